This design comes from an exercise in tuning for small area, a short achievable clock period and few clock cycles per item on the open sky130 flow, not from production work.
Only simulation tests tie the RTL to the original design; equivalence was not proved.
Runs are listed by start time; runs that overlapped did not see each other's results, and the first one shown may already differ from the original design.
Some runs may be left out. An edit can pass the tests and still lose a function that they never use.
No activity file was given, so power comes from the tool's default toggle rates.

===== flow/config.mk =====
export PLATFORM = sky130hd
export DESIGN_NAME = life_generation_step_core
export DESIGN_NICKNAME = life_generation_step_core
export VERILOG_FILES = /design/flow/design.v
export SDC_FILE = /design/flow/constraint.sdc
export NUM_CORES = 4
export LEC_CHECK = 0
export CAP_MARGIN = 20
export CORE_MARGIN = 2
export CORE_UTILIZATION = 45
export PLACE_DENSITY = 0.65
export SLEW_MARGIN = 20

===== flow/constraint.sdc =====
create_clock -name core_clock -period 7.0 [get_ports {clock}]
set_input_delay 1.4000 -clock core_clock [delete_from_list [all_inputs] [get_ports {clock}]]
set_output_delay 1.4000 -clock core_clock [all_outputs]
set_load 0.01 [all_outputs]

===== flow/design.v =====
`default_nettype none
package lgs_pkg;
   localparam int MAX_SIDE = 64;
   localparam int ROW_W    = 64;
   localparam int IDX_W    = $clog2(MAX_SIDE);
   localparam int SIDE_W   = IDX_W + 1;
   localparam int COUNT_W  = 4;
   localparam logic [SIDE_W-1:0] BOARD_SIZE_RESET = SIDE_W'(MAX_SIDE);
   localparam logic [COUNT_W-1:0] KEEP_COUNT  = COUNT_W'(2);
   localparam logic [COUNT_W-1:0] BIRTH_COUNT = COUNT_W'(3);
   localparam int CSR_DATA_W  = 32;
   localparam int CSR_ADDR_W  = 3;
   localparam int CSR_IDX_LSB = 2;
   localparam logic [CSR_ADDR_W-CSR_IDX_LSB-1:0] REG_BOARD_SIZE = '0;
   function automatic logic [SIDE_W-1:0] side_in_use(input logic [SIDE_W-1:0] size);
      logic [SIDE_W-1:0] s;
      s = size;
      if (s == '0) begin
         s = SIDE_W'(1);
      end
      if (s > SIDE_W'(MAX_SIDE)) begin
         s = SIDE_W'(MAX_SIDE);
      end
      side_in_use = s;
   endfunction
   function automatic logic [ROW_W-1:0] from_lower(input logic [ROW_W-1:0] w,
                                                   input logic [SIDE_W-1:0] side);
      logic [IDX_W-1:0] last;
      last = IDX_W'(side - SIDE_W'(1));
      from_lower = {w[ROW_W-2:0], w[last]};
   endfunction
   function automatic logic [ROW_W-1:0] from_upper(input logic [ROW_W-1:0] w,
                                                   input logic [SIDE_W-1:0] side);
      logic [IDX_W-1:0] last;
      logic [ROW_W-1:0] res;
      last = IDX_W'(side - SIDE_W'(1));
      for (int c = 0; c < ROW_W - 1; c++) begin
         res[c] = (IDX_W'(c) == last) ? w[0] : w[c+1];
      end
      res[ROW_W-1] = w[0];
      from_upper = res;
   endfunction
   function automatic logic [ROW_W-1:0] life_row(input logic [ROW_W-1:0] above,
                                                 input logic [ROW_W-1:0] here,
                                                 input logic [ROW_W-1:0] below,
                                                 input logic [SIDE_W-1:0] side);
      logic [ROW_W-1:0] al, ar, hl, hr, bl, br;
      logic [ROW_W-1:0] res;
      logic [COUNT_W-1:0] cnt;
      al = from_lower(above, side);
      ar = from_upper(above, side);
      hl = from_lower(here, side);
      hr = from_upper(here, side);
      bl = from_lower(below, side);
      br = from_upper(below, side);
      for (int c = 0; c < ROW_W; c++) begin
         cnt = COUNT_W'(al[c]) + COUNT_W'(above[c]) + COUNT_W'(ar[c])
             + COUNT_W'(hl[c]) + COUNT_W'(hr[c])
             + COUNT_W'(bl[c]) + COUNT_W'(below[c]) + COUNT_W'(br[c]);
         res[c] = ((cnt == BIRTH_COUNT) || ((cnt == KEEP_COUNT) && here[c]))
                  && (SIDE_W'(c) < side);
      end
      life_row = res;
   endfunction
endpackage
`default_nettype wire
`default_nettype none
module lgs_ram #(
   parameter int WIDTH  = 64,
   parameter int DEPTH  = 64,
   parameter int ADDR_W = $clog2(DEPTH)
) (
   input  wire logic              clock,
   input  wire logic              wr_en,
   input  wire logic [ADDR_W-1:0] wr_addr,
   input  wire logic [WIDTH-1:0]  wr_data,
   input  wire logic              rd_en,
   input  wire logic [ADDR_W-1:0] rd_addr,
   output logic      [WIDTH-1:0]  rd_data
);
   logic [WIDTH-1:0] mem_ff [DEPTH];
   logic [WIDTH-1:0] rd_data_ff;
   always_ff @(posedge clock) begin
      if (wr_en) begin
         mem_ff[wr_addr] <= wr_data;
      end
      if (rd_en) begin
         rd_data_ff <= mem_ff[rd_addr];
      end
   end
   assign rd_data = rd_data_ff;
endmodule
`default_nettype wire
`default_nettype none
module life_generation_step_core (
   input  wire logic                                     clock,
   input  wire logic                                     reset,
   input  wire logic                                     req_valid,
   output logic                                          req_stall,
   input  wire logic [lgs_pkg::ROW_W-1:0]                req_row_bits,
   output logic                                          rsp_valid,
   input  wire logic                                     rsp_stall,
   output logic      [lgs_pkg::ROW_W-1:0]                rsp_next_row_bits,
   output logic      [lgs_pkg::IDX_W-1:0]                rsp_row_number,
   output logic                                          rsp_last_row,
   input  wire logic                                     csr_psel,
   input  wire logic                                     csr_penable,
   input  wire logic                                     csr_pwrite,
   input  wire logic [lgs_pkg::CSR_ADDR_W-1:0]           csr_paddr,
   input  wire logic [lgs_pkg::CSR_DATA_W-1:0]           csr_pwdata,
   output logic      [lgs_pkg::CSR_DATA_W-1:0]           csr_prdata,
   output logic                                          csr_pready
);
   localparam int W = lgs_pkg::ROW_W;
   logic [6:0] bsz_ff;
   logic [6:0] side;
   logic [5:0] last;
   logic       side1, side2, side63;
   logic [5:0] vlen;
   logic [5:0] seg_en;      
   assign side   = (bsz_ff == 7'd0) ? 7'd1 : (bsz_ff > 7'd64) ? 7'd64 : bsz_ff;
   assign last   = 6'(side - 7'd1);
   assign side1  = (side == 7'd1);
   assign side2  = (side == 7'd2);
   assign side63 = (side == 7'd63);
   assign vlen   = 6'(side - 7'd3);
   always_comb begin
      if (vlen >= 6'd32) begin
         seg_en[5]   = 1'b1;
         seg_en[4:0] = 5'(vlen - 6'd30);
      end else begin
         seg_en[5]   = 1'b0;
         seg_en[4:0] = vlen[4:0];
      end
   end
   logic csr_write;
   assign csr_pready = 1'b1;
   assign csr_write  = csr_psel && csr_penable && csr_pwrite && !csr_paddr[2];
   assign csr_prdata = csr_paddr[2] ? 32'd0 : {25'd0, bsz_ff};
   logic [5:0] q_ff;         
   logic [5:0] ld_cnt_ff;    
   logic [5:0] ld_slot_ff;   
   logic [5:0] ld_off_ff;    
   logic       em_act_ff;    
   logic [5:0] em_cnt_ff;    
   logic [5:0] em_slot_ff;   
   logic [5:0] nxt_off_ff;   
   logic       out_v_ff;
   logic [W-1:0] out_bits_ff;
   logic [5:0] out_row_ff;
   logic       out_last_ff;
   logic [5:0] q_inc;
   logic       out_free, fire, ld_last, slot_hit, safe, accept, complete;
   assign q_inc    = (q_ff == last) ? 6'd0 : q_ff + 6'd1;
   assign out_free = !out_v_ff || !rsp_stall;
   assign fire     = em_act_ff && (q_ff == em_slot_ff) && out_free;
   assign ld_last  = (ld_cnt_ff == last);
   assign slot_hit = (ld_cnt_ff == 6'd0) ? (!em_act_ff || (q_ff == nxt_off_ff))
                                         : (q_ff == ld_slot_ff);
   assign safe     = !em_act_ff
                   || (!ld_last && ((7'(em_cnt_ff) > 7'(ld_cnt_ff) + 7'd1)
                                    || ((7'(em_cnt_ff) == 7'(ld_cnt_ff) + 7'd1) && fire)));
   assign req_stall = !(slot_hit && safe);
   assign accept    = req_valid && slot_hit && safe;
   assign complete  = accept && ld_last;
   always_ff @(posedge clock) begin
      if (reset) begin
         bsz_ff    <= 7'd64;
         q_ff      <= '0;
         ld_cnt_ff <= '0;
         em_act_ff <= 1'b0;
         out_v_ff  <= 1'b0;
      end else begin
         if (csr_write) begin
            bsz_ff <= csr_pwdata[6:0];
         end
         q_ff <= csr_write ? 6'd0 : q_inc;
         if (accept) begin
            if (ld_last) begin
               ld_cnt_ff <= '0;
            end else begin
               ld_cnt_ff <= ld_cnt_ff + 6'd1;
            end
         end
         if (complete) begin
            em_act_ff <= 1'b1;
         end else if (fire && (em_cnt_ff == last)) begin
            em_act_ff <= 1'b0;
         end
         out_v_ff <= fire || (out_v_ff && rsp_stall);
      end
      if (accept) begin
         ld_slot_ff <= q_inc;
         if (ld_cnt_ff == 6'd0) begin
            ld_off_ff <= q_ff;
         end
      end
      if (complete) begin
         em_cnt_ff  <= '0;
         em_slot_ff <= (ld_cnt_ff == 6'd0) ? q_ff : ld_off_ff;
         nxt_off_ff <= (ld_cnt_ff == 6'd0) ? q_inc
                     : ((ld_off_ff == last) ? 6'd0 : ld_off_ff + 6'd1);
      end else if (fire) begin
         em_cnt_ff  <= em_cnt_ff + 6'd1;
         em_slot_ff <= q_inc;
      end
      if (fire) begin
         out_row_ff  <= em_cnt_ff;
         out_last_ff <= (em_cnt_ff == last);
      end
   end
   logic [W-1:0] in_row;
   always_comb begin
      in_row[0] = req_row_bits[0];
      for (int c = 1; c < W - 1; c++) begin
         in_row[c] = (7'(c) == side) ? req_row_bits[0] : req_row_bits[c];
      end
      in_row[W-1] = req_row_bits[last];
   end
   logic [W-1:0] s0_ff, a_ff, b_ff, prev_ff;
   logic [W-1:0] seg1_ff  [1];
   logic [W-1:0] seg2_ff  [2];
   logic [W-1:0] seg4_ff  [4];
   logic [W-1:0] seg8_ff  [8];
   logic [W-1:0] seg16_ff [16];
   logic [W-1:0] seg30_ff [30];
   logic [W-1:0] x1, x2, x4, x8, x16, x30;
   assign x1  = seg_en[0] ? seg1_ff[0]   : s0_ff;
   assign x2  = seg_en[1] ? seg2_ff[1]   : x1;
   assign x4  = seg_en[2] ? seg4_ff[3]   : x2;
   assign x8  = seg_en[3] ? seg8_ff[7]   : x4;
   assign x16 = seg_en[4] ? seg16_ff[15] : x8;
   assign x30 = seg_en[5] ? seg30_ff[29] : x16;
   always_ff @(posedge clock) begin
      s0_ff <= accept ? in_row : b_ff;
      seg1_ff[0] <= s0_ff;
      seg2_ff[0] <= x1;
      for (int i = 1; i < 2; i++) seg2_ff[i] <= seg2_ff[i-1];
      seg4_ff[0] <= x2;
      for (int i = 1; i < 4; i++) seg4_ff[i] <= seg4_ff[i-1];
      seg8_ff[0] <= x4;
      for (int i = 1; i < 8; i++) seg8_ff[i] <= seg8_ff[i-1];
      seg16_ff[0] <= x8;
      for (int i = 1; i < 16; i++) seg16_ff[i] <= seg16_ff[i-1];
      seg30_ff[0] <= x16;
      for (int i = 1; i < 30; i++) seg30_ff[i] <= seg30_ff[i-1];
      a_ff <= x30;
      b_ff <= side2 ? s0_ff : a_ff;
      if (complete) begin
         prev_ff <= in_row;
      end else if (fire) begin
         prev_ff <= b_ff;
      end
   end
   logic [W-1:0] above, here, below;
   logic [W-1:0] vs, vc;       
   logic [W-1:0] next_row;
   assign above = prev_ff;
   assign here  = side1 ? prev_ff : b_ff;
   assign below = (side1 || side2) ? prev_ff : a_ff;
   always_comb begin
      for (int c = 0; c < W; c++) begin
         vs[c] = above[c] ^ here[c] ^ below[c];
         vc[c] = (above[c] & here[c]) | (above[c] & below[c]) | (here[c] & below[c]);
      end
      for (int c = 0; c < W; c++) begin
         int l, r;
         logic [3:0] t;
         logic ls, lc, rs, rc;
         l = (c + W - 1) % W;
         r = (c + 1) % W;
         ls = vs[l];
         lc = vc[l];
         rs = vs[r];
         rc = vc[r];
         if (c == W - 2) begin
            rs = side63 ? vs[0] : vs[r];
            rc = side63 ? vc[0] : vc[r];
         end
         t = {3'd0, ls} + {2'd0, lc, 1'b0} + {3'd0, vs[c]} + {2'd0, vc[c], 1'b0}
           + {3'd0, rs} + {2'd0, rc, 1'b0};
         next_row[c] = ((t == 4'd3) || (here[c] && (t == 4'd4))) && (7'(c) < side);
      end
   end
   always_ff @(posedge clock) begin
      if (fire) begin
         out_bits_ff <= next_row;
      end
   end
   assign rsp_valid         = out_v_ff;
   assign rsp_next_row_bits = out_bits_ff;
   assign rsp_row_number    = out_row_ff;
   assign rsp_last_row      = out_last_ff;
endmodule
`default_nettype wire

===== flow/run.sh =====
#!/bin/bash
# synth_recipe.tcl (not shown) runs the flow's synth.tcl, then flattens the netlist and writes it again
# the make line also repeats each setting of config.mk as NAME=value (left out here)
make -C /OpenROAD-flow-scripts/flow DESIGN_CONFIG=/design/flow/config.mk WORK_HOME=/design/flow/orfs CLKGATE_MAP_FILE= SYNTH_SCRIPT=/design/flow/synth_recipe.tcl finish

==> metrics.csv, run 1 <==
metric;value;unit
outcome;finished clean;
area leader, netlist;dfxtp_1;
clk buf depth;4;
CTS tree;done;
Layout Skew;0.0819;ns
# setup viols final;0;
Residual DRC;0;
yosys warns;7;
drt pass-1 iters;17;
# hold bufs at CTS;0;
first-pass GRT wire length;303;mm
number of global-route vias before repair;51025;
# port buffers;158;
Post-Route Utilization;0.528;
Final Slew Violations;0;
row count;179;
P&R area growth vs syn;16.7;%
max_cap viols;0;
DR WL/cell;18.3;µm
GPL Wtd Cong;0.921;
DR vias;49349;
Power Dens Cells;408;nW/µm²
worst vdd ir;220;µV
Starting Density;0.453;
top-area cell type share of the netlist area;0.766;
commonest non-fill, non-tap cell in the layout;dfxtp_1;
register area share after synthesis;0.811;
total power;0.0512;W
Worst Hold Depth;0;
antenna violations before repair;30;
most used routing layer;met2;
Die W;493;µm
post-cts resize count;0;
CP required;5.60;ns
Setup Buffers After CTS;0;
Syn Std Cell Area;108000;µm²
final net count;7875;
CTS root buf;clkbuf_16;
WP data arrival;4.67;ns
Avg Synthesized Cell Area;15.3;µm²
fin crit period;6.07;ns
Worst-Margin Slew;1.17;ns
reg2reg setup slack;1.60;ns
unrepaired setup endpoints after global routing;no;
largest cells by area after synthesis;dfxtp_1 (77%), edfxtp_1 (4.4%), fa_1 (3.6%);
Reg2Reg Launch Point;bsz_ff[6]$_SDFFE_PP1P_;
clock latency (worst-skew pair);0.98;ns
DRT iter0 DRCs;2913;
Worst Setup SP;bsz_ff[2]$_SDFFE_PP0P_;
total track usage;0.164;
M2 GR Usage;0.264;
worst hold start;seg4_ff[1][10]$_DFF_P_;
Fin Setup TNS;0;ns
Die ar.;243000;µm²
CP Launch Type;register;
hold path endpoint;seg4_ff[2][10]$_DFF_P_;
main flop type after synthesis;dfxtp_1;
CP Cell Sequence;buf_4 > nor4_4 > a211oi_2 > xor2_1 > nand4_1 > or2_1 > a41o_2 > inv_2 > clkdlybuf4s50_1;
RR Endpoint;a_ff[2]$_DFF_P_;
Async SR Flop Fraction;0;
r2r worst-path depth;14;
met1 Track Usage GR;0.197;
H-tree depth;5;
Fin. Hold Viols;0;
pin count of the biggest net entering global routing;155;
Top Ports;212;
share of cells above drive strength 1;0.135;
final period utilization;0.867;
CP Capture Type;output port;
clock-pin slew on the worst setup and hold paths;0.06;ns
DP Wirelength;127;mm
ANT nets after route;0;
Crit Path Max Fanout;18;
EDFF count, synth;159;
drt total wl;200;mm
Via density;4.52;
total CTS buffers;384;
critical path type;reg2out;
Overflow after GRT;0;
#FFs+latches synth;4282;
critical path's largest stage delay;0.83;ns
Crit-path slowest cell;nor4_4;
most frequent cells in the layout;dfxtp_1 (4120), nand2_1 (553), clkbuf_16 (390);
Clock Sinks;4282;
Mapped Cells;7032;
HP Class;reg2reg;
f_max;165;MHz
core area;238000;µm²
Max-slew headroom;0.215;
met3 Track Usage GR;0.0296;
synth unique cells;74;
Die H;493;µm
P_leak;51.4;nW
-- layer usage --
metal  vias up  wire [µm]
li1      23771          -
met1     23902      84000
met2      1174      93600
met3       502       7920
met4         0      14300
met5         -          0
-- through the flow --
step	setup WS, ns	hold slack (ns)	instances	area [µm²]
final	0.931	0.250	10918	126000
after global routing	0.795	0.250	10915	126000
after CTS	0.854	0.249	10895	126000
after detailed placement	1.41	0.312	10213	113000
after global placement	1.49	0.309	10213	113000
after floorplan	1.08	0.310	7056	108000
-- critical path, delay by kind of cell, from the launching register on --
kind,cells,cell delay (ns)
buffers and inverters,3,1.14
DFF,1,0.40
AOI/OAI and AO/OA,2,0.69
xor gates and xnor gates,1,0.22
and+or+nand+nor,3,1.29
-- registers in the layout, indices dropped and copies added (netlist names) --
| signal | cells |
|---|---|
| seg16_ff | 1024 |
| seg8_ff | 512 |
| seg30_ff | 1920 |
| seg2_ff | 128 |
| out_last_ff | 1 |
| q_ff | 6 |
| em_cnt_ff | 6 |
| seg4_ff | 256 |
| s0_ff | 64 |
| a_ff | 64 |
| ld_slot_ff | 6 |
| ld_off_ff | 6 |
| out_row_ff | 6 |
| seg1_ff | 64 |
| out_bits_ff | 64 |
| prev_ff | 64 |
| nxt_off_ff | 6 |
| out_v_ff | 1 |
| em_slot_ff | 6 |
| b_ff | 64 |
| ld_cnt_ff | 6 |
| em_act_ff | 1 |
| bsz_ff | 7 |
-- final cells by class --
class                   instances  area [µm²]
fillers                     18902      112000
flip-flops and latches       4282       87300
multi-input cells            2339       18700
clock buffers                 546       11200
well taps                    3167        3960
repair buffers                211        2000
clock inverters               136        1620
inverters                     215         808
diodes                         22        55.1
-- report_power, final --
| group | internal, W | total, W | switching [W] |
|---|---|---|---|
| registers | 0.0276 | 0.0283 | 0.000796 |
| logic | 0.000838 | 0.00215 | 0.00131 |
| clock network | 0.0121 | 0.0207 | 0.00859 |
-- kinds of logic (layout without fill, tap and decap cells) --
kind of cell,after synthesis,count (layout),synth area share
AND/OR/NAND/NOR,981,981,0.0385
adder cells (fa/ha/maj),336,336,0.0524
other,2,48,0.0000697
buffers and inverters,435,1108,0.0175
XOR/XNOR,56,56,0.00473
multiplexers,430,430,0.0463
flip-flops,4282,4282,0.811
AO/OA/AOI/OAI,510,510,0.0296
-- how the worst max path moves through the flow --
stage / end / slack (ns) / cells after the start
global route: req_stall / 0.79 / 12
detailed placement: a_ff[15]$_DFF_P_ / 1.41 / 18
global placement: a_ff[15]$_DFF_P_ / 1.49 / 15
floorplan: req_stall / 1.08 / 6
finish: req_stall / 0.93 / 9
CTS: req_stall / 0.85 / 12
-- Yosys cell counts, types with 14 or more instances --
library cell	number
dfxtp_1	4123
nand2_1	556
mux2_2	284
inv_1	212
fa_1	192
nor2_1	184
edfxtp_1	159
ha_1	144
o21ai_0	141
a21oi_1	119
clkbuf_1	117
nand3_1	114
mux2i_1	89
o21ai_1	83
a222oi_1	65
mux2_4	50
buf_2	48
nor3_1	41
buf_4	40
xnor2_1	29
a221oi_1	27
a31oi_1	26
xor2_1	26
nand4_1	14
Testbench counts, summed over its fixed seeds: cycles 4,692, rows 3,301.
==> run 2: changes to the inputs <==
--- a/flow/design.v
+++ b/flow/design.v
@@ -113,109 +113,203 @@
 );
    localparam int W = lgs_pkg::ROW_W;
    logic [6:0] bsz_ff;
-   logic [6:0] side;
-   logic [5:0] last;
-   logic       side1, side2, side63;
-   logic [5:0] vlen;
-   logic [5:0] seg_en;      
-   assign side   = (bsz_ff == 7'd0) ? 7'd1 : (bsz_ff > 7'd64) ? 7'd64 : bsz_ff;
-   assign last   = 6'(side - 7'd1);
-   assign side1  = (side == 7'd1);
-   assign side2  = (side == 7'd2);
-   assign side63 = (side == 7'd63);
-   assign vlen   = 6'(side - 7'd3);
-   always_comb begin
-      if (vlen >= 6'd32) begin
-         seg_en[5]   = 1'b1;
-         seg_en[4:0] = 5'(vlen - 6'd30);
-      end else begin
-         seg_en[5]   = 1'b0;
-         seg_en[4:0] = vlen[4:0];
-      end
-   end
-   logic csr_write;
+   logic [5:0] last_ff;      
+   logic [5:0] lm1_ff;       
+   logic       side2_ff, side63_ff, tiny_ff;
+   logic [5:0] seg_en_ff;    
+   logic       side1;
+   logic [1:0] cp_last;      
+   logic       csr_write;
+   logic [6:0] w_side;       
+   logic [5:0] w_vlen;
    assign csr_pready = 1'b1;
    assign csr_write  = csr_psel && csr_penable && csr_pwrite && !csr_paddr[2];
    assign csr_prdata = csr_paddr[2] ? 32'd0 : {25'd0, bsz_ff};
+   assign side1   = tiny_ff && !side2_ff;
+   assign cp_last = side1 ? 2'd3 : side2_ff ? 2'd1 : 2'd0;
+   assign w_side  = lgs_pkg::side_in_use(csr_pwdata[6:0]);
+   assign w_vlen  = (w_side <= 7'd2) ? 6'd1 : 6'(w_side - 7'd3);
+   always_ff @(posedge clock) begin
+      if (reset) begin
+         bsz_ff    <= 7'd64;
+         last_ff   <= 6'd63;
+         lm1_ff    <= 6'd63;
+         side2_ff  <= 1'b0;
+         side63_ff <= 1'b0;
+         tiny_ff   <= 1'b0;
+         seg_en_ff <= 6'b111111;
+      end else if (csr_write) begin
+         bsz_ff    <= csr_pwdata[6:0];
+         last_ff   <= 6'(w_side - 7'd1);
+         lm1_ff    <= (w_side <= 7'd2) ? 6'd3 : 6'(w_side - 7'd1);
+         side2_ff  <= (w_side == 7'd2);
+         side63_ff <= (w_side == 7'd63);
+         tiny_ff   <= (w_side <= 7'd2);
+         seg_en_ff <= (w_vlen >= 6'd32) ? {1'b1, 5'(w_vlen - 6'd30)} : {1'b0, w_vlen[4:0]};
+      end
+   end
    logic [5:0] q_ff;         
    logic [5:0] ld_cnt_ff;    
    logic [5:0] ld_slot_ff;   
    logic [5:0] ld_off_ff;    
+   logic [1:0] cp_ff;        
    logic       em_act_ff;    
    logic [5:0] em_cnt_ff;    
    logic [5:0] em_slot_ff;   
    logic [5:0] nxt_off_ff;   
+   logic [6:0] d_ff;         
    logic       out_v_ff;
    logic [W-1:0] out_bits_ff;
    logic [5:0] out_row_ff;
    logic       out_last_ff;
-   logic [5:0] q_inc;
-   logic       out_free, fire, ld_last, slot_hit, safe, accept, complete;
-   assign q_inc    = (q_ff == last) ? 6'd0 : q_ff + 6'd1;
-   assign out_free = !out_v_ff || !rsp_stall;
-   assign fire     = em_act_ff && (q_ff == em_slot_ff) && out_free;
-   assign ld_last  = (ld_cnt_ff == last);
-   assign slot_hit = (ld_cnt_ff == 6'd0) ? (!em_act_ff || (q_ff == nxt_off_ff))
-                                         : (q_ff == ld_slot_ff);
-   assign safe     = !em_act_ff
-                   || (!ld_last && ((7'(em_cnt_ff) > 7'(ld_cnt_ff) + 7'd1)
-                                    || ((7'(em_cnt_ff) == 7'(ld_cnt_ff) + 7'd1) && fire)));
-   assign req_stall = !(slot_hit && safe);
-   assign accept    = req_valid && slot_hit && safe;
-   assign complete  = accept && ld_last;
+   logic       here_ff;      
+   logic       p_ff, qq_ff;  
+   logic       cw_ff;        
+   logic       qlast_ff;     
+   logic       ldlast_ff;    
+   logic       emlast_ff;    
+   logic [5:0] q_inc, ld_off_inc;
+   logic       fire, ok, accept, cwr, wr, complete, first, out_v_n, em_act_n;
+   logic       x_es, x_lo, x_qlo, x_no, x_ls, y_ld1, y_em1, q_l, cpf0, cpf1;
+   logic       d_eq0, d_eq1, d_eq2, d_gt0, d_gt1, d_gt2;
+   logic       here_n, qlast_n, ldlast_n, emlast_n, hit_n, fin_n, tiny_n;
+   logic       deq1_n, dgt1_n, safe_a, can_a, can_b, cw_n, p_n;
+   assign q_inc      = qlast_ff ? 6'd0 : q_ff + 6'd1;
+   assign ld_off_inc = (ld_off_ff == lm1_ff) ? 6'd0 : ld_off_ff + 6'd1;
+   assign fire       = em_act_ff && here_ff && (!out_v_ff || !rsp_stall);
+   assign ok         = p_ff || (qq_ff && !rsp_stall);
+   assign req_stall  = !ok;
+   assign accept     = req_valid && ok;
+   assign cwr        = req_valid && cw_ff;
+   assign wr         = accept || cwr;
+   assign complete   = accept && ldlast_ff;
+   assign first      = (ld_cnt_ff == 6'd0) && (cp_ff == 2'd0);
+   assign out_v_n    = fire || (out_v_ff && rsp_stall);
+   assign em_act_n   = complete || (em_act_ff && !(fire && emlast_ff));
+   assign x_es  = (q_inc == em_slot_ff);
+   assign x_lo  = (q_inc == ld_off_ff);
+   assign x_qlo = (q_ff == ld_off_ff);
+   assign x_no  = (q_inc == nxt_off_ff);
+   assign x_ls  = (q_inc == ld_slot_ff);
+   assign y_ld1 = (ld_cnt_ff + 6'd1 == last_ff);
+   assign y_em1 = (em_cnt_ff + 6'd1 == last_ff);
+   assign q_l   = (q_inc == lm1_ff);
+   assign cpf0  = (cp_ff == cp_last);
+   assign cpf1  = (cp_ff + 2'd1 == cp_last);
+   assign d_eq0 = (d_ff == 7'd0);
+   assign d_eq1 = (d_ff == 7'd1);
+   assign d_eq2 = (d_ff == 7'd2);
+   assign d_gt0 = !d_ff[6] && (d_ff > 7'd0);
+   assign d_gt1 = !d_ff[6] && (d_ff > 7'd1);
+   assign d_gt2 = !d_ff[6] && (d_ff > 7'd2);
+   always_comb begin
+      here_n   = fire || (complete ? x_lo : x_es);
+      qlast_n  = !csr_write && q_l;
+      emlast_n = complete ? side1 : (fire ? y_em1 : emlast_ff);
+      if (csr_write) begin
+         ldlast_n = (w_side == 7'd1);
+         hit_n    = 1'b1;
+         fin_n    = (w_side > 7'd2);
+         tiny_n   = (w_side <= 7'd2);
+      end else begin
+         tiny_n = tiny_ff;
+         if (accept) begin
+            ldlast_n = ldlast_ff ? side1 : y_ld1;
+            hit_n    = ldlast_ff ? x_qlo : 1'b1;
+            fin_n    = !tiny_ff;
+         end else if (cwr) begin
+            ldlast_n = ldlast_ff;
+            hit_n    = side1;
+            fin_n    = cpf1;
+         end else begin
+            ldlast_n = ldlast_ff;
+            hit_n    = first ? (!em_act_n || x_no) : x_ls;
+            fin_n    = cpf0;
+         end
+      end
+      if (complete) begin
+         deq1_n = 1'b0;
+         dgt1_n = 1'b0;
+      end else if (fire && !accept) begin
+         deq1_n = d_eq0;
+         dgt1_n = d_gt0;
+      end else if (!fire && accept) begin
+         deq1_n = d_eq2;
+         dgt1_n = d_gt2;
+      end else begin
+         deq1_n = d_eq1;
+         dgt1_n = d_gt1;
+      end
+      safe_a = !em_act_n || (!tiny_n && !ldlast_n && dgt1_n);
+      can_a  = hit_n && fin_n && safe_a;
+      can_b  = hit_n && fin_n && em_act_n && !tiny_n && !ldlast_n && deq1_n && here_n;
+      cw_n   = tiny_n && hit_n && !em_act_n && !fin_n;
+      p_n    = can_a || (can_b && !out_v_n);
+   end
    always_ff @(posedge clock) begin
       if (reset) begin
-         bsz_ff    <= 7'd64;
          q_ff      <= '0;
          ld_cnt_ff <= '0;
+         cp_ff     <= '0;
          em_act_ff <= 1'b0;
          out_v_ff  <= 1'b0;
+         qlast_ff  <= 1'b0;
+         ldlast_ff <= 1'b0;
+         p_ff      <= 1'b1;
+         qq_ff     <= 1'b0;
+         cw_ff     <= 1'b0;
       end else begin
-         if (csr_write) begin
-            bsz_ff <= csr_pwdata[6:0];
+         q_ff      <= csr_write ? 6'd0 : q_inc;
+         if (cwr) begin
+            cp_ff <= cp_ff + 2'd1;
+         end else if (accept) begin
+            cp_ff <= 2'd0;
          end
-         q_ff <= csr_write ? 6'd0 : q_inc;
          if (accept) begin
-            if (ld_last) begin
-               ld_cnt_ff <= '0;
-            end else begin
-               ld_cnt_ff <= ld_cnt_ff + 6'd1;
-            end
+            ld_cnt_ff <= ldlast_ff ? 6'd0 : ld_cnt_ff + 6'd1;
          end
-         if (complete) begin
-            em_act_ff <= 1'b1;
-         end else if (fire && (em_cnt_ff == last)) begin
-            em_act_ff <= 1'b0;
-         end
-         out_v_ff <= fire || (out_v_ff && rsp_stall);
+         em_act_ff <= em_act_n;
+         out_v_ff  <= out_v_n;
+         qlast_ff  <= qlast_n;
+         ldlast_ff <= ldlast_n;
+         p_ff      <= p_n;
+         qq_ff     <= can_b;
+         cw_ff     <= cw_n;
+      end
+      if (wr && first) begin
+         ld_off_ff <= q_ff;
       end
-      if (accept) begin
+      if (cwr) begin
+         ld_slot_ff <= {4'd0, q_ff[1:0] + (side2_ff ? 2'd2 : 2'd1)};
+      end else if (accept) begin
          ld_slot_ff <= q_inc;
-         if (ld_cnt_ff == 6'd0) begin
-            ld_off_ff <= q_ff;
-         end
       end
       if (complete) begin
          em_cnt_ff  <= '0;
-         em_slot_ff <= (ld_cnt_ff == 6'd0) ? q_ff : ld_off_ff;
-         nxt_off_ff <= (ld_cnt_ff == 6'd0) ? q_inc
-                     : ((ld_off_ff == last) ? 6'd0 : ld_off_ff + 6'd1);
-      end else if (fire) begin
-         em_cnt_ff  <= em_cnt_ff + 6'd1;
-         em_slot_ff <= q_inc;
+         em_slot_ff <= ld_off_ff;
+         nxt_off_ff <= ld_off_inc;
+         d_ff       <= '0;
+      end else begin
+         if (fire) begin
+            em_cnt_ff  <= em_cnt_ff + 6'd1;
+            em_slot_ff <= q_inc;
+         end
+         d_ff <= d_ff + 7'(fire) - 7'(accept);
       end
+      here_ff   <= here_n;
+      emlast_ff <= emlast_n;
       if (fire) begin
          out_row_ff  <= em_cnt_ff;
-         out_last_ff <= (em_cnt_ff == last);
+         out_last_ff <= emlast_ff;
       end
    end
    logic [W-1:0] in_row;
    always_comb begin
       in_row[0] = req_row_bits[0];
       for (int c = 1; c < W - 1; c++) begin
-         in_row[c] = (7'(c) == side) ? req_row_bits[0] : req_row_bits[c];
+         in_row[c] = (6'(c - 1) == last_ff) ? req_row_bits[0] : req_row_bits[c];
       end
-      in_row[W-1] = req_row_bits[last];
+      in_row[W-1] = req_row_bits[last_ff];
    end
    logic [W-1:0] s0_ff, a_ff, b_ff, prev_ff;
    logic [W-1:0] seg1_ff  [1];
@@ -225,14 +319,14 @@
    logic [W-1:0] seg16_ff [16];
    logic [W-1:0] seg30_ff [30];
    logic [W-1:0] x1, x2, x4, x8, x16, x30;
-   assign x1  = seg_en[0] ? seg1_ff[0]   : s0_ff;
-   assign x2  = seg_en[1] ? seg2_ff[1]   : x1;
-   assign x4  = seg_en[2] ? seg4_ff[3]   : x2;
-   assign x8  = seg_en[3] ? seg8_ff[7]   : x4;
-   assign x16 = seg_en[4] ? seg16_ff[15] : x8;
-   assign x30 = seg_en[5] ? seg30_ff[29] : x16;
+   assign x1  = seg_en_ff[0] ? seg1_ff[0]   : s0_ff;
+   assign x2  = seg_en_ff[1] ? seg2_ff[1]   : x1;
+   assign x4  = seg_en_ff[2] ? seg4_ff[3]   : x2;
+   assign x8  = seg_en_ff[3] ? seg8_ff[7]   : x4;
+   assign x16 = seg_en_ff[4] ? seg16_ff[15] : x8;
+   assign x30 = seg_en_ff[5] ? seg30_ff[29] : x16;
    always_ff @(posedge clock) begin
-      s0_ff <= accept ? in_row : b_ff;
+      s0_ff <= wr ? in_row : b_ff;
       seg1_ff[0] <= s0_ff;
       seg2_ff[0] <= x1;
       for (int i = 1; i < 2; i++) seg2_ff[i] <= seg2_ff[i-1];
@@ -245,7 +339,7 @@
       seg30_ff[0] <= x16;
       for (int i = 1; i < 30; i++) seg30_ff[i] <= seg30_ff[i-1];
       a_ff <= x30;
-      b_ff <= side2 ? s0_ff : a_ff;
+      b_ff <= a_ff;
       if (complete) begin
          prev_ff <= in_row;
       end else if (fire) begin
@@ -256,8 +350,8 @@
    logic [W-1:0] vs, vc;       
    logic [W-1:0] next_row;
    assign above = prev_ff;
-   assign here  = side1 ? prev_ff : b_ff;
-   assign below = (side1 || side2) ? prev_ff : a_ff;
+   assign here  = b_ff;
+   assign below = a_ff;
    always_comb begin
       for (int c = 0; c < W; c++) begin
          vs[c] = above[c] ^ here[c] ^ below[c];
@@ -274,12 +368,12 @@
          rs = vs[r];
          rc = vc[r];
          if (c == W - 2) begin
-            rs = side63 ? vs[0] : vs[r];
-            rc = side63 ? vc[0] : vc[r];
+            rs = side63_ff ? vs[0] : vs[r];
+            rc = side63_ff ? vc[0] : vc[r];
          end
          t = {3'd0, ls} + {2'd0, lc, 1'b0} + {3'd0, vs[c]} + {2'd0, vc[c], 1'b0}
            + {3'd0, rs} + {2'd0, rc, 1'b0};
-         next_row[c] = ((t == 4'd3) || (here[c] && (t == 4'd4))) && (7'(c) < side);
+         next_row[c] = ((t == 4'd3) || (here[c] && (t == 4'd4))) && (6'(c) <= last_ff);
       end
    end
    always_ff @(posedge clock) begin
--- a/flow/config.mk
+++ b/flow/config.mk
@@ -7,6 +7,9 @@
 export LEC_CHECK = 0
 export CAP_MARGIN = 20
 export CORE_MARGIN = 2
-export CORE_UTILIZATION = 45
-export PLACE_DENSITY = 0.65
+export CORE_UTILIZATION = 65
+export CTS_CLUSTER_DIAMETER = 80
+export CTS_CLUSTER_SIZE = 30
+export PLACE_DENSITY = 0.75
+export SETUP_SLACK_MARGIN = 3.8
 export SLEW_MARGIN = 20
==> run 2 against run 1 <==
Still clean on timing, DRC and antenna. Non-clock buffer count down 16. Sequential power about the same. Via count down 9.1%. First-iteration DRC count up 2.5%. Combinational power down 13%. Setup slack better by 2.8 ns. Register-to-register slack better by 2.3 ns. Sequential share of layout area up 6.7 points. Area after synthesis down 1.1%.
==> metrics.csv, run 2 <==
metric;value;unit;change
outcome;finished clean;;
Reg2Reg Launch Point;last_ff[3]$_SDFFE_PP1P_;;
max_cap viols;0;;unchanged
pin count of the biggest net entering global routing;73;;-53%
total track usage;0.217;;+0.0537
f_max;304;MHz;+85%
top-count cell post-synth;dfxtp_1;;
synth unique cells;75;;+1.4%
Fin. Hold Viols;0;;unchanged
Placed Area;111000;µm²;-2.0%
#FFs+latches synth;4318;;+0.84%
Top Ports;212;;unchanged
main flop type after synthesis;dfxtp_1;;
Worst-Margin Slew;1.13;ns;-0.0380 ns
Placement Setup Slack;2.00;ns;+0.592 ns
final instance area;115000;µm²;-8.1%
CP Capture Type;output port;;
Die W;409;µm;-17%
first-pass GRT wire length;275;mm;-9.2%
# hold bufs at CTS;0;;unchanged
Layout Skew;0.0339;ns;-0.0480 ns
antenna violations before repair;38;;+27%
commonest non-fill, non-tap cell in the layout;dfxtp_1;;
Crit Path Max Fanout;2;;-16
Power Dens Cells;365;nW/µm²;-11%
Critical Path Sink;req_stall;;
CTS root buf;clkbuf_16;;
top-area cell type share of the netlist area;0.782;;+0.0158
Worst Setup SP;rsp_stall;;
most frequent cells in the layout;dfxtp_1 (4150), mux2_2 (327), inv_1 (217);;
synth cell count leaders;dfxtp_1 (4162), mux2_2 (327), inv_1 (218);;
row count;148;;-17%
EDFF count, synth;156;;-1.9%
Mapped Cells;6636;;-5.6%
P_leak;46.8;nW;-8.9%
DP Wirelength;115;mm;-9.0%
P&R area growth vs syn;8.42;%;
Overflow after GRT;0;;unchanged
area leader, netlist;dfxtp_1;;
HP Class;reg2reg;;
GPL Wtd Cong;0.864;;-6.2%
drt pass-1 iters;8;;-9
max FFs per register;1920;;unchanged
clock latency (worst-skew pair);0.81;ns;-0.17 ns
Fin Setup TNS;0;ns;unchanged
DR WL/cell;20.0;µm;+9.0%
number of global-route vias before repair;45737;;-10%
Starting Density;0.654;;+0.202
Syn Std Cell Area;106000;µm²;-1.1%
fin crit period;3.28;ns;-2.78 ns
worst hold slack;0.321;ns;+0.0709 ns
ANT nets after route;0;;unchanged
Residual DRC;0;;unchanged
Clock Sinks;4318;;+0.84%
DRT iter0 DRCs;2985;;+2.5%
DR vias;44871;;-9.1%
RR Endpoint;prev_ff[63]$_DFFE_PP_;;
WP data arrival;1.88;ns;-2.79 ns
Die ar.;167000;µm²;-31%
Cells after DPL;8859;;-13%
Async SR Flop Fraction;0;;unchanged
register area share after synthesis;0.826;;+0.0155
clk buf depth;3;;-1
Post-Layout Cell Count;9101;;-17%
CTS tree;done;;
unrepaired setup endpoints after global routing;yes;;
Biggest register;seg30_ff;;
core area;163000;µm²;-32%
CP Launch Type;input port;;
clock-pin slew on the worst setup and hold paths;0.10;ns;+0.04 ns
drt total wl;182;mm;-9.1%
reg2reg setup slack;3.88;ns;+2.28 ns
share of cells above drive strength 1;0.0929;;-0.0418
r2r worst-path depth;6;;-8
Largest regs;seg30_ff (1920), seg16_ff (1024), seg8_ff (512);;
Avg Synthesized Cell Area;16.0;µm²;+4.8%
Max-slew headroom;0.241;;+0.0256
largest cells by area after synthesis;dfxtp_1 (78%), edfxtp_1 (4.4%), fa_1 (3.6%);;
Final WS setup;3.72;ns;+2.78 ns
Die H;409;µm;-17%
final period utilization;0.469;;-0.398
Via density;4.93;;+9.1%
yosys warns;7;;unchanged
critical path type;in2out;;
final net count;7317;;-7.1%
worst vdd ir;321;µV;+46%
H-tree depth;4;;-1
total CTS buffers;168;;-56%
# setup viols final;0;;unchanged
CP required;5.60;ns;about the same
# port buffers;158;;unchanged
Final Slew Violations;0;;unchanged
-- run 2: cell count changes after synthesis, moves of 39 or more --
cell / change
nand2_1: -340
o21ai_1: -78
a222oi_1: -65
mux2_1: +63
mux2_4: -50
nor3_1: +48
o21ai_0: -44
mux2_2: +43
buf_2: -42
dfxtp_1: +39
-- run 2: how the worst min path moves through the flow --
| stage | from | end | slack (ns) | cells past startpoint |
|---|---|---|---|---|
| 6_report | seg30_ff[9][48]$_DFF_P_ | seg30_ff[10][48]$_DFF_P_ | 0.32 | 0 |
| 2_1_floorplan | seg16_ff[9][0]$_DFF_P_ | seg16_ff[10][0]$_DFF_P_ | 0.31 | 0 |
| 4_1_cts | seg30_ff[23][62]$_DFF_P_ | seg30_ff[24][62]$_DFF_P_ | 0.32 | 0 |
| 3_3_place_gp | seg16_ff[2][30]$_DFF_P_ | seg16_ff[3][30]$_DFF_P_ | 0.31 | 0 |
| 3_5_place_dp | seg16_ff[13][20]$_DFF_P_ | seg16_ff[14][20]$_DFF_P_ | 0.31 | 0 |
| 5_1_grt | seg30_ff[9][7]$_DFF_P_ | seg30_ff[10][7]$_DFF_P_ | 0.32 | 0 |
-- run 2: worst max-delay path, cell delays in order --
cell and delay (ns):
buf_4 0.15, nor2b_4 0.14, nor2_4 0.05, clkbuf_2 0.13
-- run 2: logic make-up after synthesis --
kind of cell / count (synthesis) / share of synthesized area
muxes: 484 / 0.0510
xor gates and xnor gates: 67 / 0.00551
and+or+nand+nor: 670 / 0.0282
AOI/OAI and AO/OA: 359 / 0.0194
DFF: 4318 / 0.826
adders and majority gates: 350 / 0.0547
other: 2 / 0.0000705
buffers and inverters: 386 / 0.0147
-- run 2: final cells by class --
| type | count | area [µm²] |
|---|---|---|
| clock buffers | 196 | 4360 |
| clock inverters | 32 | 464 |
| diodes | 7 | 17.5 |
| multi-input cells | 1956 | 17200 |
| inverters | 221 | 846 |
| repair buffers | 195 | 1830 |
| well taps | 2175 | 2720 |
| repair inverters | 1 | 5.00 |
| flip-flops and latches | 4318 | 88000 |
| fillers | 10263 | 47300 |
-- run 2: routing by layer --
metal | vias up | share of wire | global-route usage | wire length [µm]
met5 | - | 0.0012 | 0 | 216
met4 | 36 | 0.019 | 0.0499 | 3490
met3 | 247 | 0.072 | 0.0503 | 13000
met2 | 1005 | 0.44 | 0.331 | 79900
met1 | 21868 | 0.47 | 0.319 | 85000
li1 | 21715 | - | - | -
-- run 2: report_power, final --
| part | internal (W) | leakage (nW) | switching, W |
|---|---|---|---|
| sequential | 0.0277 | 36.0 | 0.000852 |
| clock | 0.00463 | 2.35 | 0.00704 |
| combinational | 0.000799 | 8.38 | 0.00108 |
| total | 0.0331 | 46.8 | 0.00898 |
-- run 2: through the flow --
step	util	power, W
5_1_grt	0.709	0.0437
6_report	0.709	0.0421
3_5_place_dp	0.679	0.0309
4_1_cts	0.709	0.0424
3_3_place_gp	0.679	0.0307
2_1_floorplan	-	0.0300
-- run 2: repair_timing --
item / 4_1_cts / 5_1_grt
endpoints found under the setup margin: 321 / 50
cloned: 0 / 1
setup buffers: 4 / 2
pin swaps: 1 / 2
gates resized for setup: 117 / 21
hold endpoints to repair: 0 / 0
Testbench counts for the RTL of run 2, summed over its fixed seeds: cycles 4,692, rows 3,301.
==> run 3: changes to the inputs <==
--- a/flow/design.v
+++ b/flow/design.v
@@ -207,10 +207,10 @@
       qlast_n  = !csr_write && q_l;
       emlast_n = complete ? side1 : (fire ? y_em1 : emlast_ff);
       if (csr_write) begin
-         ldlast_n = (w_side == 7'd1);
+         ldlast_n = (csr_pwdata[6:1] == 6'd0);
          hit_n    = 1'b1;
-         fin_n    = (w_side > 7'd2);
-         tiny_n   = (w_side <= 7'd2);
+         fin_n    = !((csr_pwdata[6:2] == 5'd0) && !(csr_pwdata[1] && csr_pwdata[0]));
+         tiny_n   = (csr_pwdata[6:2] == 5'd0) && !(csr_pwdata[1] && csr_pwdata[0]);
       end else begin
          tiny_n = tiny_ff;
          if (accept) begin
@@ -359,8 +359,7 @@
       end
       for (int c = 0; c < W; c++) begin
          int l, r;
-         logic [3:0] t;
-         logic ls, lc, rs, rc;
+         logic ls, lc, rs, rc, s1, k1, s2, k2, x, y;
          l = (c + W - 1) % W;
          r = (c + 1) % W;
          ls = vs[l];
@@ -371,9 +370,11 @@
             rs = side63_ff ? vs[0] : vs[r];
             rc = side63_ff ? vc[0] : vc[r];
          end
-         t = {3'd0, ls} + {2'd0, lc, 1'b0} + {3'd0, vs[c]} + {2'd0, vc[c], 1'b0}
-           + {3'd0, rs} + {2'd0, rc, 1'b0};
-         next_row[c] = ((t == 4'd3) || (here[c] && (t == 4'd4))) && (6'(c) <= last_ff);
+         {k1, s1} = 2'(ls) + 2'(vs[c]) + 2'(rs);
+         {k2, s2} = 2'(lc) + 2'(vc[c]) + 2'(rc);
+         x = k1 ^ s2;
+         y = k2 ^ s2;
+         next_row[c] = (s1 ? (x & !k2) : (here[c] & !x & y)) && (6'(c) <= last_ff);
       end
    end
    always_ff @(posedge clock) begin
==> flow/flow/run.sh (new file) <==
#!/bin/bash
# The standard layout (standard.sh, unchanged synthesis and steps), except that
# buffer_ports puts plain buf_2 cells on the ports instead of the delay cells it picks
# by default. make's full output goes to standard.log in this folder.
set -uo pipefail
export BUFFER_PORTS_ARGS="-buffer_cell sky130_fd_sc_hd__buf_2"
bash standard.sh > standard.log 2>&1
status=$?
tail -20 standard.log
exit $status
==> flow/standard.sh (new file) <==
#!/bin/bash
# synth_recipe.tcl (not shown) runs the flow's synth.tcl, then flattens the netlist and writes it again
# the make line also repeats each setting of config.mk as NAME=value (left out here)
make -C /OpenROAD-flow-scripts/flow DESIGN_CONFIG=/design/flow/config.mk WORK_HOME=/design/flow/orfs CLKGATE_MAP_FILE= SYNTH_SCRIPT=/design/flow/synth_recipe.tcl "${@:-finish}"
removed: flow/run.sh
==> run 3 against run 2 <==
Critical path type unchanged. Synthesized cell count shrank 0.81%. Largest power group unchanged. Still clean on timing, DRC and antenna. Total power shrank 0.16%. Count of clock-buffer cells in the layout grew 1.
==> metrics.csv, run 3 <==
metric;value;unit;change
final period utilization;0.463;;-0.00598
largest cells by area after synthesis;dfxtp_1 (79%), edfxtp_1 (4.4%), mux2_2 (4.1%);;
outcome;finished clean;;
Async SR Flop Fraction;0;;unchanged
max_cap viols;0;;unchanged
clk buf depth;3;;unchanged
Overflow after GRT;0;;unchanged
DR vias;44985;;+0.25%
unrepaired setup endpoints after global routing;yes;;
total track usage;0.215;;-0.00264
Avg Synthesized Cell Area;16.1;µm²;+0.31%
Syn Std Cell Area;106000;µm²;-0.50%
critical path's largest stage delay;0.15;ns;about the same
reg2reg setup slack;3.90;ns;+0.02 ns
drt pass-1 iters;6;;-2
Power Dens Cells;368;nW/µm²;+0.96%
main flop type after synthesis;dfxtp_1;;
WP data arrival;1.84;ns;-0.04 ns
CP Launch Type;input port;;
first-pass GRT wire length;273;mm;-0.93%
EDFF count, synth;156;;unchanged
DP Wirelength;112;mm;-2.9%
Starting Density;0.652;;-0.00181
H-tree depth;4;;unchanged
synth cell count leaders;dfxtp_1 (4162), mux2_2 (382), nor2_1 (299);;
pin count of the biggest net entering global routing;88;;+21%
worst path buffer plus inverter count;2;;unchanged
Residual DRC;0;;unchanged
P_leak;46.7;nW;-0.23%
family with the most delay on the worst path;buffers and inverters;;
Cells after DPL;8804;;-0.62%
worst vdd ir;362;µV;+13%
Fin Setup TNS;0;ns;unchanged
drt total wl;178;mm;-1.9%
total CTS buffers;167;;-0.60%
clock-pin slew on the worst setup and hold paths;0.11;ns;about the same
DRT iter0 DRCs;3274;;+9.7%
HP Class;reg2reg;;
Crit-path slowest cell;nor2b_4;;
GPL Wtd Cong;0.904;;+4.6%
CTS root buf;clkbuf_16;;
synth unique cells;75;;unchanged
area leader, netlist;dfxtp_1;;
Max-slew headroom;0.331;;+0.0896
top-count cell post-synth;dfxtp_1;;
number of global-route vias before repair;45942;;+0.45%
Top Ports;212;;unchanged
fin crit period;3.24;ns;-0.0419 ns
core area;162000;µm²;-0.23%
Fin. Hold Viols;0;;unchanged
worst hold slack;0.317;ns;-0.00479 ns
# setup viols final;0;;unchanged
CTS tree;done;;
#FFs+latches synth;4318;;unchanged
antenna violations before repair;37;;-2.6%
Clock Sinks;4318;;unchanged
Via density;4.97;;+0.86%
Layout Skew;0.0329;ns;-0.00100 ns
CP Capture Type;output port;;
clock latency (worst-skew pair);0.81;ns;about the same
CP required;5.60;ns;about the same
f_max;308;MHz;+1.3%
Biggest register;seg30_ff;;
Worst-Margin Slew;1.00;ns;-0.126 ns
Mapped Cells;6582;;-0.81%
Final WS setup;3.76;ns;+0.0419 ns
commonest non-fill, non-tap cell in the layout;dfxtp_1;;
top-area cell type share of the netlist area;0.786;;+0.00396
most frequent cells in the layout;dfxtp_1 (4151), mux2_2 (382), nor2_1 (292);;
Final Slew Violations;0;;unchanged
DR WL/cell;19.7;µm;-1.3%
yosys warns;7;;unchanged
Post-Layout Cell Count;9046;;-0.60%
P&R area growth vs syn;7.76;%;
max FFs per register;1920;;unchanged
Placement Setup Slack;2.93;ns;+0.925 ns
share of cells above drive strength 1;0.125;;+0.0325
# port buffers;158;;unchanged
Crit Path Max Fanout;3;;+1
ANT nets after route;0;;unchanged
Largest regs;seg30_ff (1920), seg16_ff (1024), seg8_ff (512);;
Die H;408;µm;-0.25%
row count;148;;unchanged
critical path type;in2out;;
register area share after synthesis;0.831;;+0.00419
Die ar.;166000;µm²;-0.50%
Die W;408;µm;-0.25%
final net count;7137;;-2.5%
CP Cell Sequence;buf_8 > nor2b_4 > nor2_2 > buf_2;;
==> run 3: layout make-up <==
type	instances	area, µm²
antenna	6	15.0
inverter	47	190
fill	10232	48200
sequential	4318	88000
clock inverter	27	428
tap	2175	2720
timing repair buffer	201	1180
clock buffer	197	4370
multi-input combinational	2075	17200
==> run 3: cell families (layout without fill, tap and decap cells) <==
family          after synthesis  count (layout)  share of synthesized area
compound gates              432             432                     0.0233
flops                      4318            4318                      0.831
mux                         479             479                     0.0524
fa+ha+maj                   221             221                     0.0398
simple gates                799             799                     0.0354
xor+xnor                    118             118                    0.00975
other cells                   2              32                  0.0000709
buf+inv                     213             472                    0.00888
==> run 3: metal layers <==
layer | part of all wire | global-route usage | vias to the layer above
li1 | - | - | 21668
met1 | 0.47 | 0.314 | 21938
met2 | 0.44 | 0.329 | 1077
met3 | 0.072 | 0.0491 | 272
met4 | 0.021 | 0.0511 | 30
met5 | 0.00090 | 0 | -
==> run 3: timing repair <==
item,4_1_cts,5_1_grt
setup buffers,4,8
gates resized for setup,12,16
hold endpoints to repair,0,0
endpoints found under the setup margin,49,72
hold buffers,0,0
pin swaps,1,2
==> run 3: worst reg2reg max path, stage by stage, from the launching register on <==
cell and delay, ns:
dfxtp_2 0.59, buf_4 0.48, nor2b_2 0.55, and2_2 0.41
nand2_1 0.12, mux2i_1 0.54, o21ai_0 0.14
==> run 3: stage by stage <==
step	utilization	area (µm²)	power, W
after detailed placement	0.672	109000	0.0309
after global routing	0.703	114000	0.0436
after CTS	0.702	114000	0.0423
final	0.703	114000	0.0420
after floorplan	-	106000	0.0301
after global placement	0.672	109000	0.0307
==> run 3: power by group <==
part | internal [W] | leakage, nW | total, W | switching, W
combinational | 0.000767 | 8.23 | 0.00175 | 0.000987
clock | 0.00458 | 2.33 | 0.0116 | 0.00701
sequential | 0.0278 | 36.1 | 0.0287 | 0.000880
total | 0.0332 | 46.7 | 0.0420 | 0.00888
==> run 3: worst paths after layout <==
path	start	endpoint	cells past startpoint
worst max-delay path	rsp_stall	req_stall	4
worst min register to register	seg16_ff[4][20]$_DFF_P_	seg16_ff[5][20]$_DFF_P_	0
worst max register to register	last_ff[2]$_SDFFE_PP1P_	prev_ff[5]$_DFFE_PP_	6
worst min-delay path	seg16_ff[4][20]$_DFF_P_	seg16_ff[5][20]$_DFF_P_	0
Testbench counts for the RTL of run 3, summed over its fixed seeds: cycles 4,692, rows 3,301.
==> run 4: changes to the inputs <==
--- a/flow/design.v
+++ b/flow/design.v
@@ -298,10 +298,6 @@
       end
       here_ff   <= here_n;
       emlast_ff <= emlast_n;
-      if (fire) begin
-         out_row_ff  <= em_cnt_ff;
-         out_last_ff <= emlast_ff;
-      end
    end
    logic [W-1:0] in_row;
    always_comb begin
@@ -319,12 +315,12 @@
    logic [W-1:0] seg16_ff [16];
    logic [W-1:0] seg30_ff [30];
    logic [W-1:0] x1, x2, x4, x8, x16, x30;
-   assign x1  = seg_en_ff[0] ? seg1_ff[0]   : s0_ff;
-   assign x2  = seg_en_ff[1] ? seg2_ff[1]   : x1;
-   assign x4  = seg_en_ff[2] ? seg4_ff[3]   : x2;
-   assign x8  = seg_en_ff[3] ? seg8_ff[7]   : x4;
-   assign x16 = seg_en_ff[4] ? seg16_ff[15] : x8;
-   assign x30 = seg_en_ff[5] ? seg30_ff[29] : x16;
+   assign x1  = ~(seg_en_ff[0] ? seg1_ff[0]   : s0_ff);
+   assign x2  = ~(seg_en_ff[1] ? seg2_ff[1]   : x1);
+   assign x4  = ~(seg_en_ff[2] ? seg4_ff[3]   : x2);
+   assign x8  = ~(seg_en_ff[3] ? seg8_ff[7]   : x4);
+   assign x16 = ~(seg_en_ff[4] ? seg16_ff[15] : x8);
+   assign x30 = ~(seg_en_ff[5] ? seg30_ff[29] : x16);
    always_ff @(posedge clock) begin
       s0_ff <= wr ? in_row : b_ff;
       seg1_ff[0] <= s0_ff;
@@ -378,8 +374,10 @@
       end
    end
    always_ff @(posedge clock) begin
-      if (fire) begin
+      if (!out_v_ff || !rsp_stall) begin
          out_bits_ff <= next_row;
+         out_row_ff  <= em_cnt_ff;
+         out_last_ff <= emlast_ff;
       end
    end
    assign rsp_valid         = out_v_ff;
--- a/flow/config.mk
+++ b/flow/config.mk
@@ -11,5 +11,5 @@
 export CTS_CLUSTER_DIAMETER = 80
 export CTS_CLUSTER_SIZE = 30
 export PLACE_DENSITY = 0.75
-export SETUP_SLACK_MARGIN = 3.8
+export SETUP_SLACK_MARGIN = 4.0
 export SLEW_MARGIN = 20
==> run 4 against run 3 <==
Sequential share of layout area fell by 0.14 points. Largest power group unchanged. Critical path type unchanged. Clock skew rose by 0.00098 ns. Critical endpoint unchanged. Area after synthesis fell by 0.27%.
==> metrics.csv, run 4 <==
metric;value;unit;change
GPL Wtd Cong;0.858;;-5.1%
Worst-Margin Slew;1.20;ns;+0.201 ns
clock-pin slew on the worst setup and hold paths;0.11;ns;about the same
r2r worst-path depth;8;;+2
DRT iter0 DRCs;3217;;-1.7%
max FFs per register;1920;;unchanged
Biggest register;seg30_ff;;
register area share after synthesis;0.833;;+0.00226
CP Launch Type;input port;;
HP Class;reg2reg;;
Fin Setup TNS;0;ns;unchanged
Reg2Reg Launch Point;last_ff[2]$_SDFFE_PP1P_;;
CTS tree;done;;
Max-slew headroom;0.189;;-0.141
commonest non-fill, non-tap cell in the layout;dfxtp_1;;
synth unique cells;79;;+5.3%
top-area cell type share of the netlist area;0.788;;+0.00214
# setup viols final;0;;unchanged
DR WL/cell;20.1;µm;+2.0%
worst vdd ir;350;µV;-3.4%
met1 Track Usage GR;0.316;;+0.00217
Worst Hold Depth;0;;unchanged
Cells after DPL;8845;;+0.47%
RR Endpoint;prev_ff[63]$_DFFE_PP_;;
share of cells above drive strength 1;0.0751;;-0.0503
Mapped Cells;6641;;+0.90%
Die ar.;166000;µm²;-0.27%
WP data arrival;1.83;ns;about the same
final period utilization;0.462;;-0.00135
unrepaired setup endpoints after global routing;yes;;
most frequent cells in the layout;dfxtp_1 (4149), mux2i_1 (454), nor2_1 (313);;
Final Slew Violations;0;;unchanged
Placed Area;109000;µm²;-0.24%
f_max;309;MHz;+0.29%
pin count of the biggest net entering global routing;82;;-6.8%
DP Wirelength;114;mm;+1.5%
Die H;407;µm;-0.13%
M2 GR Usage;0.332;;+0.00299
P&R area growth vs syn;8.27;%;
final net count;7209;;+1.0%
Residual DRC;0;;unchanged
Async SR Flop Fraction;0;;unchanged
Post-Layout Cell Count;9129;;+0.92%
clock latency (worst-skew pair);0.84;ns;+0.03 ns
#FFs+latches synth;4318;;unchanged
Via density;5.02;;+0.91%
drt pass-1 iters;6;;unchanged
CP Capture Type;output port;;
Crit Path Max Fanout;3;;unchanged
drt total wl;183;mm;+2.9%
area leader, netlist;dfxtp_1;;
total CTS buffers;170;;+1.8%
met3 Track Usage GR;0.0564;;+0.00737
# port buffers;158;;unchanged
top-count cell post-synth;dfxtp_1;;
yosys warns;7;;unchanged
hold path endpoint;seg30_ff[20][15]$_DFF_P_;;
reg2reg setup slack;4.02;ns;+0.12 ns
CP required;5.60;ns;about the same
Power Dens Cells;386;nW/µm²;+4.8%
ANT nets after route;0;;unchanged
P_leak;48.9;nW;+4.8%
first-pass GRT wire length;278;mm;+1.8%
Layout Skew;0.0338;ns;+0.000982 ns
worst hold start;seg30_ff[19][15]$_DFF_P_;;
Post-Route Utilization;0.711;;+0.00782
fin crit period;3.23;ns;-0.00946 ns
H-tree depth;4;;unchanged
critical path type;in2out;;
Die W;407;µm;-0.13%
Fin. Hold Viols;0;;unchanged
Starting Density;0.657;;+0.00415
outcome;finished clean;;
largest cells by area after synthesis;dfxtp_1 (79%), edfxtp_1 (4.4%), mux2i_1 (4.3%);;
max_cap viols;0;;unchanged
total track usage;0.220;;+0.00570
row count;147;;-0.68%
Top Ports;212;;unchanged
Avg Synthesized Cell Area;15.9;µm²;-1.2%
EDFF count, synth;156;;unchanged
DR vias;45813;;+1.8%
antenna violations before repair;47;;+27%
core area;161000;µm²;-0.90%
CTS root buf;clkbuf_16;;
Syn Std Cell Area;106000;µm²;-0.27%
number of global-route vias before repair;46545;;+1.3%
Overflow after GRT;0;;unchanged
Clock Sinks;4318;;unchanged
most used routing layer;met2;;
main flop type after synthesis;dfxtp_1;;
Largest regs;seg30_ff (1920), seg16_ff (1024), seg8_ff (512);;
final instance area;114000;µm²;+0.20%
synth cell count leaders;dfxtp_1 (4162), mux2i_1 (456), nor2_1 (318);;
clk buf depth;3;;unchanged
run 4: critical path: stages:
cell and delay [ns]:
buf_12 0.11, nor2b_4 0.13, nor2_4 0.05, buf_6 0.14
run 4: layout make-up:
class	count	area, µm²
antenna	20	50.0
clock buffer	205	4450
clock inverter	34	489
fill	9995	46500
inverter	56	245
multi-input combinational	2123	17000
sequential	4318	88000
tap	2160	2700
timing repair buffer	213	1380
run 4: kinds of logic after synthesis:
logic type / count (synthesis) / share of synthesized area
xor+xnor: 109 / 0.00903
mux: 483 / 0.0476
simple gates: 806 / 0.0348
compound gates: 476 / 0.0264
fa+ha+maj: 221 / 0.0399
buf+inv: 226 / 0.00945
other cells: 2 / 0.0000711
flops: 4318 / 0.833
run 4: report_power, final:
part,switching (W),internal (W)
clock,0.00714,0.00470
sequential,0.00117,0.0282
combinational,0.00172,0.00126
run 4: repair_timing:
item                       in CTS  in global routing
resized for setup              29                 40
gates cloned                    3                  0
setup buffers                  11                 11
hold buffers                    0                  0
pin swaps                       6                  9
setup endpoints to repair     125                 62
run 4: routing by layer:
layer	up-vias	part of all wire
met5	-	0.0014
met4	44	0.028
met3	315	0.072
met2	1156	0.44
met1	22338	0.46
li1	21960	-
run 4: worst max path at each step:
stage,slack [ns],end,start,cells after the start
finish,3.77,req_stall,rsp_stall,4
global placement,2.75,d_ff[6]$_SDFF_PN0_,rsp_stall,15
global route,3.75,req_stall,rsp_stall,4
floorplan,3.21,seg_en_ff[2]$_SDFFE_PP1P_,csr_pwdata[2],14
CTS,3.77,req_stall,rsp_stall,4
detailed placement,2.69,cw_ff$_SDFF_PP0_,req_valid,10
run 4: metrics by stage:
step	hold slack, ns	total power, W	setup slack (ns)
detailed placement	0.312	0.0327	2.69
global route	0.311	0.0458	3.75
floorplan	0.310	0.0314	3.21
CTS	0.315	0.0444	3.77
global placement	0.310	0.0325	2.75
finish	0.306	0.0441	3.77
Testbench counts for the RTL of run 4, summed over its fixed seeds: cycles 4,692, rows 3,301.
==> run 5: changes to the inputs <==
--- a/flow/config.mk
+++ b/flow/config.mk
@@ -7,9 +7,9 @@
 export LEC_CHECK = 0
 export CAP_MARGIN = 20
 export CORE_MARGIN = 2
-export CORE_UTILIZATION = 65
+export CORE_UTILIZATION = 70
 export CTS_CLUSTER_DIAMETER = 80
 export CTS_CLUSTER_SIZE = 30
-export PLACE_DENSITY = 0.75
+export PLACE_DENSITY = 0.8
 export SETUP_SLACK_MARGIN = 4.0
 export SLEW_MARGIN = 20
==> run 5 against run 4 <==
Critical path depth stayed put. Sequential power about the same. Clock power is essentially flat. Synthesized cell count stayed put. Die area fell by 7.1%. Cell area shrank 0.15%. Sequential share of layout area is 0.12 points higher. Setup slack gained 0.011 ns. Count of clock-buffer cells in the layout rose by 6. Worst hold slack better by 0.011 ns. Highest routed layer unchanged.
==> metrics.csv, run 5 <==
metric;value;unit;change
outcome;finished clean;;
Residual DRC;0;;unchanged
# port buffers;158;;unchanged
CP required;5.60;ns;about the same
Seq pwr share;0.665;;about the same
DRT iter0 DRCs;3050;;-5.2%
unrepaired setup endpoints after global routing;yes;;
# setup viols final;0;;unchanged
top-count cell post-synth;dfxtp_1;;
Avg Synthesized Cell Area;15.9;µm²;unchanged
Cells after DPL;8698;;-1.7%
Layout Skew;0.0361;ns;+0.00224 ns
core area;150000;µm²;-6.8%
Final WS setup;3.78;ns;+0.0114 ns
Largest regs;seg30_ff (1920), seg16_ff (1024), seg8_ff (512);;
reg2reg setup slack;3.97;ns;-0.05 ns
Biggest register;seg30_ff;;
CP Cell Sequence;buf_12 > nor2b_4 > nor2_4 > buf_6;;
Fin. Hold Viols;0;;unchanged
main flop type after synthesis;dfxtp_1;;
critical path's largest stage delay;0.13;ns;about the same
drt total wl;195;mm;+6.2%
ANT nets after route;0;;unchanged
Overflow after GRT;0;;unchanged
GPL Wtd Cong;0.896;;+4.4%
Power Dens Cells;388;nW/µm²;+0.54%
share of cells above drive strength 1;0.0755;;+0.000386
row count;142;;-3.4%
final period utilization;0.460;;-0.00162
#FFs+latches synth;4318;;unchanged
worst hold start;seg30_ff[9][24]$_DFF_P_;;
area leader, netlist;dfxtp_1;;
worst vdd ir;362;µV;+3.5%
total power;0.0443;W;+0.38%
WP data arrival;1.82;ns;about the same
f_max;310;MHz;+0.35%
# hold bufs at CTS;0;;unchanged
r2r worst-path depth;6;;-2
max_cap viols;0;;unchanged
Mapped Cells;6641;;unchanged
cell-internal power;0.0341;W;about the same
P_leak;48.8;nW;-0.11%
critical path type;in2out;;
most frequent cells in the layout;dfxtp_1 (4147), mux2i_1 (450), nor2_1 (312);;
Placement Setup Slack;2.53;ns;-0.156 ns
RR Endpoint;prev_ff[35]$_DFFE_PP_;;
switching pwr;0.0102;W;+1.5%
top-area cell type share of the netlist area;0.788;;unchanged
Max-slew headroom;0.339;;+0.150
drt pass-1 iters;8;;+2
Syn Std Cell Area;106000;µm²;unchanged
DR vias;46331;;+1.1%
CP Launch Type;input port;;
Top Ports;212;;unchanged
number of global-route vias before repair;47879;;+2.9%
total CTS buffers;168;;-1.2%
Reg2Reg Launch Point;last_ff[2]$_SDFFE_PP1P_;;
Fin Setup TNS;0;ns;unchanged
clock-pin slew on the worst setup and hold paths;0.10;ns;about the same
fin crit period;3.22;ns;-0.0114 ns
P&R area growth vs syn;8.10;%;
clock latency (worst-skew pair);0.82;ns;-0.02 ns
antenna violations before repair;54;;+15%
largest cells by area after synthesis;dfxtp_1 (79%), edfxtp_1 (4.4%), mux2i_1 (4.3%);;
Sw Ratio;0.230;;+0.00249
pin count of the biggest net entering global routing;85;;+3.7%
CTS tree;done;;
combinational share of power;0.068;;about the same
register area share after synthesis;0.833;;unchanged
synth unique cells;79;;unchanged
Clk pwr share;0.267;;about the same
yosys warns;7;;unchanged
max FFs per register;1920;;unchanged
Final Slew Violations;0;;unchanged
DP Wirelength;118;mm;+4.1%
EDFF count, synth;156;;unchanged
Via density;5.16;;+2.8%
hold path endpoint;seg30_ff[10][24]$_DFF_P_;;
CTS root buf;clkbuf_16;;
Crit Path Max Fanout;3;;unchanged
Async SR Flop Fraction;0;;unchanged
CP Capture Type;output port;;
final net count;7204;;-0.069%
Die ar.;154000;µm²;-7.1%
HP Class;reg2reg;;
Worst Hold Depth;0;;unchanged
Worst-Margin Slew;0.989;ns;-0.216 ns
Post-Route Utilization;0.762;;+0.0509
Clock Sinks;4318;;unchanged
Starting Density;0.705;;+0.0481
H-tree depth;4;;unchanged
Die W;393;µm;-3.6%
Die H;393;µm;-3.6%
Post-Layout Cell Count;8978;;-1.7%
synth cell count leaders;dfxtp_1 (4162), mux2i_1 (456), nor2_1 (318);;
commonest non-fill, non-tap cell in the layout;dfxtp_1;;
clk buf depth;3;;unchanged
Crit-path slowest cell;nor2b_4;;
first-pass GRT wire length;292;mm;+5.3%
total track usage;0.256;;+0.0351
DR WL/cell;21.7;µm;+8.0%
[run 5: how the worst max path moves through the flow]
stage,startpoint,end,cells after the start
final,rsp_stall,req_stall,4
after global routing,rsp_stall,req_stall,4
after CTS,rsp_stall,req_stall,4
after detailed placement,req_valid,prev_ff[59]$_DFFE_PP_,6
after global placement,req_valid,prev_ff[58]$_DFFE_PP_,6
after floorplan,csr_pwdata[2],seg_en_ff[2]$_SDFFE_PP1P_,14
[run 5: layer usage]
layer / vias up / GRT usage / share of wire
li1: 21955 / - / -
met1: 22726 / 0.349 / 0.43
met2: 1258 / 0.408 / 0.47
met3: 350 / 0.0669 / 0.077
met4: 42 / 0.0712 / 0.024
met5: - / 0 / 0.0014
[run 5: cell type report]
| type | count | area (µm²) |
|---|---|---|
| Fill cell | 8423 | 35700 |
| Antenna cell | 22 | 55.1 |
| Inverter | 56 | 229 |
| Multi-Input combinational cell | 2124 | 17100 |
| Clock buffer | 211 | 4520 |
| Timing Repair Buffer | 209 | 1380 |
| Clock inverter | 22 | 345 |
| Tap cell | 2016 | 2520 |
| Sequential cell | 4318 | 88000 |
[run 5: through the flow]
step | hold WS, ns | cell area, µm²
finish | 0.317 | 114000
global route | 0.315 | 114000
CTS | 0.318 | 114000
detailed placement | 0.312 | 109000
global placement | 0.310 | 109000
floorplan | 0.310 | 106000
[run 5: critical path: cells and delay by family]
kind          cells  cell delay [ns]
buf+inv           2             0.24
simple gates      2             0.18
[run 5: timing repair]
item	CTS	global route
cloned	3	1
pin swaps	14	12
setup buffers	15	6
setup endpoints to repair	159	123
gates resized for setup	58	39
[run 5: power groups by stage]
stage / clock network [W] / logic (W) / registers, W
floorplan: 0 / 0.00206 / 0.0293
global placement: 0 / 0.00274 / 0.0297
detailed placement: 0 / 0.00291 / 0.0299
CTS: 0.0120 / 0.00298 / 0.0295
global route: 0.0128 / 0.00335 / 0.0297
finish: 0.0118 / 0.00302 / 0.0294
[run 5: logic make-up (layout without fill, tap and decap cells)]
| kind of cell | after synthesis | count (layout) | share of synthesized area |
|---|---|---|---|
| flip-flops | 4318 | 4318 | 0.833 |
| adder cells (fa/ha/maj) | 221 | 221 | 0.0399 |
| buffers and inverters | 226 | 498 | 0.00945 |
| other | 2 | 48 | 0.0000711 |
| AO/OA/AOI/OAI | 476 | 476 | 0.0264 |
| AND/OR/NAND/NOR | 806 | 809 | 0.0348 |
| XOR/XNOR | 109 | 109 | 0.00903 |
| multiplexers | 483 | 483 | 0.0476 |
==> run 6: changes to the inputs <==
--- a/flow/config.mk
+++ b/flow/config.mk
@@ -7,9 +7,9 @@
 export LEC_CHECK = 0
 export CAP_MARGIN = 20
 export CORE_MARGIN = 2
-export CORE_UTILIZATION = 70
+export CORE_UTILIZATION = 76
 export CTS_CLUSTER_DIAMETER = 80
 export CTS_CLUSTER_SIZE = 30
-export PLACE_DENSITY = 0.8
+export PLACE_DENSITY = 0.84
 export SETUP_SLACK_MARGIN = 4.0
 export SLEW_MARGIN = 20
==> run 6 against run 5 <==
Still clean on timing, DRC and antenna. Sequential cell count stayed put. Wire length up 7.1%. Synthesized cell count is the same. Sequential share of layout area up 0.23 points. Count of clock-buffer cells in the layout shrank 10. Highest routed layer unchanged.
==> metrics.csv, run 6 <==
metric;value;unit;change
area leader, netlist;dfxtp_1;;
Die H;377;µm;-4.0%
drt total wl;208;mm;+7.1%
clock-pin slew on the worst setup and hold paths;0.11;ns;about the same
Seq pwr share;0.665;;about the same
Fin. Hold Viols;0;;unchanged
clock latency (worst-skew pair);0.85;ns;+0.03 ns
#FFs+latches synth;4318;;unchanged
P_leak;48.8;nW;about the same
yosys warns;7;;unchanged
Die ar.;142000;µm²;-7.8%
CP Launch Type;input port;;
Residual DRC;0;;unchanged
Fin Setup TNS;0;ns;unchanged
Clock Sinks;4318;;unchanged
synth unique cells;79;;unchanged
family with the most delay on the worst path;buffers and inverters;;
Syn Std Cell Area;106000;µm²;unchanged
top-area cell type share of the netlist area;0.788;;unchanged
ANT nets after route;0;;unchanged
first-pass GRT wire length;310;mm;+6.0%
r2r worst-path depth;8;;+2
reg2reg setup slack;4.02;ns;+0.05 ns
Crit Path Max Fanout;2;;-1
unrepaired setup endpoints after global routing;yes;;
RR Endpoint;prev_ff[63]$_DFFE_PP_;;
fin crit period;3.23;ns;+0.00894 ns
number of global-route vias before repair;49867;;+4.2%
Mapped Cells;6641;;unchanged
row count;136;;-4.2%
EDFF count, synth;156;;unchanged
core area;138000;µm²;-8.2%
register area share after synthesis;0.833;;unchanged
CP Capture Type;output port;;
H-tree depth;4;;unchanged
DR WL/cell;23.8;µm;+9.7%
most frequent cells in the layout;dfxtp_1 (4147), mux2i_1 (449), nor2_1 (314);;
CTS tree;done;;
synth cell count leaders;dfxtp_1 (4162), mux2i_1 (456), nor2_1 (318);;
CTS root buf;clkbuf_16;;
cell-internal power;0.0340;W;-0.38%
f_max;310;MHz;-0.28%
DP Wirelength;124;mm;+5.1%
Crit-path slowest cell;buf_6;;
top-count cell post-synth;dfxtp_1;;
# port buffers;158;;unchanged
outcome;finished clean;;
critical path's largest stage delay;0.14;ns;about the same
antenna violations before repair;56;;+3.7%
DR vias;47991;;+3.6%
Layout Skew;0.0421;ns;+0.00604 ns
total track usage;0.295;;+0.0399
Max-slew headroom;0.262;;-0.0777
Async SR Flop Fraction;0;;unchanged
DRT iter0 DRCs;4458;;+46%
largest cells by area after synthesis;dfxtp_1 (79%), edfxtp_1 (4.4%), mux2i_1 (4.3%);;
worst path buffer plus inverter count;2;;unchanged
total CTS buffers;167;;-0.60%
Clk pwr share;0.264;;-0.003
WP data arrival;1.83;ns;about the same
Worst-Margin Slew;1.11;ns;+0.119 ns
GPL Wtd Cong;0.899;;+0.31%
Die W;377;µm;-4.0%
Reg2Reg Launch Point;last_ff[3]$_SDFFE_PP1P_;;
Sw Ratio;0.234;;+0.00434
max FFs per register;1920;;unchanged
Power Dens Cells;390;nW/µm²;+0.48%
Top Ports;212;;unchanged
P&R area growth vs syn;7.79;%;
Via density;5.48;;+6.2%
# setup viols final;0;;unchanged
final period utilization;0.462;;+0.00128
Avg Synthesized Cell Area;15.9;µm²;unchanged
HP Class;reg2reg;;
Overflow after GRT;0;;unchanged
Biggest register;seg30_ff;;
critical path type;in2out;;
drt pass-1 iters;6;;-2
Critical Path Sink;req_stall;;
Largest regs;seg30_ff (1920), seg16_ff (1024), seg8_ff (512);;
clk buf depth;3;;unchanged
pin count of the biggest net entering global routing;85;;unchanged
max_cap viols;0;;unchanged
Starting Density;0.768;;+0.0629
commonest non-fill, non-tap cell in the layout;dfxtp_1;;
final net count;7212;;+0.11%
CP Cell Sequence;buf_12 > nor2b_4 > nor2_4 > buf_6;;
Final Slew Violations;0;;unchanged
WP depth;4;;unchanged
Worst Setup SP;rsp_stall;;
CP required;5.60;ns;about the same
switching pwr;0.0104;W;+2.1%
combinational share of power;0.071;;+0.003
main flop type after synthesis;dfxtp_1;;
total power;0.0444;W;+0.18%
share of cells above drive strength 1;0.0766;;+0.00109
worst vdd ir;307;µV;-15%
run 6: changes by cell type in the layout (fill, tap and decap cells not counted), moves of 3 or more:
cell       previous run  this run
clkbuf_1             35        32
inv_12                2         6
inv_8                 4         0
buf_4                41        47
buf_6                15        18
clkinv_2              0         3
diode_2              22        18
inv_6                 5         8
clkbuf_16           175       170
run 6: area by class of cell:
class / count / area [µm²]
diodes: 18 / 45.0
clock buffers: 201 / 4340
clock inverters: 29 / 417
fillers: 6312 / 23800
inverters: 56 / 243
multi-input cells: 2123 / 17100
flip-flops and latches: 4318 / 88000
well taps: 1794 / 2240
repair buffers: 219 / 1470
run 6: repair_timing:
action,4_1_cts,5_1_grt
endpoints found under the setup margin,97,40
setup buffers,15,15
pin swaps,8,9
resized for setup,48,42
gates cloned,2,3
hold buffers,0,0
run 6: kinds of logic (layout without fill, tap and decap cells):
logic type | count (synthesis) | count (layout) | share of synthesized area
xor gates and xnor gates | 109 | 109 | 0.00903
muxes | 483 | 483 | 0.0476
buffers and inverters | 226 | 505 | 0.00945
and+or+nand+nor | 806 | 808 | 0.0348
other | 2 | 44 | 0.0000711
AOI/OAI and AO/OA | 476 | 476 | 0.0264
DFF | 4318 | 4318 | 0.833
adders and majority gates | 221 | 221 | 0.0399
run 6: power by group through the flow:
stage | clock [W] | sequential, W | combinational, W
floorplan | 0 | 0.0293 | 0.00206
finish | 0.0117 | 0.0295 | 0.00317
global route | 0.0126 | 0.0298 | 0.00344
global placement | 0 | 0.0297 | 0.00273
detailed placement | 0 | 0.0299 | 0.00295
CTS | 0.0118 | 0.0295 | 0.00308
run 6: worst min path at each step:
stage	startpoint	end	slack (ns)	depth (start not counted)
detailed placement	seg16_ff[3][9]$_DFF_P_	seg16_ff[4][9]$_DFF_P_	0.31	0
finish	seg30_ff[22][39]$_DFF_P_	seg30_ff[23][39]$_DFF_P_	0.32	0
global route	seg30_ff[27][30]$_DFF_P_	seg30_ff[28][30]$_DFF_P_	0.31	0
CTS	seg30_ff[27][30]$_DFF_P_	seg30_ff[28][30]$_DFF_P_	0.31	0
floorplan	seg16_ff[9][0]$_DFF_P_	seg16_ff[10][0]$_DFF_P_	0.31	0
global placement	seg30_ff[25][16]$_DFF_P_	seg30_ff[26][16]$_DFF_P_	0.31	0
run 6: per-stage QoR:
stage / hold slack [ns] / instances / cell area, µm² / setup slack, ns / util
final: 0.316 / 8758 / 114000 / 3.77 / 0.827
after global routing: 0.313 / 8748 / 114000 / 3.75 / 0.827
after CTS: 0.307 / 8722 / 114000 / 3.73 / 0.825
after detailed placement: 0.312 / 8475 / 108000 / 2.55 / 0.788
after global placement: 0.310 / 8475 / 108000 / 2.68 / 0.788
after floorplan: 0.310 / 6665 / 106000 / 3.21 / -
run 6: worst register-to-register path, stage by stage (launching register included):
cell	delay, ns
dfxtp_4	0.59
buf_6	0.38
nor2b_1	0.31
a221oi_1	0.39
a21oi_1	0.09
a21oi_1	0.36
a211oi_1	0.16
a21o_1	0.21
mux2_2	0.26
run 6: metal layers:
layer / GRT usage / routed length (µm)
met5: 0 / 339
met4: 0.103 / 7520
met3: 0.0775 / 17100
met2: 0.479 / 98700
met1: 0.389 / 84800

-- separate check: timing with driven ports --
The results above use ideal ports. As a check the final layouts listed here were re-extracted and re-timed, cells and wires unchanged.
Step 1: set_driving_cell puts a clkbuf_16 on clock and a buf_2 on each other input, an assumption about the parent block.
Step 2 adds t to the input delays and takes it off the output delays; t is the mean of the earliest and latest rising clock arrival at the registers after step 1. Input paths then give back, and output paths get back, about the clock's delay inside the block.
Three values: ideal, step 1, step 2; two values: the first two.
run	shift t [ns]	slack for setup (ns)	worst setup path at the end	worst data-port slew with drivers (ns)	pins driven straight from the clock port
run 1	1.022	0.931 / 0.849 / 1.598	register to register	0.28	1
run 2	0.886	3.715 / 3.691 / 3.022	input to register	0.22	1
run 3	0.882	3.757 / 3.712 / 3.002	input to register	0.17	1
run 4	0.901	3.767 / 3.700 / 3.031	input to register	0.23	1
run 5	0.893	3.778 / 3.672 / 3.101	input to register	0.21	1
run 6	0.906	3.769 / 3.691 / 2.999	input to register	0.24	1
After both steps every run listed still meets setup and hold. The setup slack of run 6, which loses most, moves by -0.078 ns with the drivers and by -0.770 ns with both steps.
